Source: an optimization exercise on an open RTL-to-GDS flow (aim: small area, a short achievable clock period and few clock cycles per item). Production flows keep margins and buffers that such runs may drop.
RTL that was checked went through simulation tests only; none was proved equivalent to the original.
The runs stand in the order in which they began. Some may have run side by side, so a run need not build on the results above it, and the first need not be the original design.
Some runs may be left out. An edit can pass the tests and still lose a function that they never use.
The RTL of runs 3 to 6 was laid out without a check of its function.
Power and IR drop assume default switching activity.

==> flow/design.v <==
`default_nettype none
package rtm_pkg;
  localparam int ENTRIES = 16;
  localparam int IDX_W   = (ENTRIES > 1) ? $clog2(ENTRIES) : 1;
  localparam int CNT_W   = $clog2(ENTRIES + 1);
  localparam int SLOT_W  = 4;
  typedef enum logic [2:0] {
    ST_ADDED     = 3'd0,
    ST_DUPLICATE = 3'd1,
    ST_FULL      = 3'd2,
    ST_MATCHED   = 3'd3,
    ST_NO_ROUTE  = 3'd4
  } rtm_status_t;
  typedef enum logic {
    ACT_ADD   = 1'b0,
    ACT_MATCH = 1'b1
  } rtm_action_t;
  typedef struct packed {
    logic        action;
    logic [31:0] address;
    logic [31:0] mask;
    logic [31:0] next_hop;
  } rtm_in_t;
  typedef struct packed {
    logic [2:0]        status;
    logic [31:0]       gateway_out;
    logic [SLOT_W-1:0] slot;
  } rtm_out_t;
  typedef struct packed {
    logic [31:0] dest;
    logic [31:0] mask;
    logic [31:0] gateway;
  } rtm_route_t;
  typedef struct packed {
    logic             en;
    logic [IDX_W-1:0] addr;
    rtm_route_t       data;
  } rtm_wr_t;
endpackage
`default_nettype wire
`default_nettype none
module rtm_route_mem
(
  input  wire logic             clk,
  input  wire rtm_pkg::rtm_wr_t wr,
  input  wire logic             rd_en,
  input  wire logic [rtm_pkg::IDX_W-1:0] rd_addr,
  output rtm_pkg::rtm_route_t   rd_data
);
  logic [95:0] route_mem_r [0:rtm_pkg::ENTRIES-1];
  rtm_pkg::rtm_route_t rd_data_r;
  always_ff @(posedge clk) begin
    if (wr.en) begin
      route_mem_r[wr.addr] <= wr.data;
    end
  end
  always_ff @(posedge clk) begin
    if (rd_en) begin
      rd_data_r <= route_mem_r[rd_addr];
    end
  end
  assign rd_data = rd_data_r;
endmodule
`default_nettype wire
`default_nettype none
module ipv4_route_table_match_core
(
  input  wire logic    clk,
  input  wire logic    rst_n,
  input  wire logic    start,
  input  wire rtm_pkg::rtm_in_t in_data,
  output logic         busy,
  output logic         out_valid,
  output rtm_pkg::rtm_out_t out_data
);
  localparam logic [rtm_pkg::CNT_W-1:0] CNT_ONE  = 1;
  localparam logic [rtm_pkg::CNT_W-1:0] CNT_FULL = rtm_pkg::ENTRIES;
  localparam logic [rtm_pkg::IDX_W-1:0] IDX_ONE  = 1;
  typedef enum logic {
    S_IDLE,
    S_SCAN
  } state_t;
  state_t             state_r,    state_nxt;
  logic [rtm_pkg::CNT_W-1:0]   count_r,    count_nxt;
  logic [rtm_pkg::CNT_W-1:0]   left_r,     left_nxt;
  logic [rtm_pkg::IDX_W-1:0]   iss_idx_r,  iss_idx_nxt;
  logic               pend_r,     pend_nxt;
  logic [rtm_pkg::IDX_W-1:0]   pend_idx_r, pend_idx_nxt;
  logic               out_valid_r, out_valid_nxt;
  rtm_pkg::rtm_out_t           out_data_r, out_data_nxt;
  logic               act_r;
  logic [31:0]        addr_r;
  logic [31:0]        mask_r;
  logic [31:0]        gw_r;
  rtm_pkg::rtm_wr_t            mem_wr;
  logic               mem_rd_en;
  logic [rtm_pkg::IDX_W-1:0]   mem_rd_addr;
  rtm_pkg::rtm_route_t         mem_rd_data;
  logic               accept;
  logic               hit;
  logic [rtm_pkg::CNT_W-1:0]   count_dec;
  logic [rtm_pkg::IDX_W+rtm_pkg::SLOT_W-1:0] pend_slot_w;
  logic [rtm_pkg::IDX_W+rtm_pkg::SLOT_W-1:0] add_slot_w;
  rtm_route_mem u_mem (
    .clk     (clk),
    .wr      (mem_wr),
    .rd_en   (mem_rd_en),
    .rd_addr (mem_rd_addr),
    .rd_data (mem_rd_data)
  );
  assign accept    = start && (state_r == S_IDLE);
  assign count_dec = count_r - CNT_ONE;
  assign pend_slot_w = {{rtm_pkg::SLOT_W{1'b0}}, pend_idx_r};
  assign add_slot_w  = {{rtm_pkg::SLOT_W{1'b0}}, count_r[rtm_pkg::IDX_W-1:0]};
  always_comb begin
    if (act_r == rtm_pkg::ACT_MATCH) begin
      hit = pend_r && ((addr_r & mem_rd_data.mask) == mem_rd_data.dest);
    end else begin
      hit = pend_r && (mem_rd_data.dest == addr_r) && (mem_rd_data.mask == mask_r);
    end
  end
  always_comb begin
    state_nxt     = state_r;
    count_nxt     = count_r;
    left_nxt      = left_r;
    iss_idx_nxt   = iss_idx_r;
    pend_nxt      = 1'b0;
    pend_idx_nxt  = pend_idx_r;
    out_valid_nxt = 1'b0;
    out_data_nxt  = out_data_r;
    mem_rd_en     = 1'b0;
    mem_rd_addr   = iss_idx_r;
    mem_wr.en     = 1'b0;
    mem_wr.addr   = count_r[rtm_pkg::IDX_W-1:0];
    mem_wr.data   = {addr_r, mask_r, gw_r};
    case (state_r)
      S_IDLE: begin
        if (start) begin
          state_nxt = S_SCAN;
          left_nxt  = count_r;
          if (in_data.action == rtm_pkg::ACT_MATCH) begin
            iss_idx_nxt = count_dec[rtm_pkg::IDX_W-1:0];
          end else begin
            iss_idx_nxt = '0;
          end
        end
      end
      S_SCAN: begin
        if (hit) begin
          state_nxt     = S_IDLE;
          out_valid_nxt = 1'b1;
          if (act_r == rtm_pkg::ACT_MATCH) begin
            out_data_nxt.status      = rtm_pkg::ST_MATCHED;
            out_data_nxt.gateway_out = mem_rd_data.gateway;
            out_data_nxt.slot        = pend_slot_w[rtm_pkg::SLOT_W-1:0];
          end else begin
            out_data_nxt.status      = rtm_pkg::ST_DUPLICATE;
            out_data_nxt.gateway_out = '0;
            out_data_nxt.slot        = '0;
          end
        end else if (left_r == '0) begin
          state_nxt                = S_IDLE;
          out_valid_nxt            = 1'b1;
          out_data_nxt.gateway_out = '0;
          out_data_nxt.slot        = '0;
          if (act_r == rtm_pkg::ACT_MATCH) begin
            out_data_nxt.status = rtm_pkg::ST_NO_ROUTE;
          end else if (count_r == CNT_FULL) begin
            out_data_nxt.status = rtm_pkg::ST_FULL;
          end else begin
            mem_wr.en           = 1'b1;
            count_nxt           = count_r + CNT_ONE;
            out_data_nxt.status = rtm_pkg::ST_ADDED;
            out_data_nxt.slot   = add_slot_w[rtm_pkg::SLOT_W-1:0];
          end
        end else begin
          mem_rd_en    = 1'b1;
          pend_nxt     = 1'b1;
          pend_idx_nxt = iss_idx_r;
          left_nxt     = left_r - CNT_ONE;
          if (act_r == rtm_pkg::ACT_MATCH) begin
            iss_idx_nxt = iss_idx_r - IDX_ONE;
          end else begin
            iss_idx_nxt = iss_idx_r + IDX_ONE;
          end
        end
      end
      default: begin
        state_nxt = S_IDLE;
      end
    endcase
  end
  always_ff @(posedge clk) begin
    if (!rst_n) begin
      state_r     <= S_IDLE;
      count_r     <= '0;
      left_r      <= '0;
      iss_idx_r   <= '0;
      pend_r      <= 1'b0;
      pend_idx_r  <= '0;
      out_valid_r <= 1'b0;
    end else begin
      state_r     <= state_nxt;
      count_r     <= count_nxt;
      left_r      <= left_nxt;
      iss_idx_r   <= iss_idx_nxt;
      pend_r      <= pend_nxt;
      pend_idx_r  <= pend_idx_nxt;
      out_valid_r <= out_valid_nxt;
    end
    out_data_r <= out_data_nxt;
  end
  always_ff @(posedge clk) begin
    if (accept) begin
      act_r  <= in_data.action;
      addr_r <= (in_data.action == rtm_pkg::ACT_MATCH) ? in_data.address
                                              : (in_data.address & in_data.mask);
      mask_r <= in_data.mask;
      gw_r   <= in_data.next_hop;
    end
  end
  assign busy      = (state_r != S_IDLE);
  assign out_valid = out_valid_r;
  assign out_data  = out_data_r;
endmodule
`default_nettype wire
`default_nettype none
module ipv4_route_table (
  input  wire logic        clk,
  input  wire logic        rst_n,
  input  wire logic        start,
  input  wire logic        in_action,
  input  wire logic [31:0] in_address,
  input  wire logic [31:0] in_mask,
  input  wire logic [31:0] in_next_hop,
  output logic             busy,
  output logic             out_valid,
  output logic [2:0]       out_status,
  output logic [31:0]      out_gateway,
  output logic [3:0]       out_slot
);
  rtm_pkg::rtm_in_t  in_data;
  rtm_pkg::rtm_out_t out_data;
  assign in_data = {in_action, in_address, in_mask, in_next_hop};
  ipv4_route_table_match_core u_core (
    .clk       (clk),
    .rst_n     (rst_n),
    .start     (start),
    .in_data   (in_data),
    .busy      (busy),
    .out_valid (out_valid),
    .out_data  (out_data)
  );
  assign out_status  = out_data.status;
  assign out_gateway = out_data.gateway_out;
  assign out_slot    = out_data.slot;
endmodule
`default_nettype wire
==> flow/run.sh <==
#!/bin/bash
# synth_recipe.tcl (not shown) runs the flow's synth.tcl, then flattens the netlist and writes it again
# the make line also repeats each setting of config.mk as NAME=value (left out here)
make -C /OpenROAD-flow-scripts/flow DESIGN_CONFIG=/design/flow/config.mk WORK_HOME=/design/flow/orfs CLKGATE_MAP_FILE= SYNTH_SCRIPT=/design/flow/synth_recipe.tcl finish
==> flow/config.mk <==
export PLATFORM = sky130hd
export DESIGN_NAME = ipv4_route_table
export DESIGN_NICKNAME = ipv4_route_table
export VERILOG_FILES = /design/flow/design.v
export SDC_FILE = /design/flow/constraint.sdc
export NUM_CORES = 4
export LEC_CHECK = 0
export CAP_MARGIN = 20
export CORE_MARGIN = 2
export CORE_UTILIZATION = 40
export SLEW_MARGIN = 20
==> flow/constraint.sdc <==
create_clock -name core_clock -period 5.0 [get_ports {clk}]
set_input_delay 1.0000 -clock core_clock [delete_from_list [all_inputs] [get_ports {clk}]]
set_output_delay 1.0000 -clock core_clock [all_outputs]
set_load 0.01 [all_outputs]
==> flow_metrics.tcl, run 1 <==
set metrics [dict create \
    p_leak_uw 0.0236 \
    cp_data_required_time_ps 5440 \
    io_pins 141 \
    yosys_register_bits 1789 \
    core_um2 169000 \
    rsz0062_at_grt "false" \
    drive_above_1_share_pct 25.2 \
    nets 3236 \
    status "timing/DRC/antenna clean" \
    synth_top_cell_by_area "edfxtp_1" \
    critical_path.max_fanout 49 \
    place.gp.congestion 0.848 \
    fin_crit_ps 4180 \
    ys_warn_count 2 \
    hp-class "reg2reg" \
    track_usage_pct 18.7 \
    layout_common_cells "edfxtp_1, mux4_2, clkbuf_16, clkdlybuf4s50_1, clkbuf_1" \
    final_cells 5482 \
    final_util_pct 46.4 \
    htreeDepth 4 \
    cts_resized 0 \
    place_inst 5166 \
    ys_async_sr_fraction_pct 0 \
    grt_pass1_vias 31807 \
    synthFlopType "edfxtp_1" \
    critical_path.top_delay_family "simple AND/OR/NAND/NOR gates" \
    dp_hpwl_um 88700 \
    vias 30861 \
    io_buffer_count 140 \
    die-area_um2 173000 \
    critPathLaunchType "register" \
    fin_crit_sh_pct 83.7 \
    die_w_um 416 \
    drtPass1Iterations 5 \
    synth_fp_nets 2958 \
    whs_ps 485 \
    area_growth_pct 15.6 \
    synth_edf_count 1768 \
    cellPowerDensity_nw_per_um2 406 \
    crit_buf_inv 1 \
    ir_worst_vdd_uv 358 \
    worstPathArrival_ps 4630 \
    grt_pass1_wl_um 232000 \
    clkSinkCount 1789 \
    routed_via_density 5.63 \
    drt-wirelength-per-cell_um 29.4 \
    clock.fmax_mhz 239 \
    synthTopCellsByArea "edfxtp_1, mux4_2, dfxtp_1" \
    final_common_cell "edfxtp_1" \
    ys_seq_area_share_pct 78.9 \
    row_count 151 \
    finalClockSkew_ps 40.5 \
    routed_wl_um 161000 \
    clock_path_buffers 3 \
    maxSlewViolCount 0 \
    antenna_left 0 \
    worstMarginPinSlew_ps 1110 \
    start_util_pct 40.2 \
    drcViolationCount 0 \
    drt_iter0_drc 3417 \
    max-slew-margin-rel_pct 25.7 \
    finish.instance_area_um2 78400 \
    setup_viol 0 \
    syn_inst 2848 \
    cpMaxStageDelayCell "nor2_4" \
    yosysTopAreaCellShare_pct 78.3 \
    post_cts_buffers 0 \
    fin_total_pwr_uw 31800 \
    grt_start_max_net_pins 79 \
    cts_buffers 176 \
    hold_viol_final 0 \
    holdBufCountCts 0 \
    die_h_um 416 \
    grt_antenna_before_repair 8 \
    clk_pin_slew_ps 70 \
    worst_path_largest_cell_delay_ps 700 \
    crit_chain "xnor2_1, nand4_1, nor4_1, and3_1, a21oi_1, nand3b_1, nor2_4, buf_12" \
    grt_overflow_total 0 \
    placed_cell_area_um2 72900 \
    maxCapViolCount 0 \
    path_class "reg2reg" \
    syn_avg_cell_area_um2 23.8 \
    cts_tree "built" \
    synth_cell_types 65 \
    clkLatencyLatePin_ps 820 \
    netlist_area_um2 67800 \
    cts_root_buffer "clkbuf_16" \
    fillerInstances 13742 \
    critPathCaptureType "register" \
]
-- worst paths after layout --
kind / from / to / slack, ps / depth (start not counted)
worst max-delay path: u_core.mask_r[6] / u_core.u_mem.route_mem_r[7][59] / 820 / 8
worst min-delay path: u_core.pend_idx_r[0] / u_core.pend_idx_r[0] / 490 / 2
worst max register to register: u_core.mask_r[6] / u_core.u_mem.route_mem_r[7][59] / 820 / 8
worst min register to register: u_core.pend_idx_r[0] / u_core.pend_idx_r[0] / 490 / 2
-- cell families (layout without fill, tap and decap cells) --
family                   Yosys count  count (layout)  share of synthesized area, %
buffers and inverters            147             562                         0.843
other                              0               1                             0
flip-flops                      1789            1789                          78.9
multiplexers                     482             482                          16.0
AO/OA/AOI/OAI                    105             105                          1.21
adder cells (fa/ha/maj)           10              10                         0.196
AND/OR/NAND/NOR                  257             257                          2.16
XOR/XNOR                          58              58                         0.749
-- worst reg2reg max path, cell delays in order (launching register included) --
cell	delay [ps]
edfxtp_1	660
xnor2_1	370
nand4_1	280
nor4_1	100
and3_1	300
a21oi_1	470
nand3b_1	410
nor2_4	700
buf_12	430
-- cells in the mapped netlist (all sizes together), types with 8 or more instances --
| library cell | instances |
|---|---|
| a21oi | 16 |
| and2 | 35 |
| and3 | 9 |
| buf | 43 |
| clkbuf | 81 |
| dfxtp | 21 |
| edfxtp | 1768 |
| ha | 9 |
| inv | 21 |
| mux4 | 480 |
| nand2 | 35 |
| nand2b | 40 |
| nand3 | 21 |
| nand4 | 34 |
| nor2 | 23 |
| nor2b | 9 |
| nor3 | 17 |
| nor4 | 10 |
| o2111ai | 8 |
| o21a | 32 |
| o21ai | 8 |
| xnor2 | 36 |
| xor2 | 22 |
-- sequential cells by signal (all words and copies together) (netlist names) --
| name | cells |
|---|---|
| u_core.u_mem.route_mem_r | 1536 |
| u_core.u_mem.rd_data_r | 96 |
| u_core.out_data_r | 39 |
| u_core.addr_r | 32 |
| u_core.gw_r | 32 |
| u_core.mask_r | 32 |
| u_core.count_r | 5 |
| u_core.left_r | 5 |
| u_core.iss_idx_r | 4 |
| u_core.pend_idx_r | 4 |
| u_core.act_r | 1 |
| u_core.out_valid_r | 1 |
| u_core.pend_r | 1 |
| u_core.state_r | 1 |
-- metrics by stage --
step                      setup WS [ps]  TNS [ps]
after global routing                580         0
after floorplan                   -1470  -2051160
after global placement              880         0
final                               815         0
after detailed placement            801         0
after CTS                           788         0
-- power by group --
group          total [µW]  switching, µW  leakage, µW  internal, µW
Sequential          17100            378       0.0162         16800
Clock               12800           5540      0.00268          7240
Combinational        1920            952      0.00477           968
-- final cells by class --
| type | count | area (µm²) | area share, % |
|---|---|---|---|
| Inverter | 23 | 91.3 | 0.116 |
| Tap cell | 2218 | 2780 | 3.54 |
| Clock inverter | 87 | 910 | 1.16 |
| Multi-Input combinational cell | 912 | 13900 | 17.7 |
| Clock buffer | 228 | 4640 | 5.92 |
| Antenna cell | 1 | 2.50 | 0.00319 |
| Timing Repair Buffer | 224 | 2550 | 3.26 |
| Sequential cell | 1789 | 53500 | 68.3 |
-- layer usage --
| metal | up-vias | share of wire, % | track usage [%] | routed length (µm) |
|---|---|---|---|---|
| li1 | 12756 | - | - | - |
| met1 | 16763 | 42 | 26.2 | 68500 |
| met2 | 1119 | 49 | 30.3 | 79300 |
| met3 | 223 | 5.3 | 2.74 | 8550 |
| met4 | 0 | 3.1 | 5.98 | 4960 |
| met5 | - | 0 | 0 | 0 |
Testbench counts, summed over its fixed seeds: cycles 204,376, items 19,200.
==> inputs of run 2 (changes only) <==
==> flow/design.v (replaced) <==
`default_nettype none
package rtm_pkg;
  localparam int ENTRIES = 16;
  localparam logic [2:0] ST_ADDED     = 3'd0;
  localparam logic [2:0] ST_DUPLICATE = 3'd1;
  localparam logic [2:0] ST_FULL      = 3'd2;
  localparam logic [2:0] ST_MATCHED   = 3'd3;
  localparam logic [2:0] ST_NO_ROUTE  = 3'd4;
endpackage
`default_nettype wire
`default_nettype none
module rtm_route_mem
(
  input  wire logic        clk,
  input  wire logic        we,
  input  wire logic [31:0] wr_dest,
  input  wire logic [31:0] wr_mask,
  input  wire logic [31:0] wr_gw,
  input  wire logic        valid,
  input  wire logic [31:0] cmp_addr,
  input  wire logic [31:0] cmp_mask,
  output logic             hit,
  output logic             meq,
  output logic [31:0]      gw
);
  logic [31:0] dest_r;
  logic [31:0] mask_r;
  logic [31:0] gw_r;
  always_ff @(posedge clk) begin
    if (we) begin
      dest_r <= wr_dest;
      mask_r <= wr_mask;
      gw_r   <= wr_gw;
    end
  end
  assign hit = valid && ((cmp_addr & mask_r) == dest_r);
  assign meq = (mask_r == cmp_mask);
  assign gw  = gw_r;
endmodule
`default_nettype wire
`default_nettype none
module ipv4_route_table_match_core
(
  input  wire logic        clk,
  input  wire logic        rst_n,
  input  wire logic        start,
  input  wire logic        in_action,
  input  wire logic [31:0] in_address,
  input  wire logic [31:0] in_mask,
  input  wire logic [31:0] in_next_hop,
  output logic             busy,
  output logic             out_valid,
  output logic [2:0]       out_status,
  output logic [31:0]      out_gateway,
  output logic [3:0]       out_slot
);
  localparam int N = rtm_pkg::ENTRIES;
  logic        v0_r;
  logic        act0_r;
  logic [31:0] addr0_r;
  logic [31:0] mask0_r;
  logic [31:0] gw0_r;
  always_ff @(posedge clk) begin
    v0_r    <= start && rst_n;
    act0_r  <= in_action;
    addr0_r <= in_address;
    mask0_r <= in_mask;
    gw0_r   <= in_next_hop;
  end
  logic [N-1:0]  valid_r;      
  logic [N-1:0]  free_oh_r;    
  logic [3:0]    count_r;      
  logic [N-1:0]  hit;
  logic [N-1:0]  meq;
  logic [31:0]   slot_gw [0:N-1];
  logic          is_add;
  logic          dup;
  logic          full;
  logic          added;
  assign is_add = v0_r && !act0_r;
  assign full   = valid_r[N-1];
  genvar gi;
  generate
    for (gi = 0; gi < N; gi++) begin : g_slot
      rtm_route_mem u_slot (
        .clk      (clk),
        .we       (is_add && free_oh_r[gi]),
        .wr_dest  (addr0_r & mask0_r),
        .wr_mask  (mask0_r),
        .wr_gw    (gw0_r),
        .valid    (valid_r[gi]),
        .cmp_addr (addr0_r),
        .cmp_mask (mask0_r),
        .hit      (hit[gi]),
        .meq      (meq[gi]),
        .gw       (slot_gw[gi])
      );
    end
  endgenerate
  assign dup   = |(hit & meq);
  assign added = is_add && !dup && !full;
  always_ff @(posedge clk) begin
    if (!rst_n) begin
      valid_r   <= '0;
      free_oh_r <= {{(N-1){1'b0}}, 1'b1};
      count_r   <= '0;
    end else if (added) begin
      valid_r   <= {valid_r[N-2:0], 1'b1};
      free_oh_r <= {free_oh_r[N-2:0], 1'b0};
      count_r   <= count_r + 4'd1;
    end
  end
  logic          v1_r;
  logic          act1_r;
  logic [N-1:0]  hit1_r;
  logic [2:0]    add_st1_r;
  logic [3:0]    add_slot1_r;
  always_ff @(posedge clk) begin
    v1_r        <= v0_r && rst_n;
    act1_r      <= act0_r;
    hit1_r      <= hit;
    add_st1_r   <= dup  ? rtm_pkg::ST_DUPLICATE :
                   full ? rtm_pkg::ST_FULL : rtm_pkg::ST_ADDED;
    add_slot1_r <= added ? count_r : 4'd0;
  end
  logic [N-1:0]  any_l0;
  logic [31:0]   gw_l0 [0:N-1];
  logic [7:0]    any_l1;
  logic [31:0]   gw_l1 [0:7];
  logic [0:0]    idx_l1 [0:7];
  logic [3:0]    any_l2;
  logic [31:0]   gw_l2 [0:3];
  logic [1:0]    idx_l2 [0:3];
  logic [1:0]    any_l3;
  logic [31:0]   gw_l3 [0:1];
  logic [2:0]    idx_l3 [0:1];
  logic          any_m;
  logic [31:0]   gw_m;
  logic [3:0]    idx_m;
  always_comb begin
    for (int i = 0; i < 8; i++) begin
      any_l1[i] = hit1_r[2*i+1] | hit1_r[2*i];
      gw_l1[i]  = hit1_r[2*i+1] ? slot_gw[2*i+1] : slot_gw[2*i];
      idx_l1[i] = hit1_r[2*i+1];
    end
    for (int i = 0; i < 4; i++) begin
      any_l2[i] = any_l1[2*i+1] | any_l1[2*i];
      gw_l2[i]  = any_l1[2*i+1] ? gw_l1[2*i+1] : gw_l1[2*i];
      idx_l2[i] = any_l1[2*i+1] ? {1'b1, idx_l1[2*i+1]} : {1'b0, idx_l1[2*i]};
    end
    for (int i = 0; i < 2; i++) begin
      any_l3[i] = any_l2[2*i+1] | any_l2[2*i];
      gw_l3[i]  = any_l2[2*i+1] ? gw_l2[2*i+1] : gw_l2[2*i];
      idx_l3[i] = any_l2[2*i+1] ? {1'b1, idx_l2[2*i+1]} : {1'b0, idx_l2[2*i]};
    end
    any_m = any_l3[1] | any_l3[0];
    gw_m  = any_l3[1] ? gw_l3[1] : gw_l3[0];
    idx_m = any_l3[1] ? {1'b1, idx_l3[1]} : {1'b0, idx_l3[0]};
  end
  logic          out_valid_r;
  logic [2:0]    out_status_r;
  logic [31:0]   out_gw_r;
  logic [3:0]    out_slot_r;
  always_ff @(posedge clk) begin
    out_valid_r <= v1_r && rst_n;
    if (act1_r) begin
      out_status_r <= any_m ? rtm_pkg::ST_MATCHED : rtm_pkg::ST_NO_ROUTE;
      out_gw_r     <= any_m ? gw_m : 32'd0;
      out_slot_r   <= any_m ? idx_m : 4'd0;
    end else begin
      out_status_r <= add_st1_r;
      out_gw_r     <= 32'd0;
      out_slot_r   <= add_slot1_r;
    end
  end
  assign busy        = 1'b0;
  assign out_valid   = out_valid_r;
  assign out_status  = out_status_r;
  assign out_gateway = out_gw_r;
  assign out_slot    = out_slot_r;
endmodule
`default_nettype wire
`default_nettype none
module ipv4_route_table (
  input  wire logic        clk,
  input  wire logic        rst_n,
  input  wire logic        start,
  input  wire logic        in_action,
  input  wire logic [31:0] in_address,
  input  wire logic [31:0] in_mask,
  input  wire logic [31:0] in_next_hop,
  output logic             busy,
  output logic             out_valid,
  output logic [2:0]       out_status,
  output logic [31:0]      out_gateway,
  output logic [3:0]       out_slot
);
  ipv4_route_table_match_core u_core (
    .clk         (clk),
    .rst_n       (rst_n),
    .start       (start),
    .in_action   (in_action),
    .in_address  (in_address),
    .in_mask     (in_mask),
    .in_next_hop (in_next_hop),
    .busy        (busy),
    .out_valid   (out_valid),
    .out_status  (out_status),
    .out_gateway (out_gateway),
    .out_slot    (out_slot)
  );
endmodule
`default_nettype wire
==> run 2 against run 1 <==
Compared with the run above: synthesized area up 3.1%; cell count up 38%; critical path type unchanged; clock-buffer cell count up 20; die area up 3.0%; largest cell class unchanged; sequential power down 6%.
==> flow_metrics.tcl, run 2 <==
set metrics [dict create \
    worstMarginPinSlew_ps 1200 \
    reg2reg_to "u_core.count_r[3]" \
    status "timing/DRC/antenna clean" \
    worst_path_largest_cell_delay_ps 950 \
    io_pins 141 \
    cts_root_buffer "clkbuf_16" \
    final_cells 7582 \
    p_leak_uw 0.0271 \
    vias 43605 \
    internal-power_uw 23700 \
    reg2reg_slack_ps 760 \
    cp_common_cell "nand4_1" \
    die_w_um 422 \
    synth.most_common_cell "edfxtp_1" \
    syn_avg_cell_area_um2 14.5 \
    drtPass1Iterations 11 \
    dp_hpwl_um 148000 \
    switchingPower_uw 6730 \
    ys_seq_area_share_pct 71.6 \
    routed_wl_um 237000 \
    holdBufCountCts 0 \
    clkLatencyLatePin_ps 820 \
    grt_pass1_wl_um 324000 \
    ys_warn_count 15 \
    clk_pin_slew_ps 60 \
    setup_viol 0 \
    cts_tree "built" \
    nets 5195 \
    cts_resized 0 \
    min_to "u_core.act1_r" \
    area_growth_pct 15.3 \
    routed_via_density 5.75 \
    drive_above_1_share_pct 10.2 \
    seqPwrFrac_pct 52.9 \
    fin_crit_sh_pct 84.8 \
    synthTopCellsByArea "edfxtp_1, xor2_1, dfxtp_1" \
    antenna_left 0 \
    ir_worst_vdd_uv 352 \
    muxShareOfSynthArea_pct 0.990 \
    netlist_area_um2 69900 \
    ff2ff_path_depth 11 \
    io_buffer_count 139 \
    clock.fmax_mhz 236 \
    ys_async_sr_fraction_pct 0 \
    cpMaxStageDelayCell "dfxtp_1" \
    critPathCaptureType "register" \
    synth_fp_nets 4929 \
    yosys_register_bits 1734 \
    p_comb_share_pct 3.9 \
    synth_compound_area_share_pct 6.02 \
    grt_antenna_before_repair 24 \
    yosysTopAreaCellShare_pct 66.0 \
    hp-class "reg2reg" \
    crit_buf_inv 2 \
    synth_top_cell_by_area "edfxtp_1" \
    synthAdderAreaFrac_pct 0.0179 \
    reg2reg_from "u_core.addr0_r[23]" \
    htreeDepth 4 \
    synthFlopType "edfxtp_1" \
    maxCapViolCount 0 \
    synth-xor-area-share_pct 11.1 \
    place_inst 7239 \
    maxSlewViolCount 0 \
    critPathLaunchType "register" \
    grt_overflow_total 0 \
    row_count 153 \
    rsz0062_at_grt "false" \
    crit_chain "buf_4, a21o_1, a211oi_1, nand4_1, nor4_1, a32oi_1, nand4_1, nor4_4, buf_4, nand4_1, mux2i_1" \
    critical_path.max_fanout 15 \
    switching_share_pct 22.1 \
    post_cts_buffers 0 \
    grt_start_max_net_pins 97 \
    fin_tns_setup_ps 0 \
    hold_start "u_core.act0_r" \
    drcViolationCount 0 \
    core_um2 174000 \
    critical_path.top_delay_family "simple AND/OR/NAND/NOR gates" \
    synth_edf_count 1536 \
    place.gp.congestion 0.946 \
    grt_pass1_vias 41398 \
    finalClockSkew_ps 34.5 \
    die_h_um 422 \
    cp_data_required_time_ps 5690 \
    syn_inst 4828 \
    clkSinkCount 1734 \
    final_common_cell "edfxtp_1" \
    layout_common_cells "edfxtp_1, xor2_1, nand2_1, a21oi_1, clkbuf_16" \
    max-slew-margin-rel_pct 19.7 \
    drt_iter0_drc 6487 \
    worstPathArrival_ps 4930 \
    largestRegisters "u_core.g_slot.u_slot.dest_r (512), u_core.g_slot.u_slot.gw_r (512), u_core.g_slot.u_slot.mask_r (512)" \
    path_class "reg2reg" \
    clkPwrFrac_pct 43.2 \
    cts_buffers 177 \
    synth_comb_area_leader "XOR/XNOR gates" \
    die-area_um2 178000 \
    hold_viol_final 0 \
    cellPowerDensity_nw_per_um2 378 \
    synth_cell_types 50 \
    drt-wirelength-per-cell_um 31.3 \
    fin_crit_ps 4240 \
    track_usage_pct 26.0 \
    start_util_pct 40.2 \
    whs_path_depth 0 \
    synth_common_cells "edfxtp_1, xor2_1, nand2_1, a21oi_1, dfxtp_1" \
    synthSimpleGateAreaFrac_pct 8.39 \
    clock_path_buffers 3 \
]
[run 2: layout make-up]
type / instances / area (µm²)
fillers: 15482 / 93200
flip-flops and latches: 1734 / 50100
multi-input cells: 2822 / 18600
clock buffers: 248 / 5030
repair buffers: 319 / 3030
well taps: 2325 / 2910
clock inverters: 82 / 674
inverters: 40 / 150
diodes: 12 / 30.0
[run 2: stage by stage]
step / util (%) / total power (µW) / area, µm² / setup slack, ps / hold slack [ps]
2_1_floorplan: - / 16700 / 69900 / 1430 / 331
3_3_place_gp: 43.1 / 17600 / 74900 / 950 / 363
3_5_place_dp: 43.1 / 17600 / 74900 / 936 / 364
4_1_cts: 46.3 / 30600 / 80600 / 930 / 376
5_1_grt: 46.4 / 31200 / 80600 / 661 / 377
6_report: 46.4 / 30400 / 80600 / 758 / 362
[run 2: power by group through the flow]
stage / registers (µW) / clock network [µW] / logic (µW)
after floorplan: 16200 / 0 / 532
after global placement: 16400 / 0 / 1160
after detailed placement: 16400 / 0 / 1160
after CTS: 16100 / 13300 / 1160
after global routing: 16100 / 13900 / 1210
final: 16100 / 13100 / 1190
[run 2: worst max path at each step]
stage / startpoint / endpoint / slack [ps] / cells after the start
5_1_grt: u_core.addr0_r[3] / u_core.count_r[3] / 660 / 11
3_3_place_gp: u_core.addr0_r[7] / u_core.count_r[3] / 950 / 10
6_report: u_core.addr0_r[23] / u_core.count_r[3] / 760 / 11
4_1_cts: u_core.addr0_r[23] / u_core.count_r[3] / 930 / 11
3_5_place_dp: u_core.addr0_r[23] / u_core.count_r[3] / 940 / 11
2_1_floorplan: u_core.v0_r / u_core.g_slot[0].u_slot.dest_r[0] / 1430 / 3
[run 2: kinds of logic (layout without fill, tap and decap cells)]
kind of cell,after synthesis,after routing
other cells,1,13
xor+xnor,886,886
simple gates,1190,1190
fa+ha+maj,1,1
compound gates,675,675
mux,69,69
buf+inv,272,689
flops,1734,1734
[run 2: metal layers]
layer	up-vias	global-route usage (%)	part of all wire [%]
li1	18375	-	-
met1	22097	34.6	38
met2	2627	41.9	47
met3	500	5.17	10
met4	6	10.7	4.3
met5	-	0	0.013
[run 2: worst register-to-register path, stage by stage, from the launching register on]
cell	delay, ps
dfxtp_1	950
buf_4	410
a21o_1	150
a211oi_1	110
nand4_1	110
nor4_1	80
a32oi_1	580
nand4_1	330
nor4_4	790
buf_4	320
nand4_1	130
mux2i_1	140
Testbench counts for the RTL of run 2, summed over its fixed seeds: cycles 19,488, items 19,200.
==> inputs of run 3 (changes only) <==
==> flow/design.v (replaced) <==
`default_nettype none
package rtm_pkg;
  localparam int ENTRIES = 16;
  localparam logic [2:0] ST_ADDED     = 3'd0;
  localparam logic [2:0] ST_DUPLICATE = 3'd1;
  localparam logic [2:0] ST_FULL      = 3'd2;
  localparam logic [2:0] ST_MATCHED   = 3'd3;
  localparam logic [2:0] ST_NO_ROUTE  = 3'd4;
endpackage
`default_nettype wire
`default_nettype none
module rtm_route_mem
(
  input  wire logic        clk,
  input  wire logic        we,
  input  wire logic [31:0] wr_dest,
  input  wire logic [31:0] wr_mask,
  input  wire logic [31:0] wr_gw,
  input  wire logic [31:0] bad_x,
  input  wire logic [31:0] bad_z,
  input  wire logic [31:0] bad_o,
  output logic             hit,
  output logic [31:0]      gw
);
  logic [31:0] dest_r;
  logic [31:0] mask_r;
  logic [31:0] gw_r;
  logic [31:0] bad;
  always_ff @(posedge clk) begin
    if (we) begin
      dest_r <= wr_dest;
      mask_r <= wr_mask;
      gw_r   <= wr_gw;
    end
  end
  always_comb begin
    for (int b = 0; b < 32; b++) begin
      bad[b] = mask_r[b] ? (dest_r[b] ? bad_o[b] : bad_z[b]) : bad_x[b];
    end
  end
  assign hit = (bad == 32'd0);
  assign gw  = gw_r;
endmodule
`default_nettype wire
`default_nettype none
module ipv4_route_table_match_core
(
  input  wire logic        clk,
  input  wire logic        rst_n,
  input  wire logic        start,
  input  wire logic        in_action,
  input  wire logic [31:0] in_address,
  input  wire logic [31:0] in_mask,
  input  wire logic [31:0] in_next_hop,
  output logic             busy,
  output logic             out_valid,
  output logic [2:0]       out_status,
  output logic [31:0]      out_gateway,
  output logic [3:0]       out_slot
);
  localparam int N = rtm_pkg::ENTRIES;
  logic        add_mode;
  logic [31:0] bad_x;
  logic [31:0] bad_z;
  logic [31:0] bad_o;
  assign add_mode = !in_action;
  assign bad_x = {32{add_mode}} & in_mask;
  assign bad_z = in_address  | ({32{add_mode}} & ~in_mask);
  assign bad_o = ~in_address | ({32{add_mode}} & ~in_mask);
  logic [N-1:0]  valid_r;      
  logic [N-1:0]  free_oh_r;    
  logic [N-1:0]  free_oh_nxt;
  logic [3:0]    count_r;      
  logic [N-1:0]  hit;
  logic [31:0]   slot_gw [0:N-1];
  genvar gi;
  generate
    for (gi = 0; gi < N; gi++) begin : g_slot
      rtm_route_mem u_slot (
        .clk     (clk),
        .we      (free_oh_nxt[gi]),
        .wr_dest (in_address & in_mask),
        .wr_mask (in_mask),
        .wr_gw   (in_next_hop),
        .bad_x   (bad_x),
        .bad_z   (bad_z),
        .bad_o   (bad_o),
        .hit     (hit[gi]),
        .gw      (slot_gw[gi])
      );
    end
  endgenerate
  logic          v1_r;
  logic          act1_r;
  logic [N-1:0]  hit1_r;
  always_ff @(posedge clk) begin
    v1_r   <= start && rst_n;
    act1_r <= in_action;
    hit1_r <= hit;
  end
  logic [N-1:0]  vhit;
  logic          dup;
  logic          full;
  logic          added;
  assign vhit  = hit1_r & valid_r;
  assign dup   = |vhit;
  assign full  = valid_r[N-1];
  assign added = v1_r && !act1_r && !dup && !full;
  assign free_oh_nxt = added ? {free_oh_r[N-2:0], 1'b0} : free_oh_r;
  always_ff @(posedge clk) begin
    if (!rst_n) begin
      valid_r   <= '0;
      free_oh_r <= {{(N-1){1'b0}}, 1'b1};
      count_r   <= '0;
    end else if (added) begin
      valid_r   <= {valid_r[N-2:0], 1'b1};
      free_oh_r <= {free_oh_r[N-2:0], 1'b0};
      count_r   <= count_r + 4'd1;
    end
  end
  logic [N-1:0]  sel;
  logic [31:0]   gw_m;
  logic [3:0]    idx_m;
  always_comb begin
    for (int i = 0; i < N; i++) begin
      sel[i] = vhit[i];
      for (int j = i + 1; j < N; j++) begin
        sel[i] = sel[i] & !vhit[j];
      end
    end
    gw_m  = '0;
    idx_m = '0;
    for (int i = 0; i < N; i++) begin
      gw_m  = gw_m  | ({32{sel[i]}} & slot_gw[i]);
      idx_m = idx_m | ({4{sel[i]}} & 4'(i));
    end
  end
  logic          out_valid_r;
  logic [2:0]    out_status_r;
  logic [31:0]   out_gw_r;
  logic [3:0]    out_slot_r;
  always_ff @(posedge clk) begin
    out_valid_r <= v1_r && rst_n;
    if (act1_r) begin
      out_status_r <= dup ? rtm_pkg::ST_MATCHED : rtm_pkg::ST_NO_ROUTE;
      out_gw_r     <= gw_m;
      out_slot_r   <= idx_m;
    end else begin
      out_status_r <= dup  ? rtm_pkg::ST_DUPLICATE :
                      full ? rtm_pkg::ST_FULL : rtm_pkg::ST_ADDED;
      out_gw_r     <= 32'd0;
      out_slot_r   <= added ? count_r : 4'd0;
    end
  end
  assign busy        = 1'b0;
  assign out_valid   = out_valid_r;
  assign out_status  = out_status_r;
  assign out_gateway = out_gw_r;
  assign out_slot    = out_slot_r;
endmodule
`default_nettype wire
`default_nettype none
module ipv4_route_table (
  input  wire logic        clk,
  input  wire logic        rst_n,
  input  wire logic        start,
  input  wire logic        in_action,
  input  wire logic [31:0] in_address,
  input  wire logic [31:0] in_mask,
  input  wire logic [31:0] in_next_hop,
  output logic             busy,
  output logic             out_valid,
  output logic [2:0]       out_status,
  output logic [31:0]      out_gateway,
  output logic [3:0]       out_slot
);
  ipv4_route_table_match_core u_core (
    .clk         (clk),
    .rst_n       (rst_n),
    .start       (start),
    .in_action   (in_action),
    .in_address  (in_address),
    .in_mask     (in_mask),
    .in_next_hop (in_next_hop),
    .busy        (busy),
    .out_valid   (out_valid),
    .out_status  (out_status),
    .out_gateway (out_gateway),
    .out_slot    (out_slot)
  );
endmodule
`default_nettype wire
==> run 3 against run 2 <==
Compared with the run above: core utilization increased by 2.1 points; register-to-register slack improved by 460 ps; still clean on timing, DRC and antenna; via count up 0.82%.
==> flow_metrics.tcl, run 3 <==
set metrics [dict create \
    maxCapViolCount 0 \
    clkSinkCount 1630 \
    synthFlopType "edfxtp_1" \
    crit_buf_inv 1 \
    drive_above_1_share_pct 16.0 \
    path_class "in2reg" \
    vias 43964 \
    routed_via_density 6.38 \
    clock.fmax_mhz 246 \
    ys_async_sr_fraction_pct 0 \
    ys_warn_count 3 \
    synth_common_cells "edfxtp_1, xor2_1, o21ai_0, o22ai_1, clkbuf_1" \
    layout_common_cells "edfxtp_1, xor2_1, o21ai_0, buf_4, o22ai_1" \
    die_w_um 404 \
    fin_crit_ps 4070 \
    final_common_cell "edfxtp_1" \
    finalClockSkew_ps 37.4 \
    syn_avg_cell_area_um2 15.6 \
    grt_antenna_before_repair 30 \
    cts_root_buffer "clkbuf_16" \
    critical_path.max_fanout 10 \
    setup_viol 0 \
    drtPass1Iterations 9 \
    io_buffer_count 139 \
    syn_inst 4097 \
    cp.depth 7 \
    worst_path_largest_cell_delay_ps 890 \
    nets 4774 \
    cpMaxStageDelayCell "clkdlybuf4s50_1" \
    grt_overflow_total 0 \
    cellPowerDensity_nw_per_um2 387 \
    ff2ff_path_depth 6 \
    die-area_um2 163000 \
    critical_path.top_delay_family "simple AND/OR/NAND/NOR gates" \
    netlist_area_um2 63900 \
    drt_iter0_drc 7332 \
    htreeDepth 4 \
    final_util_pct 48.5 \
    yosys_register_bits 1630 \
    setup_slack_ps 930 \
    p_leak_uw 0.0256 \
    clkLatencyLatePin_ps 840 \
    core_um2 158000 \
    synth_edf_count 1536 \
    holdBufCountCts 0 \
    dpl_worst_slack_ps 246 \
    cts_tree "built" \
    whs_ps 478 \
    ys_seq_area_share_pct 75.2 \
    maxSlewViolCount 0 \
    row_count 146 \
    post_cts_buffers 0 \
    fin_crit_sh_pct 81.4 \
    clock_path_buffers 3 \
    status "timing/DRC/antenna clean" \
    start_util_pct 40.3 \
    critPathCaptureType "register" \
    hp-class "reg2reg" \
    dp_hpwl_um 234000 \
    hold_viol_final 0 \
    max-slew-margin-rel_pct 18.5 \
    whs_path_depth 2 \
    place_inst 6570 \
    synth_cell_types 60 \
    synth.most_common_cell "edfxtp_1" \
    synthTopCellsByArea "edfxtp_1, xor2_1, o21ai_0" \
    ir_worst_vdd_uv 343 \
    drcViolationCount 0 \
    largestRegisters "u_core.g_slot.u_slot.dest_r (512), u_core.g_slot.u_slot.gw_r (512), u_core.g_slot.u_slot.mask_r (512)" \
    grt_start_max_net_pins 98 \
    place.gp.congestion 1.07 \
    crit_chain "clkdlybuf4s50_1, xor2_1, o21ai_1, nand4_1, or4_1, nor4_1, nor4b_1" \
    grt_pass1_wl_um 406000 \
    drt-wirelength-per-cell_um 45.9 \
    track_usage_pct 38.4 \
    die_h_um 404 \
    fin_total_pwr_uw 29700 \
    final_cells 6896 \
    worstPathArrival_ps 4730 \
    io_pins 141 \
    area_growth_pct 20.2 \
    grt_pass1_vias 40848 \
    rsz0062_at_grt "false" \
    clk_pin_slew_ps 60 \
    cts_buffers 173 \
    cp_data_required_time_ps 5660 \
    worstMarginPinSlew_ps 1220 \
    yosysTopAreaCellShare_pct 72.2 \
    antenna_left 0 \
    synth_fp_nets 4198 \
    cts_resized 0 \
    critPathLaunchType "input port" \
    routed_wl_um 317000 \
    synth_top_cell_by_area "edfxtp_1" \
]
==> run 3: changes by cell type after synthesis, sizes merged, moves of 116 or more <==
| cell | change |
|---|---|
| xor2 | -277 |
| o22ai | +207 |
| a21oi | -207 |
| nand2 | -422 |
| buf | -116 |
| o21ai | +345 |
==> run 3: layout make-up <==
type | instances | area (µm²)
antenna | 9 | 22.5
clock buffer | 232 | 4710
clock inverter | 85 | 797
fill | 13660 | 81600
inverter | 46 | 173
multi-input combinational | 2203 | 15200
sequential | 1630 | 48000
tap | 2072 | 2590
timing repair buffer | 619 | 5280
==> run 3: where the power goes <==
group / total (µW) / internal [µW] / switching, µW
Combinational: 1940 / 507 / 1430
Sequential: 15200 / 15100 / 90.3
Clock: 12600 / 6990 / 5650
==> run 3: worst register-to-register path, delay by kind of cell (launching register included) <==
kind / cells / cell delay, ps
multiplexers: 1 / 840
AND/OR/NAND/NOR: 2 / 580
AO/OA/AOI/OAI: 1 / 410
buffers and inverters: 2 / 1170
flip-flops: 1 / 480
==> run 3: metal layers <==
| layer | up-vias | routed length [µm] | part of all wire [%] | GRT usage, % |
|---|---|---|---|---|
| li1 | 17339 | - | - | - |
| met1 | 23009 | 124000 | 39 | 51.5 |
| met2 | 3049 | 140000 | 44 | 58.5 |
| met3 | 549 | 29200 | 9.2 | 7.15 |
| met4 | 18 | 22600 | 7.1 | 22.8 |
| met5 | - | 117 | 0.037 | 0 |
==> run 3: cells by family after synthesis <==
group	share of synthesized area (%)
flip-flops	75.2
AO/OA/AOI/OAI	11.1
AND/OR/NAND/NOR	4.73
XOR/XNOR	7.04
buffers and inverters	1.60
multiplexers	0.298
adder cells (fa/ha/maj)	0.0196
other	0.00587
==> run 3: final timing paths <==
path | from | endpoint | slack [ps]
setup / recovery | in_address[25] | u_core.hit1_r[3] | 930
hold / removal | u_core.valid_r[5] | u_core.valid_r[6] | 480
setup reg to reg | u_core.hit1_r[12] | u_core.g_slot[2].u_slot.dest_r[21] | 1220
hold reg to reg | u_core.valid_r[5] | u_core.valid_r[6] | 480
==> run 3: metrics by stage <==
step / area [µm²] / TNS (ps)
CTS: 76800 / 0
floorplan: 63900 / 0
global placement: 71200 / -202
finish: 76800 / 0
global route: 76800 / 0
detailed placement: 71200 / 0
==> inputs of run 4 (changes only) <==
--- a/flow/config.mk
+++ b/flow/config.mk
@@ -10,2 +10,5 @@
 export CORE_UTILIZATION = 40
+export CTS_CLUSTER_DIAMETER = 60
+export CTS_CLUSTER_SIZE = 30
+export SETUP_SLACK_MARGIN = 2.6
 export SLEW_MARGIN = 20
==> run 4 against run 3 <==
Compared with the run above: now fails the layout checks on max-capacitance violations, max-slew violations; sequential share of layout area down 6.6 points; design area up 12%; cell count up 5.1%; die area unchanged; clock skew up 24 ps; clock power down 7%; total power down 1.4%; fmax up 43%; clock-buffer cell count down 93; critical endpoint is now u_core.g_slot[11].u_slot.gw_r[13]; largest power group unchanged.
==> flow_metrics.tcl, run 4 <==
set metrics [dict create \
    status "failed layout checks" \
    so.violations "max-capacitance violations, max-slew violations" \
    clk_pin_slew_ps 100 \
    critPathLaunchType "register" \
    place.gp.congestion 1.12 \
    ff_latch_area_um2 48000 \
    routed_via_density 6.97 \
    worstMarginPinSlew_ps 1790 \
    routed_wl_um 378000 \
    clkLatencyLatePin_ps 840 \
    yosys_register_bits 1630 \
    drcViolationCount 0 \
    clkSinkCount 1630 \
    die_w_um 404 \
    synth_cell_types 60 \
    yosysTopAreaCellShare_pct 72.2 \
    die_h_um 404 \
    synthFlopType "edfxtp_1" \
    core_um2 158000 \
    synth_common_cells "edfxtp_1, xor2_1, o21ai_0, o22ai_1, clkbuf_1" \
    grt_start_max_net_pins 39 \
    maxCapViolCount 1 \
    critPathCaptureType "register" \
    dpl_worst_slack_ps 408 \
    p_leak_uw 0.0294 \
    track_usage_pct 43.9 \
    dp_hpwl_um 224000 \
    fillerInstances 12595 \
    setup_viol 0 \
    rsz0062_at_grt "true" \
    grt_pass1_vias 45087 \
    worstPathArrival_ps 3450 \
    synth_edf_count 1536 \
    cts_buffers 130 \
    maxSlewViolCount 12 \
    final_common_cell "edfxtp_1" \
    drtPass1Iterations 9 \
    drive_above_1_share_pct 29.3 \
    grt_pass1_wl_um 460000 \
    fin_crit_sh_pct 56.9 \
    grt_overflow_total 0 \
    hold_viol_final 0 \
    ys_seq_area_share_pct 75.2 \
    multi_input_area_um2 17900 \
    hp-class "reg2reg" \
    start_util_pct 40.3 \
    layout_common_cells "edfxtp_1, xor2_1, buf_4, o21ai_0, o22ai_1" \
    netlist_area_um2 63900 \
    row_count 146 \
    antenna_left 0 \
    fin_crit_ps 2840 \
    die-area_um2 163000 \
    ir_worst_vdd_uv 373 \
    synth.most_common_cell "edfxtp_1" \
    cts_root_buffer "clkbuf_16" \
    ys_async_sr_fraction_pct 0 \
    ys_warn_count 3 \
    critical_path.max_fanout 7 \
    io_buffer_count 139 \
    largestRegisters "u_core.g_slot.u_slot.dest_r (512), u_core.g_slot.u_slot.gw_r (512), u_core.g_slot.u_slot.mask_r (512)" \
    syn_avg_cell_area_um2 15.6 \
    finalClockSkew_ps 61.0 \
    setup_slack_ps 2160 \
    htreeDepth 4 \
    area_growth_pct 34.7 \
    drt_iter0_drc 10470 \
    placed_cell_area_um2 70900 \
    cp_data_required_time_ps 5600 \
    path_class "reg2reg" \
    nets 5147 \
    grt_antenna_before_repair 31 \
    cellPowerDensity_nw_per_um2 341 \
    synth_fp_nets 4198 \
    drt-wirelength-per-cell_um 52.2 \
    io_pins 141 \
    vias 50548 \
    synthTopCellsByArea "edfxtp_1, xor2_1, o21ai_0" \
    clock_path_buffers 3 \
    finish.instance_area_um2 86000 \
    max-slew-margin-rel_pct -19.1 \
    clock.fmax_mhz 352 \
    fin_tns_setup_ps 0 \
    synth_top_cell_by_area "edfxtp_1" \
    cts_tree "built" \
    syn_inst 4097 \
]
==> run 4: cell counts after synthesis <==
Identical to the previous run, type by type.
==> run 4: path summary, 6_finish.rpt <==
path | from | end | slack (ps) | cells after the start
max | u_core.hit1_r[8] | u_core.g_slot[11].u_slot.gw_r[13] | 2160 | 9
min | u_core.valid_r[1] | u_core.valid_r[2] | 480 | 2
max reg2reg | u_core.hit1_r[8] | u_core.g_slot[11].u_slot.gw_r[13] | 2160 | 9
min reg2reg | u_core.valid_r[1] | u_core.valid_r[2] | 480 | 2
==> run 4: cell families (layout without fill, tap and decap cells) <==
kind of cell / after synthesis / count (layout) / share of synthesized area, %
flip-flops: 1630 / 1630 / 75.2
XOR/XNOR: 513 / 513 / 7.04
AND/OR/NAND/NOR: 569 / 573 / 4.73
buffers and inverters: 264 / 1244 / 1.60
other: 1 / 23 / 0.00587
AO/OA/AOI/OAI: 1102 / 1102 / 11.1
adder cells (fa/ha/maj): 1 / 1 / 0.0196
multiplexers: 17 / 92 / 0.298
==> run 4: final cells by class <==
type | count | share of cell area (%)
multi-input cells | 2282 | 20.8
repair buffers | 956 | 14.5
clock inverters | 103 | 1.52
diodes | 22 | 0.0640
clock buffers | 139 | 3.97
well taps | 2072 | 3.01
inverters | 46 | 0.288
flip-flops and latches | 1630 | 55.9
==> run 4: worst max-delay path: stages (launching register included) <==
cell     delay [ps]
dfxtp_1         410
a22oi_2         290
nand4_1         260
nor4_4          280
buf_6           210
buf_12          120
buf_16          130
mux2_8          500
buf_12          210
buf_16          130
==> run 4: report_power, final <==
group | switching (µW) | leakage [µW] | total [µW] | internal (µW)
Clock | 5870 | 0.00228 | 11700 | 5790
Combinational | 1700 | 0.0123 | 2490 | 789
Sequential | 104 | 0.0148 | 15200 | 15100
Total | 7680 | 0.0294 | 29300 | 21600
==> run 4: routing by layer <==
| layer | vias up | routed length [µm] | global-route usage, % |
|---|---|---|---|
| met1 | 25538 | 126000 | 53.4 |
| met4 | 24 | 41800 | 35.5 |
| met5 | - | 250 | 0 |
| met2 | 5197 | 155000 | 62.8 |
| li1 | 18349 | - | - |
| met3 | 1440 | 55100 | 15.9 |
==> run 4: stage by stage <==
| stage | cells | power (µW) | utilization [%] | hold slack, ps |
|---|---|---|---|---|
| after global routing | 7231 | 29700 | 54.3 | 518 |
| after global placement | 6518 | 17200 | 44.7 | 461 |
| final | 7250 | 29300 | 54.3 | 485 |
| after CTS | 7095 | 28900 | 52.5 | 474 |
| after detailed placement | 6520 | 17200 | 44.7 | 470 |
| after floorplan | 4097 | 16000 | - | 447 |
==> run 4: timing repair <==
action                                  in CTS  in global routing
hold buffers                                 0                  0
pin swaps                                   84                 58
gates cloned                               146                 59
setup buffers                              187                 71
hold endpoints to repair                     0                  0
gates resized for setup                    959                264
endpoints found under the setup margin    1676               1611
==> inputs of run 5 (changes only) <==
--- a/flow/config.mk
+++ b/flow/config.mk
@@ -9,6 +9,6 @@
 export CORE_MARGIN = 2
-export CORE_UTILIZATION = 40
+export CORE_UTILIZATION = 50
 export CTS_CLUSTER_DIAMETER = 60
 export CTS_CLUSTER_SIZE = 30
-export SETUP_SLACK_MARGIN = 2.6
+export SETUP_SLACK_MARGIN = 2.0
 export SLEW_MARGIN = 20
==> run 5 against run 4 <==
Compared with the run above: now clean on timing, DRC and antenna; critical path depth fell by 1; worst hold slack better by 4.5 ps; combinational power shrank about 20%; sequential power about the same; fmax decreased by 14%; non-clock buffer count shrank 332; setup slack worse by 450 ps; synthesized cell count did not move; core utilization rose by 5.8 points; design area is 11% lower; sequential share of layout area rose by 6.9 points; clock power down 4%; largest cell class unchanged; highest routed layer unchanged.
==> flow_metrics.tcl, run 5 <==
set metrics [dict create \
    dp_hpwl_um 224000 \
    cts_buffers 131 \
    synthSimpleGateAreaFrac_pct 4.73 \
    netlist_area_um2 63900 \
    ys_warn_count 3 \
    clkLatencyLatePin_ps 820 \
    grt_antenna_before_repair 48 \
    track_usage_pct 48.9 \
    rsz0062_at_grt "true" \
    synth_fp_nets 4198 \
    drcViolationCount 0 \
    critPathCaptureType "register" \
    clkSinkCount 1630 \
    start_util_pct 50.2 \
    synth.most_common_cell "edfxtp_1" \
    status "timing/DRC/antenna clean" \
    worst_path_largest_cell_delay_ps 780 \
    syn_inst 4097 \
    vias 46507 \
    io_pins 141 \
    ir_worst_vdd_uv 357 \
    final_common_cell "edfxtp_1" \
    synth_compound_area_share_pct 11.1 \
    cellPowerDensity_nw_per_um2 371 \
    cpMaxStageDelayCell "nand4_1" \
    die-area_um2 131000 \
    hold_viol_final 0 \
    clk_pin_slew_ps 90 \
    drt_iter0_drc 10002 \
    drtPass1Iterations 11 \
    synth_top_cell_by_area "edfxtp_1" \
    fin_tns_setup_ps 0 \
    drive_above_1_share_pct 17.8 \
    max-slew-margin-rel_pct 10.1 \
    io_buffer_count 139 \
    synthFlopType "edfxtp_1" \
    clock.fmax_mhz 303 \
    largestRegisters "u_core.g_slot.u_slot.dest_r (512), u_core.g_slot.u_slot.gw_r (512), u_core.g_slot.u_slot.mask_r (512)" \
    finalClockSkew_ps 51.1 \
    area_growth_pct 19.7 \
    synth-xor-area-share_pct 7.04 \
    antenna_left 0 \
    whs_ps 489 \
    ys_async_sr_fraction_pct 0 \
    clock_path_buffers 3 \
    row_count 131 \
    critPathLaunchType "input port" \
    ys_seq_area_share_pct 75.2 \
    maxCapViolCount 0 \
    routed_wl_um 324000 \
    worstPathArrival_ps 3980 \
    layout_common_cells "edfxtp_1, xor2_1, o21ai_0, buf_4, o22ai_1" \
    worstMarginPinSlew_ps 1350 \
    critical_path.top_delay_family "simple AND/OR/NAND/NOR gates" \
    die_w_um 361 \
    maxSlewViolCount 0 \
    die_h_um 361 \
    path_class "in2reg" \
    setup_viol 0 \
    yosys_register_bits 1630 \
    cts_tree "built" \
    synth_comb_area_leader "compound AO/OA/AOI/OAI gates" \
    nets 4761 \
    grt_start_max_net_pins 56 \
    muxShareOfSynthArea_pct 0.298 \
    p_leak_uw 0.0257 \
    drt-wirelength-per-cell_um 50.1 \
    synthTopCellsByArea "edfxtp_1, xor2_1, o21ai_0" \
    synthAdderAreaFrac_pct 0.0196 \
    hp-class "reg2reg" \
    grt_pass1_wl_um 412000 \
    yosysTopAreaCellShare_pct 72.2 \
    core_um2 127000 \
    fin_crit_ps 3300 \
    fin_crit_sh_pct 66.0 \
    crit_buf_inv 2 \
    grt_pass1_vias 42332 \
    place.gp.congestion 1.13 \
    htreeDepth 4 \
    synth_common_cells "edfxtp_1, xor2_1, o21ai_0, o22ai_1, clkbuf_1" \
    critical_path.max_fanout 16 \
    syn_avg_cell_area_um2 15.6 \
    synth_edf_count 1536 \
    cp_data_required_time_ps 5680 \
    synth_cell_types 60 \
    crit_chain "clkdlybuf4s50_1, buf_12, xor2_1, o21ai_1, nand4_1, nor3_4, nand2_2, nor4_4" \
    routed_via_density 7.21 \
    cts_root_buffer "clkbuf_16" \
    grt_overflow_total 0 \
]
==> run 5: per-stage QoR <==
step                      util [%]  worst slack (ps)  cell area, µm²  power, µW  instances
after floorplan                  -              1660           63900      16000       4097
after global placement        55.5               324           70600      17200       6147
after detailed placement      55.5               317           70600      17200       6148
after CTS                     59.6              1820           75800      28200       6414
after global routing          60.1              1880           76400      28800       6427
final                         60.1              1700           76500      28400       6454
==> run 5: worst paths after layout <==
| kind | startpoint | endpoint | slack, ps | cells past startpoint |
|---|---|---|---|---|
| hold reg to reg | u_core.valid_r[4] | u_core.valid_r[5] | 490 | 2 |
| hold / removal | u_core.valid_r[4] | u_core.valid_r[5] | 490 | 2 |
| setup reg to reg | u_core.hit1_r[10] | u_core.g_slot[5].u_slot.dest_r[31] | 2020 | 6 |
| setup / recovery | in_address[2] | u_core.hit1_r[14] | 1700 | 8 |
==> run 5: report_power, final <==
group / internal [µW] / switching [µW] / leakage, µW
clock network: 5830 / 5390 / 0.00222
registers: 15100 / 103 / 0.0148
logic: 527 / 1450 / 0.00864
==> run 5: timing repair <==
| action | CTS | global route |
|---|---|---|
| setup buffers | 6 | 7 |
| pin swaps | 11 | 18 |
| setup endpoints to repair | 1391 | 781 |
| gates resized for setup | 111 | 117 |
| cloned | 24 | 4 |
| hold buffers | 0 | 0 |
==> run 5: cells by family after synthesis <==
group	after synthesis
buf+inv	264
other cells	1
xor+xnor	513
fa+ha+maj	1
mux	17
simple gates	569
compound gates	1102
flops	1630
==> run 5: final cells by class <==
cell class,count,area [µm²]
Antenna cell,29,72.6
Clock buffer,148,3540
Clock inverter,88,1030
Fill cell,9605,50700
Inverter,46,205
Multi-Input combinational cell,2227,16000
Sequential cell,1630,48000
Tap cell,1662,2080
Timing Repair Buffer,624,5510
==> run 5: worst register-to-register path: stages (launching register included) <==
cell      delay (ps)
dfxtp_1          430
a22oi_1          340
nand4_1          310
nor4_4           320
buf_4            220
clkbuf_8         400
mux2_4           600
==> run 5: per-layer routing <==
layer	vias up	track usage [%]	part of all wire, %
met5	-	0	0.047
met1	23521	61.0	34
met2	4519	70.6	42
met4	22	38.6	10
met3	1090	15.7	14
li1	17355	-	-
==> inputs of run 6 (changes only) <==
--- a/flow/design.v
+++ b/flow/design.v
@@ -71,3 +71,3 @@
   logic [N-1:0]  free_oh_r;    
-  logic [N-1:0]  free_oh_nxt;
+  logic [N-1:0]  wr_en;
   logic [3:0]    count_r;      
@@ -80,3 +80,3 @@
         .clk     (clk),
-        .we      (free_oh_nxt[gi]),
+        .we      (wr_en[gi]),
         .wr_dest (in_address & in_mask),
@@ -108,3 +108,3 @@
   assign added = v1_r && !act1_r && !dup && !full;
-  assign free_oh_nxt = added ? {free_oh_r[N-2:0], 1'b0} : free_oh_r;
+  assign wr_en = {free_oh_r[N-2:0], 1'b0} | (free_oh_r & {N{!added}});
   always_ff @(posedge clk) begin
--- a/flow/config.mk
+++ b/flow/config.mk
@@ -7,8 +7,8 @@
 export LEC_CHECK = 0
-export CAP_MARGIN = 20
+export CAP_MARGIN = 35
 export CORE_MARGIN = 2
-export CORE_UTILIZATION = 50
+export CORE_UTILIZATION = 55
 export CTS_CLUSTER_DIAMETER = 60
 export CTS_CLUSTER_SIZE = 30
-export SETUP_SLACK_MARGIN = 2.0
-export SLEW_MARGIN = 20
+export SETUP_SLACK_MARGIN = 2.5
+export SLEW_MARGIN = 35
==> run 6 against run 5 <==
Compared with the run above: core utilization grew 9.7 points; setup slack gained 420 ps; design area grew 6.2%; critical path type is now reg2reg; critical endpoint is now u_core.g_slot[2].u_slot.mask_r[3].
==> flow_metrics.tcl, run 6 <==
set metrics [dict create \
    hold_viol_final 0 \
    status "timing/DRC/antenna clean" \
    layout_common_cells "edfxtp_1, xor2_1, o21ai_0, buf_4, o22ai_1" \
    nets 5035 \
    worstPathArrival_ps 3330 \
    fin_crit_ps 2880 \
    io_pins 141 \
    drt_iter0_drc 10197 \
    p_leak_uw 0.0277 \
    grt_start_max_net_pins 65 \
    grt_pass1_vias 43241 \
    row_count 125 \
    synthFlopType "edfxtp_1" \
    rsz0062_at_grt "true" \
    clock_path_buffers 3 \
    critPathCaptureType "register" \
    ir_worst_vdd_uv 367 \
    grt_pass1_wl_um 393000 \
    ys_seq_area_share_pct 74.4 \
    synth_common_cells "edfxtp_1, o21ai_0, xor2_1, o22ai_1, clkbuf_1" \
    clkLatencyLatePin_ps 790 \
    yosys_register_bits 1630 \
    synth_cell_types 50 \
    drcViolationCount 0 \
    reg2reg_slack_ps 2120 \
    start_util_pct 55.5 \
    syn_inst 4325 \
    ys_async_sr_fraction_pct 0 \
    min_to "u_core.valid_r[3]" \
    io_buffer_count 139 \
    drt-wirelength-per-cell_um 49.0 \
    cts_buffers 119 \
    hold_start "u_core.valid_r[3]" \
    critPathLaunchType "register" \
    cts_tree "built" \
    synthTopCellsByArea "edfxtp_1, xor2_1, o21ai_0" \
    area_growth_pct 25.8 \
    critical_path.max_fanout 22 \
    syn_avg_cell_area_um2 14.9 \
    die-area_um2 120000 \
    ff2ff_path_depth 9 \
    yosysTopAreaCellShare_pct 71.4 \
    htreeDepth 3 \
    fin_crit_sh_pct 57.6 \
    setup_viol 0 \
    die_w_um 347 \
    worstMarginPinSlew_ps 1150 \
    clk_pin_slew_ps 80 \
    maxCapViolCount 0 \
    max-slew-margin-rel_pct 22.9 \
    reg2reg_to "u_core.g_slot[2].u_slot.mask_r[3]" \
    synth_edf_count 1536 \
    whs_ps 479 \
    clkSinkCount 1630 \
    antenna_left 0 \
    whs_path_depth 2 \
    drtPass1Iterations 8 \
    netlist_area_um2 64600 \
    ff_latch_area_um2 48000 \
    hp-class "reg2reg" \
    core_um2 116000 \
    cp_data_required_time_ps 5450 \
    routed_via_density 7.56 \
    die_h_um 347 \
    ys_warn_count 3 \
    clock.fmax_mhz 347 \
    reg2reg_from "u_core.hit1_r[12]" \
    routed_wl_um 323000 \
    path_class "reg2reg" \
    place.gp.congestion 1.13 \
    dp_hpwl_um 184000 \
    synth_fp_nets 4426 \
    holdBufCountCts 0 \
    cts_root_buffer "clkbuf_16" \
    cellPowerDensity_nw_per_um2 343 \
    grt_antenna_before_repair 34 \
    drive_above_1_share_pct 21.2 \
    synth.most_common_cell "edfxtp_1" \
    fillerInstances 7558 \
    largestRegisters "u_core.g_slot.u_slot.dest_r (512), u_core.g_slot.u_slot.gw_r (512), u_core.g_slot.u_slot.mask_r (512)" \
    grt_overflow_total 0 \
    vias 49783 \
    final_common_cell "edfxtp_1" \
    track_usage_pct 49.5 \
    maxSlewViolCount 0 \
    multi_input_area_um2 16900 \
    finalClockSkew_ps 53.7 \
    synth_top_cell_by_area "edfxtp_1" \
    fin_tns_setup_ps 0 \
]
-- run 6: cell types whose count changed in the layout (fill, tap and decap cells not counted), moves of 56 or more --
cell	before	now
o21ai_0	445	502
buf_12	26	93
a211oi_1	1	60
buf_4	436	259
a222oi_1	103	2
buf_16	2	85
nand3_1	48	104
-- run 6: power by group --
part           switching, µW  internal [µW]  total (µW)
Sequential               145          15100       15200
Clock                   5610           5010       10600
Combinational           1370            606        1980
Total                   7130          20700       27800
-- run 6: stage by stage --
stage | utilization, % | std cells | setup slack, ps | total power [µW] | area (µm²)
floorplan | - | 4325 | 2170 | 16100 | 65000
global placement | 59.4 | 5978 | 367 | 17100 | 69100
detailed placement | 59.5 | 5983 | 626 | 17100 | 69200
CTS | 67.0 | 6412 | 2170 | 27500 | 78000
global route | 69.7 | 6565 | 2180 | 28200 | 81200
finish | 69.8 | 6586 | 2120 | 27800 | 81200
-- run 6: logic make-up after synthesis --
logic type	after synthesis	synth area share [%]
AOI/OAI and AO/OA	1220	11.4
xor gates and xnor gates	513	6.96
adders and majority gates	1	0.0194
buffers and inverters	287	1.71
DFF	1630	74.4
other	1	0.00581
and+or+nand+nor	673	5.55
-- run 6: worst max-delay path, stage by stage (launching register included) --
cell	delay, ps
dfxtp_4	400
a22oi_2	340
nand4_1	210
or4_4	650
buf_12	190
buf_6	120
nand2_4	70
nand2b_4	150
buf_12	170
buf_16	160
-- run 6: final cells by class --
cell class              instances  share of cell area, %
multi-input cells            2442                   20.8
inverters                      33                  0.236
clock inverters               104                   1.52
flip-flops and latches       1630                   59.1
clock buffers                 123                   3.72
well taps                    1524                   2.35
diodes                         22                 0.0678
repair buffers                708                   12.2
-- run 6: per-layer routing --
metal  routed length, µm  up-vias  part of all wire, %  track usage (%)
li1                    -    18343                    -                -
met1               99600    24455                   31             61.3
met2              132000     5427                   41             71.8
met3               51800     1540                   16             15.7
met4               38900       18                   12             40.1
met5                 164        -                0.051                0
-- run 6: worst max path at each step --
stage                     slack (ps)  cells after the start               from                                   to
after floorplan                 2170                      8  u_core.valid_r[7]   u_core.g_slot[10].u_slot.dest_r[0]
after global placement           370                      7          in_action                     u_core.hit1_r[5]
after detailed placement         630                      7          in_action                     u_core.hit1_r[5]
after CTS                       2170                      9   u_core.hit1_r[7]   u_core.g_slot[2].u_slot.dest_r[13]
after global routing            2180                      9  u_core.hit1_r[12]  u_core.g_slot[15].u_slot.dest_r[21]
final                           2120                      9  u_core.hit1_r[12]    u_core.g_slot[2].u_slot.mask_r[3]
-- run 6: what timing repair did --
item / CTS / global route
gates resized for setup: 501 / 279
endpoints found under the setup margin: 1678 / 1586
cloned: 99 / 80
pin swaps: 39 / 50
setup buffers: 103 / 71
==> inputs of run 7 (changes only) <==
--- a/flow/design.v
+++ b/flow/design.v
@@ -15,3 +15,3 @@
   input  wire logic        we,
-  input  wire logic [31:0] wr_dest,
+  input  wire logic [31:0] wr_ndest,    
   input  wire logic [31:0] wr_mask,
@@ -24,3 +24,3 @@
 );
-  logic [31:0] dest_r;
+  logic [31:0] ndest_r;
   logic [31:0] mask_r;
@@ -30,5 +30,5 @@
     if (we) begin
-      dest_r <= wr_dest;
-      mask_r <= wr_mask;
-      gw_r   <= wr_gw;
+      ndest_r <= wr_ndest;
+      mask_r  <= wr_mask;
+      gw_r    <= wr_gw;
     end
@@ -37,3 +37,3 @@
     for (int b = 0; b < 32; b++) begin
-      bad[b] = mask_r[b] ? (dest_r[b] ? bad_o[b] : bad_z[b]) : bad_x[b];
+      bad[b] = mask_r[b] ? (ndest_r[b] ? bad_z[b] : bad_o[b]) : bad_x[b];
     end
@@ -62,9 +62,17 @@
   logic        add_mode;
-  logic [31:0] bad_x;
-  logic [31:0] bad_z;
-  logic [31:0] bad_o;
+  logic        v0_r;
+  logic        act0_r;
+  logic [31:0] bad_x_r;
+  logic [31:0] bad_z_r;
+  logic [31:0] bad_o_r;
+  logic [31:0] gw0_r;
   assign add_mode = !in_action;
-  assign bad_x = {32{add_mode}} & in_mask;
-  assign bad_z = in_address  | ({32{add_mode}} & ~in_mask);
-  assign bad_o = ~in_address | ({32{add_mode}} & ~in_mask);
+  always_ff @(posedge clk) begin
+    v0_r    <= start && rst_n;
+    act0_r  <= in_action;
+    bad_x_r <= {32{add_mode}} & in_mask;
+    bad_z_r <= in_address  | ({32{add_mode}} & ~in_mask);
+    bad_o_r <= ~in_address | ({32{add_mode}} & ~in_mask);
+    gw0_r   <= in_next_hop;
+  end
   logic [N-1:0]  valid_r;      
@@ -81,8 +89,8 @@
         .we      (wr_en[gi]),
-        .wr_dest (in_address & in_mask),
-        .wr_mask (in_mask),
-        .wr_gw   (in_next_hop),
-        .bad_x   (bad_x),
-        .bad_z   (bad_z),
-        .bad_o   (bad_o),
+        .wr_ndest(bad_o_r),        
+        .wr_mask (bad_x_r),        
+        .wr_gw   (gw0_r),
+        .bad_x   (bad_x_r),
+        .bad_z   (bad_z_r),
+        .bad_o   (bad_o_r),
         .hit     (hit[gi]),
@@ -96,4 +104,4 @@
   always_ff @(posedge clk) begin
-    v1_r   <= start && rst_n;
-    act1_r <= in_action;
+    v1_r   <= v0_r && rst_n;
+    act1_r <= act0_r;
     hit1_r <= hit;
==> run 7 against run 6 <==
Compared with the run above: still clean on timing, DRC and antenna; register-to-register slack better by 210 ps; setup slack improved by 210 ps; critical path depth down 2; total power increased by 9.2%; critical endpoint is now u_core.hit1_r[14]; highest routed layer unchanged.
==> flow_metrics.tcl, run 7 <==
set metrics [dict create \
    cts_tree "built" \
    largestRegisters "u_core.g_slot.u_slot.gw_r (512), u_core.g_slot.u_slot.mask_r (512), u_core.g_slot.u_slot.ndest_r (512)" \
    synth_cell_types 58 \
    critPathLaunchType "register" \
    drive_above_1_share_pct 27.0 \
    grt_overflow_total 0 \
    wl_met3_um 30000 \
    yosysTopAreaCellShare_pct 67.7 \
    switching_share_pct 23.8 \
    internal-power_uw 23200 \
    htreeDepth 4 \
    clkLatencyLatePin_ps 810 \
    cts_buffers 138 \
    ir_worst_vdd_uv 421 \
    nets 4673 \
    whs_ps 360 \
    row_count 129 \
    reg2reg_slack_ps 2330 \
    syn_inst 4188 \
    ff2ff_path_depth 7 \
    routed.top_layer "met5" \
    core_um2 123000 \
    routed_wl_um 262000 \
    io_pins 141 \
    netlist_area_um2 68100 \
    drt-wirelength-per-cell_um 41.5 \
    die-area_um2 127000 \
    die_w_um 356 \
    wl_met1_um 90200 \
    clock_path_buffers 3 \
    maxSlewViolCount 0 \
    holdBufCountCts 0 \
    clk_pin_slew_ps 90 \
    seqPwrFrac_pct 54.4 \
    start_util_pct 55.2 \
    switchingPower_uw 7250 \
    antenna_left 0 \
    synthTopCellsByArea "edfxtp_1, mux2_2, dfxtp_1" \
    ys_async_sr_fraction_pct 0 \
    path_class "reg2reg" \
    rsz0062_at_grt "true" \
    crit_path_start "u_core.bad_o_r[13]" \
    drtPass1Iterations 7 \
    cp_data_required_time_ps 5700 \
    cellPowerDensity_nw_per_um2 381 \
    vias 44887 \
    io_buffer_count 139 \
    status "timing/DRC/antenna clean" \
    drt_iter0_drc 7859 \
    die_h_um 356 \
    cts_root_buffer "clkbuf_16" \
    ys_seq_area_share_pct 74.3 \
    synth_fp_nets 4289 \
    place.gp.congestion 1.02 \
    layout_common_cells "edfxtp_1, mux2_2, buf_4, o22ai_1, a22oi_1" \
    synth_edf_count 1536 \
    ys_warn_count 3 \
    hold_viol_final 0 \
    maxCapViolCount 0 \
    routed_via_density 7.09 \
    hp-class "reg2reg" \
    max-slew-margin-rel_pct 29.6 \
    grt_start_max_net_pins 68 \
    min_to "u_core.act1_r" \
    worstPathArrival_ps 3370 \
    synth.most_common_cell "edfxtp_1" \
    final_common_cell "edfxtp_1" \
    dp_hpwl_um 155000 \
    clkPwrFrac_pct 39.8 \
    reg2reg_to "u_core.hit1_r[14]" \
    critical_path.max_fanout 13 \
    synthFlopType "edfxtp_1" \
    fin_tns_setup_ps 0 \
    fin_crit_sh_pct 53.4 \
    setup_viol 0 \
    met2_length_um 118000 \
    finalClockSkew_ps 38.8 \
    clkSinkCount 1760 \
    synth_common_cells "edfxtp_1, mux2_2, dfxtp_1, o22ai_1, a22oi_1" \
    reg2reg_from "u_core.bad_o_r[13]" \
    area_growth_pct 17.1 \
    p_comb_share_pct 5.8 \
    fin_crit_ps 2670 \
    grt_antenna_before_repair 25 \
    critPathCaptureType "register" \
    syn_avg_cell_area_um2 16.3 \
    p_leak_uw 0.0265 \
    grt_pass1_wl_um 345000 \
    yosys_register_bits 1760 \
    track_usage_pct 40.5 \
    worstMarginPinSlew_ps 1060 \
    clock.fmax_mhz 375 \
    whs_path_depth 0 \
    fillerInstances 8900 \
    hold_start "u_core.act0_r" \
    drcViolationCount 0 \
    synth_top_cell_by_area "edfxtp_1" \
    grt_pass1_vias 41358 \
]
==> run 7: metrics by stage <==
step	util [%]	cells	total power [µW]	instance area (µm²)	setup slack, ps
finish	64.7	6330	30400	79700	2330
global route	64.6	6318	31000	79700	2330
CTS	63.6	6235	30200	78400	2490
detailed placement	58.8	5933	18400	72500	1150
global placement	58.7	5926	18400	72400	1140
floorplan	-	4188	17400	68200	2420
==> run 7: per-layer routing <==
layer  vias up  GRT usage, %
met5         -             0
met4        12          30.0
met3       846          9.57
met2      3599          61.7
met1     22630          50.7
li1      17800             -
==> run 7: power by group through the flow <==
stage / sequential (µW) / clock [µW] / combinational, µW
6_report: 16500 / 12100 / 1760
5_1_grt: 16500 / 12700 / 1760
4_1_cts: 16500 / 12100 / 1550
3_5_place_dp: 16900 / 0 / 1510
3_3_place_gp: 16900 / 0 / 1500
2_1_floorplan: 16700 / 0 / 651
==> run 7: final cells by class <==
type | count | area [µm²] | area share [%]
multi-input combinational | 2178 | 17300 | 21.7
inverter | 56 | 295 | 0.370
timing repair buffer | 438 | 4370 | 5.48
sequential | 1760 | 50800 | 63.7
tap | 1637 | 2050 | 2.57
antenna | 12 | 30.0 | 0.0377
clock inverter | 93 | 1190 | 1.49
clock buffer | 156 | 3760 | 4.72
==> run 7: what timing repair did <==
| action | CTS | global route |
|---|---|---|
| pin swaps | 12 | 21 |
| hold endpoints to repair | 0 | 0 |
| gates cloned | 24 | 9 |
| setup buffers | 29 | 73 |
| resized for setup | 180 | 103 |
| endpoints found under the setup margin | 1660 | 712 |
==> run 7: critical path, stage by stage, from the launching register on <==
cell	delay, ps
dfxtp_4	420
buf_4	160
mux2_2	250
a22o_1	250
a221oi_1	240
nand4_1	550
nor4_2	420
buf_4	260
==> run 7: cell families after synthesis <==
| kind of cell | after synthesis | synth area share (%) |
|---|---|---|
| flip-flops | 1760 | 74.3 |
| other | 1 | 0.00551 |
| multiplexers | 514 | 8.45 |
| AND/OR/NAND/NOR | 684 | 5.55 |
| adder cells (fa/ha/maj) | 1 | 0.0184 |
| AO/OA/AOI/OAI | 951 | 10.0 |
| XOR/XNOR | 1 | 0.0129 |
| buffers and inverters | 276 | 1.59 |
==> run 7: how the worst max path moves through the flow <==
stage | end | slack, ps
2_1_floorplan | u_core.g_slot[10].u_slot.gw_r[0] | 2420
3_3_place_gp | u_core.g_slot[0].u_slot.mask_r[9] | 1140
3_5_place_dp | u_core.g_slot[6].u_slot.ndest_r[8] | 1150
4_1_cts | u_core.g_slot[2].u_slot.mask_r[10] | 2490
5_1_grt | u_core.hit1_r[7] | 2330
6_report | u_core.hit1_r[14] | 2330
Testbench counts for the RTL of run 7, summed over its fixed seeds: cycles 19,488, items 19,200.
==> inputs of run 8 (changes only) <==
--- a/flow/design.v
+++ b/flow/design.v
@@ -21,3 +21,3 @@
   input  wire logic [31:0] bad_o,
-  output logic             hit,
+  output logic [1:0]       hit,
   output logic [31:0]      gw
@@ -40,3 +40,3 @@
   end
-  assign hit = (bad == 32'd0);
+  assign hit = {bad[31:16] == 16'd0, bad[15:0] == 16'd0};
   assign gw  = gw_r;
@@ -81,3 +81,4 @@
   logic [3:0]    count_r;      
-  logic [N-1:0]  hit;
+  logic [N-1:0]  hit_lo;       
+  logic [N-1:0]  hit_hi;       
   logic [31:0]   slot_gw [0:N-1];
@@ -95,3 +96,3 @@
         .bad_o   (bad_o_r),
-        .hit     (hit[gi]),
+        .hit     ({hit_hi[gi], hit_lo[gi]}),
         .gw      (slot_gw[gi])
@@ -102,3 +103,4 @@
   logic          act1_r;
-  logic [N-1:0]  hit1_r;
+  logic [N-1:0]  hit1_lo_r;
+  logic [N-1:0]  hit1_hi_r;
   always_ff @(posedge clk) begin
@@ -106,3 +108,4 @@
     act1_r <= act0_r;
-    hit1_r <= hit;
+    hit1_lo_r <= hit_lo;
+    hit1_hi_r <= hit_hi;
   end
@@ -112,3 +115,3 @@
   logic          added;
-  assign vhit  = hit1_r & valid_r;
+  assign vhit  = hit1_lo_r & hit1_hi_r & valid_r;
   assign dup   = |vhit;
==> run 8 against run 7 <==
Compared with the run above: design area decreased by 2.8%; total power decreased by 3.2%; cell count shrank 5.8%; highest routed layer unchanged.
==> flow_metrics.tcl, run 8 <==
set metrics [dict create \
    status "timing/DRC/antenna clean" \
    final_common_cell "edfxtp_1" \
    die-area_um2 125000 \
    layout_common_cells "edfxtp_1, mux2_2, o22ai_1, a22oi_1, dfxtp_1" \
    cts_tree "built" \
    final_cells 5960 \
    reg2reg_to "u_core.hit1_lo_r[15]" \
    worstPathArrival_ps 3170 \
    grt_pass1_vias 40458 \
    maxSlewViolCount 0 \
    synth_edf_count 1536 \
    drive_above_1_share_pct 25.6 \
    placed_cell_area_um2 71100 \
    holdBufCountCts 0 \
    critPathCaptureType "register" \
    dp_hpwl_um 115000 \
    ys_async_sr_fraction_pct 0 \
    clock.fmax_mhz 389 \
    drcViolationCount 0 \
    fin_tns_setup_ps 0 \
    yosys_register_bits 1776 \
    yosysTopAreaCellShare_pct 68.9 \
    drt-wirelength-per-cell_um 36.3 \
    io_pins 141 \
    vias 41529 \
    reg2reg_slack_ps 2430 \
    htreeDepth 4 \
    setup_viol 0 \
    place_inst 5623 \
    critPathLaunchType "register" \
    fin_total_pwr_uw 29400 \
    cts_buffers 134 \
    fin_crit_ps 2570 \
    clk_pin_slew_ps 90 \
    clkPwrFrac_pct 38.6 \
    ff_latch_area_um2 51000 \
    row_count 128 \
    seqPwrFrac_pct 56.7 \
    cellPowerDensity_nw_per_um2 380 \
    routed_wl_um 216000 \
    synth_fp_nets 4009 \
    clock_path_buffers 3 \
    crit_path_start "u_core.bad_x_r[15]" \
    start_util_pct 55.2 \
    drt_iter0_drc 6482 \
    synth_top_cell_by_area "edfxtp_1" \
    ys_seq_area_share_pct 76.0 \
    ff2ff_path_depth 7 \
    area_growth_pct 15.7 \
    synth_common_cells "edfxtp_1, mux2_2, o22ai_1, dfxtp_1, a22oi_1" \
    max-slew-margin-rel_pct 33.5 \
    min_to "u_core.valid_r[3]" \
    routed_via_density 6.97 \
    syn_inst 3908 \
    worstMarginPinSlew_ps 998 \
    p_leak_uw 0.0248 \
    grt_pass1_wl_um 299000 \
    reg2reg_from "u_core.bad_x_r[15]" \
    ir_worst_vdd_uv 352 \
    die_h_um 353 \
    place.gp.congestion 0.878 \
    nets 4327 \
    finish.instance_area_um2 77500 \
    syn_avg_cell_area_um2 17.1 \
    grt_overflow_total 0 \
    ys_warn_count 3 \
    whs_path_depth 2 \
    grt_antenna_before_repair 19 \
    p_comb_share_pct 4.7 \
    synthFlopType "edfxtp_1" \
    multi_input_area_um2 15800 \
    die_w_um 353 \
    fillerInstances 8565 \
    critical_path.max_fanout 17 \
    synthTopCellsByArea "edfxtp_1, mux2_2, dfxtp_1" \
    largestRegisters "u_core.g_slot.u_slot.gw_r (512), u_core.g_slot.u_slot.mask_r (512), u_core.g_slot.u_slot.ndest_r (512)" \
    io_buffer_count 139 \
    hold_viol_final 0 \
    cts_root_buffer "clkbuf_16" \
    synth.most_common_cell "edfxtp_1" \
    path_class "reg2reg" \
    synth_cell_types 58 \
    clkLatencyLatePin_ps 770 \
    antenna_left 0 \
    fin_crit_sh_pct 51.4 \
    finalClockSkew_ps 38.4 \
    switchingPower_uw 6760 \
    core_um2 121000 \
    cp_data_required_time_ps 5600 \
    maxCapViolCount 0 \
    hold_start "u_core.valid_r[2]" \
    clkSinkCount 1776 \
    track_usage_pct 33.9 \
    hp-class "reg2reg" \
    switching_share_pct 23.0 \
    drtPass1Iterations 6 \
    grt_start_max_net_pins 98 \
    final_util_pct 63.9 \
    rsz0062_at_grt "true" \
    netlist_area_um2 67000 \
    internal-power_uw 22700 \
]
-- run 8: cell types whose count changed after synthesis, sizes merged, moves of 47 or more --
cell,delta
nand2b,-130
a221oi,+69
o21ai,-63
o22ai,+59
and3,-58
nor3,-54
nand3,-52
a31oi,-47
-- run 8: what timing repair did --
action	CTS	global route
resized for setup	139	36
gates cloned	30	11
setup buffers	34	16
endpoints found under the hold margin	0	0
endpoints found under the setup margin	1669	1115
pin swaps	10	3
-- run 8: metrics by stage --
step / worst slack, ps / hold WS (ps)
4_1_cts: 2450 / 450
3_5_place_dp: 1200 / 438
3_3_place_gp: 1240 / 429
5_1_grt: 2470 / 484
2_1_floorplan: 2440 / 310
6_report: 2430 / 448
-- run 8: worst max-delay path: stages (launching register included) --
cell and delay [ps]:
dfxtp_1 300, buf_4 250, inv_1 380, buf_4 390, o22ai_1 110, nor4_1 350
nand4_1 210, nor2_1 400
-- run 8: layer usage --
metal / GRT usage [%] / wire [µm] / vias up
li1: - / - / 16814
met5: 0 / 85 / -
met4: 13.2 / 10000 / 12
met2: 51.8 / 96900 / 3028
met1: 47.0 / 81900 / 21124
met3: 8.61 / 27200 / 551
-- run 8: layout make-up --
type,instances,area share (%)
Multi-Input combinational cell,1931,20.4
Tap cell,1625,2.62
Inverter,34,0.239
Antenna cell,3,0.00969
Sequential cell,1776,65.8
Timing Repair Buffer,349,5.02
Clock buffer,154,4.63
Clock inverter,88,1.31
-- run 8: cells by family (layout without fill, tap and decap cells) --
logic type | after synthesis | in the layout | share of synthesized area (%)
DFF | 1776 | 1776 | 76.0
muxes | 512 | 512 | 8.61
xor gates and xnor gates | 1 | 1 | 0.0131
AOI/OAI and AO/OA | 953 | 953 | 10.5
and+or+nand+nor | 441 | 463 | 3.50
other | 1 | 4 | 0.00560
buffers and inverters | 223 | 625 | 1.34
adders and majority gates | 1 | 1 | 0.0187
-- run 8: power groups by stage --
| stage | Sequential [µW] | Combinational (µW) | Clock, µW |
|---|---|---|---|
| floorplan | 16800 | 652 | 0 |
| global placement | 17000 | 1290 | 0 |
| detailed placement | 17000 | 1310 | 0 |
| CTS | 16700 | 1330 | 11500 |
| global route | 16700 | 1430 | 12000 |
| finish | 16700 | 1390 | 11400 |
-- run 8: worst max-delay path by stage --
stage	endpoint	slack, ps
3_5_place_dp	u_core.g_slot[10].u_slot.mask_r[27]	1200
3_3_place_gp	u_core.g_slot[10].u_slot.mask_r[25]	1240
6_report	u_core.hit1_lo_r[15]	2430
5_1_grt	u_core.free_oh_r[4]	2470
4_1_cts	u_core.g_slot[4].u_slot.gw_r[1]	2450
2_1_floorplan	u_core.g_slot[12].u_slot.gw_r[0]	2440
Testbench counts for the RTL of run 8, summed over its fixed seeds: cycles 19,488, items 19,200.
==> inputs of run 9 (changes only) <==
--- a/flow/config.mk
+++ b/flow/config.mk
@@ -12,3 +12,3 @@
 export CTS_CLUSTER_SIZE = 30
-export SETUP_SLACK_MARGIN = 2.5
+export SETUP_SLACK_MARGIN = 2.9
 export SLEW_MARGIN = 35
==> run 9 against run 8 <==
Compared with the run above: still clean on timing, DRC and antenna; die area stayed put; fmax is 5.0% higher; non-clock buffer count is 308 higher; via count is 7.5% higher; largest cell class unchanged; highest routed layer unchanged.
==> flow_metrics.tcl, run 9 <==
set metrics [dict create \
    clkPwrFrac_pct 38.7 \
    io_buffer_count 139 \
    largestRegisters "u_core.g_slot.u_slot.gw_r (512), u_core.g_slot.u_slot.mask_r (512), u_core.g_slot.u_slot.ndest_r (512)" \
    routed_via_density 7.09 \
    clk_pin_slew_ps 80 \
    internal-power_uw 22900 \
    maxSlewViolCount 0 \
    fin_crit_sh_pct 49.0 \
    p_leak_uw 0.0276 \
    hp-class "reg2reg" \
    grt_pass1_wl_um 315000 \
    die_w_um 353 \
    synth_cell_types 58 \
    layout_common_cells "edfxtp_1, mux2_2, o22ai_1, buf_4, clkbuf_16" \
    die_h_um 353 \
    grt_pass1_vias 41901 \
    synth.most_common_cell "edfxtp_1" \
    synthFlopType "edfxtp_1" \
    maxCapViolCount 0 \
    hold_viol_final 0 \
    htreeDepth 4 \
    synth_fp_nets 4009 \
    ir_worst_vdd_uv 399 \
    rsz0062_at_grt "true" \
    seqPwrFrac_pct 56.2 \
    path_class "reg2reg" \
    worstMarginPinSlew_ps 1050 \
    cts_buffers 134 \
    area_growth_pct 25.6 \
    cts_root_buffer "clkbuf_16" \
    fin_tns_setup_ps 0 \
    worst_path_largest_cell_delay_ps 340 \
    core_um2 121000 \
    fin_crit_ps 2450 \
    cp_common_cell "buf_12" \
    yosys_register_bits 1776 \
    io_pins 141 \
    synth_edf_count 1536 \
    start_util_pct 55.2 \
    synthTopCellsByArea "edfxtp_1, mux2_2, dfxtp_1" \
    holdBufCountCts 0 \
    yosysTopAreaCellShare_pct 68.9 \
    ys_warn_count 3 \
    drtPass1Iterations 7 \
    routed_wl_um 242000 \
    drive_above_1_share_pct 34.4 \
    max-slew-margin-rel_pct 30.0 \
    drt_iter0_drc 7798 \
    grt_overflow_total 0 \
    nets 4660 \
    drcViolationCount 0 \
    row_count 128 \
    status "timing/DRC/antenna clean" \
    placed_cell_area_um2 71400 \
    netlist_area_um2 67000 \
    switching_share_pct 23.1 \
    synth_top_cell_by_area "edfxtp_1" \
    synth_common_cells "edfxtp_1, mux2_2, o22ai_1, dfxtp_1, a22oi_1" \
    vias 44654 \
    clock_path_buffers 3 \
    clkLatencyLatePin_ps 780 \
    setup_viol 0 \
    syn_avg_cell_area_um2 17.1 \
    whs_path_depth 1 \
    critPathLaunchType "register" \
    cp_data_required_time_ps 5520 \
    drt-wirelength-per-cell_um 38.5 \
    ff2ff_path_depth 13 \
    ys_async_sr_fraction_pct 0 \
    critPathCaptureType "register" \
    antenna_left 0 \
    ys_seq_area_share_pct 76.0 \
    finish.instance_area_um2 84100 \
    clock.fmax_mhz 408 \
    grt_start_max_net_pins 98 \
    p_comb_share_pct 5.1 \
    crit_chain "nand3_2, nand4_1, nor2_4, buf_12, nand4_1, buf_6, buf_16, nand2_8, nand2b_4, buf_12, buf_6, buf_12, clkbuf_16" \
    final_common_cell "edfxtp_1" \
    critical_path.max_fanout 8 \
    place.gp.congestion 0.900 \
    worstPathArrival_ps 2970 \
    die-area_um2 125000 \
    cellPowerDensity_nw_per_um2 353 \
    syn_inst 3908 \
    switchingPower_uw 6870 \
    dp_hpwl_um 116000 \
    cts_tree "built" \
    track_usage_pct 36.0 \
    grt_antenna_before_repair 15 \
    finalClockSkew_ps 34.0 \
    clkSinkCount 1776 \
    cpMaxStageDelayCell "dfxtp_1" \
]
run 9: per-layer routing:
layer	track usage, %	vias to the layer above	share of wire, %
li1	-	17550	-
met3	10.6	701	14
met5	0	-	0.028
met1	49.6	22563	36
met4	15.9	10	6.0
met2	53.6	3830	44
run 9: cell type report:
cell class | count | area [µm²]
diodes | 4 | 10.0
repair buffers | 657 | 9420
clock inverters | 86 | 961
flip-flops and latches | 1776 | 51100
fillers | 7756 | 37100
well taps | 1625 | 2030
multi-input cells | 1956 | 16700
inverters | 34 | 218
clock buffers | 157 | 3690
run 9: cell families (layout without fill, tap and decap cells):
logic type | Yosys count | after routing | share of synthesized area [%]
AOI/OAI and AO/OA | 953 | 953 | 10.5
adders and majority gates | 1 | 1 | 0.0187
muxes | 512 | 512 | 8.61
other | 1 | 5 | 0.00560
xor gates and xnor gates | 1 | 1 | 0.0131
DFF | 1776 | 1776 | 76.0
buffers and inverters | 223 | 934 | 1.34
and+or+nand+nor | 441 | 488 | 3.50
run 9: final timing paths:
check	start	end	slack, ps
hold reg to reg	u_core.v0_r	u_core.v1_r	440
setup / recovery	u_core.hit1_hi_r[10]	u_core.g_slot[8].u_slot.gw_r[6]	2550
hold / removal	u_core.v0_r	u_core.v1_r	440
setup reg to reg	u_core.hit1_hi_r[10]	u_core.g_slot[8].u_slot.gw_r[6]	2550
run 9: repair_timing:
| action | CTS | global route |
|---|---|---|
| setup buffers | 159 | 80 |
| gates cloned | 82 | 88 |
| resized for setup | 512 | 204 |
| endpoints found under the hold margin | 0 | 0 |
| setup endpoints to repair | 1683 | 1644 |
| pin swaps | 26 | 36 |
run 9: metrics by stage:
stage / setup slack, ps / power (µW) / std cells / utilization [%] / hold WS [ps]
2_1_floorplan: 2520 / 17500 / 3908 / - / 310
3_3_place_gp: 1170 / 18300 / 5633 / 58.8 / 426
3_5_place_dp: 1110 / 18300 / 5639 / 58.9 / 427
4_1_cts: 2710 / 29600 / 6123 / 66.6 / 444
5_1_grt: 2520 / 30400 / 6291 / 69.4 / 450
6_report: 2550 / 29700 / 6295 / 69.4 / 442
run 9: worst max-delay path, delay by kind of cell (launching register included):
family	cells	cell delay, ps
buffers and inverters	7	1040
AND/OR/NAND/NOR	6	820
flip-flops	1	340
run 9: power by group through the flow:
stage / clock network [µW] / registers [µW] / logic, µW
2_1_floorplan: 0 / 16800 / 654
3_3_place_gp: 0 / 17000 / 1290
3_5_place_dp: 0 / 17000 / 1300
4_1_cts: 11500 / 16700 / 1410
5_1_grt: 12100 / 16700 / 1550
6_report: 11500 / 16700 / 1520
==> inputs of run 10 (changes only) <==
--- a/flow/config.mk
+++ b/flow/config.mk
@@ -12,3 +12,3 @@
 export CTS_CLUSTER_SIZE = 30
-export SETUP_SLACK_MARGIN = 2.9
+export SETUP_SLACK_MARGIN = 2.7
 export SLEW_MARGIN = 35
==> run 10 against run 9 <==
Compared with the run above: clock-buffer cell count is the same; highest routed layer unchanged; fmax grew 3.4%; sequential cell count is the same; via count shrank 5.2%; critical path type unchanged; synthesized cell count is the same.
==> flow_metrics.tcl, run 10 <==
set metrics [dict create \
    hold_viol_final 0 \
    place.gp.congestion 0.900 \
    clkSinkCount 1776 \
    io_buffer_count 139 \
    drt-wirelength-per-cell_um 36.8 \
    ff_latch_area_um2 51000 \
    grt_antenna_before_repair 12 \
    synth_fp_nets 4009 \
    start_util_pct 55.2 \
    fin_crit_sh_pct 47.4 \
    synth_common_cells "edfxtp_1, mux2_2, o22ai_1, dfxtp_1, a22oi_1" \
    grt_start_max_net_pins 98 \
    final_common_cell "edfxtp_1" \
    clkPwrFrac_pct 38.7 \
    fillerInstances 8408 \
    synth.most_common_cell "edfxtp_1" \
    drtPass1Iterations 8 \
    fin_tns_setup_ps 0 \
    setup_viol 0 \
    status "timing/DRC/antenna clean" \
    clock.fmax_mhz 422 \
    placed_cell_area_um2 71400 \
    syn_inst 3908 \
    hp-class "reg2reg" \
    nets 4414 \
    synth_cell_types 58 \
    synth_top_cell_by_area "edfxtp_1" \
    drt_iter0_drc 7076 \
    routed_wl_um 223000 \
    clkLatencyLatePin_ps 780 \
    multi_input_area_um2 16100 \
    ir_worst_vdd_uv 418 \
    die-area_um2 125000 \
    maxSlewViolCount 0 \
    largestRegisters "u_core.g_slot.u_slot.gw_r (512), u_core.g_slot.u_slot.mask_r (512), u_core.g_slot.u_slot.ndest_r (512)" \
    netlist_area_um2 67000 \
    synthFlopType "edfxtp_1" \
    critical_path.max_fanout 17 \
    critPathCaptureType "register" \
    routed_via_density 7.00 \
    cts_buffers 134 \
    critPathLaunchType "register" \
    dpl_worst_slack_ps 1110 \
    cts_root_buffer "clkbuf_16" \
    row_count 128 \
    max-slew-margin-rel_pct 33.5 \
    setup_slack_ps 2630 \
    p_comb_share_pct 4.8 \
    io_pins 141 \
    seqPwrFrac_pct 56.5 \
    fin_crit_ps 2370 \
    finalClockSkew_ps 37.7 \
    path_class "reg2reg" \
    grt_pass1_vias 40687 \
    dp_hpwl_um 116000 \
    p_leak_uw 0.0255 \
    die_w_um 353 \
    grt_pass1_wl_um 300000 \
    worstPathArrival_ps 2990 \
    die_h_um 353 \
    area_growth_pct 18.1 \
    cp_data_required_time_ps 5620 \
    cellPowerDensity_nw_per_um2 374 \
    ys_async_sr_fraction_pct 0 \
    syn_avg_cell_area_um2 17.1 \
    htreeDepth 4 \
    ys_warn_count 3 \
    track_usage_pct 34.1 \
    grt_overflow_total 0 \
    clock_path_buffers 3 \
    internal-power_uw 22800 \
    finish.instance_area_um2 79100 \
    layout_common_cells "edfxtp_1, mux2_2, o22ai_1, a22oi_1, dfxtp_1" \
    worstMarginPinSlew_ps 997 \
    switchingPower_uw 6780 \
    drive_above_1_share_pct 29.2 \
    holdBufCountCts 0 \
    core_um2 121000 \
    vias 42348 \
    drcViolationCount 0 \
    synth_edf_count 1536 \
    ys_seq_area_share_pct 76.0 \
    clk_pin_slew_ps 80 \
    maxCapViolCount 0 \
    cts_tree "built" \
    antenna_left 0 \
    yosys_register_bits 1776 \
    synthTopCellsByArea "edfxtp_1, mux2_2, dfxtp_1" \
    rsz0062_at_grt "true" \
    yosysTopAreaCellShare_pct 68.9 \
    switching_share_pct 22.9 \
]
[run 10: kinds of logic after synthesis]
logic type,count (synthesis),share of synthesized area [%]
DFF,1776,76.0
AOI/OAI and AO/OA,953,10.5
muxes,512,8.61
and+or+nand+nor,441,3.50
buffers and inverters,223,1.34
adders and majority gates,1,0.0187
other,1,0.00560
xor gates and xnor gates,1,0.0131
[run 10: final cells by class]
cell class | instances | area share (%)
sequential | 1776 | 64.5
multi-input combinational | 1938 | 20.4
timing repair buffer | 429 | 6.31
clock buffer | 157 | 4.67
tap | 1625 | 2.57
clock inverter | 86 | 1.22
inverter | 34 | 0.261
antenna | 7 | 0.0222
[run 10: layer usage]
metal / global-route usage, % / wire, µm
met1: 48.0 / 84200
met2: 51.3 / 98600
met3: 9.00 / 29600
met4: 13.2 / 10300
met5: 0 / 13
[run 10: what timing repair did]
action / CTS / global route
pin swaps: 11 / 8
gates cloned: 36 / 36
setup buffers: 54 / 37
resized for setup: 312 / 87
endpoints found under the setup margin: 1681 / 1551
[run 10: path summary, 6_finish.rpt]
kind	end	depth (start not counted)	from	slack, ps
hold / removal	u_core.v1_r	1	u_core.v0_r	440
setup reg to reg	u_core.hit1_hi_r[1]	7	u_core.bad_x_r[29]	2630
hold reg to reg	u_core.v1_r	1	u_core.v0_r	440
setup / recovery	u_core.hit1_hi_r[1]	7	u_core.bad_x_r[29]	2630
[run 10: power groups by stage]
stage	Clock (µW)	Sequential, µW	Combinational, µW
6_report	11500	16700	1420
2_1_floorplan	0	16800	654
3_5_place_dp	0	17000	1300
5_1_grt	12100	16700	1450
4_1_cts	11500	16700	1350
3_3_place_gp	0	17000	1290
[run 10: critical path: stages, from the launching register on]
cell and delay (ps):
dfxtp_1 300, buf_4 240, clkinvlp_4 330, buf_4 310
o22ai_1 110, nor4_1 370, nand4_1 150, nor2_2 360
[run 10: stage by stage]
| step | hold WS [ps] | total power (µW) | instances | util [%] |
|---|---|---|---|---|
| floorplan | 310 | 17500 | 3908 | - |
| global placement | 426 | 18300 | 5633 | 58.8 |
| detailed placement | 427 | 18300 | 5639 | 58.9 |
| CTS | 444 | 29600 | 5972 | 63.9 |
| global route | 445 | 30300 | 6046 | 65.2 |
| finish | 439 | 29600 | 6052 | 65.2 |
==> inputs of run 11 (changes only) <==
--- a/flow/config.mk
+++ b/flow/config.mk
@@ -11,4 +11,4 @@
 export CTS_CLUSTER_DIAMETER = 60
-export CTS_CLUSTER_SIZE = 30
-export SETUP_SLACK_MARGIN = 2.7
+export CTS_CLUSTER_SIZE = 34
+export SETUP_SLACK_MARGIN = 2.8
 export SLEW_MARGIN = 35
==> run 11 against run 10 <==
Compared with the run above: critical path depth increased by 6; design area increased by 5.5%; clock-buffer cell count decreased by 1; worst hold slack improved by 4.8 ps; critical path type unchanged.
==> flow_metrics.tcl, run 11 <==
set metrics [dict create \
    status "timing/DRC/antenna clean" \
    clkSinkCount 1776 \
    drcViolationCount 0 \
    fin_total_pwr_uw 29700 \
    start_util_pct 55.2 \
    area_growth_pct 24.6 \
    synth_fp_nets 4009 \
    clock.fmax_mhz 407 \
    path_class "reg2reg" \
    yosysTopAreaCellShare_pct 68.9 \
    synthTopCellsByArea "edfxtp_1, mux2_2, dfxtp_1" \
    place_inst 5639 \
    worstMarginPinSlew_ps 1030 \
    yosys_register_bits 1776 \
    ys_seq_area_share_pct 76.0 \
    whs_ps 444 \
    synth_edf_count 1536 \
    synthFlopType "edfxtp_1" \
    synth.most_common_cell "edfxtp_1" \
    final_common_cell "edfxtp_1" \
    worstPathArrival_ps 2930 \
    grt_pass1_vias 41652 \
    htreeDepth 4 \
    rsz0062_at_grt "true" \
    grt_overflow_total 0 \
    io_buffer_count 139 \
    row_count 128 \
    fillerInstances 7833 \
    fin_crit_ps 2460 \
    syn_avg_cell_area_um2 17.1 \
    finish.instance_area_um2 83400 \
    synth-xor-area-share_pct 0.0131 \
    setup_viol 0 \
    syn_inst 3908 \
    maxSlewViolCount 0 \
    ys_async_sr_fraction_pct 0 \
    drt_iter0_drc 7474 \
    vias 44118 \
    max-slew-margin-rel_pct 31.6 \
    layout_common_cells "edfxtp_1, mux2_2, o22ai_1, clkbuf_16, a22oi_1" \
    synth_common_cells "edfxtp_1, mux2_2, o22ai_1, dfxtp_1, a22oi_1" \
    core_um2 121000 \
    final_cells 6252 \
    synth_top_cell_by_area "edfxtp_1" \
    drtPass1Iterations 6 \
    cp_data_required_time_ps 5480 \
    hold_viol_final 0 \
    nets 4613 \
    synthAdderAreaFrac_pct 0.0187 \
    die-area_um2 125000 \
    io_pins 141 \
    maxCapViolCount 0 \
    muxShareOfSynthArea_pct 8.61 \
    placed_cell_area_um2 71400 \
    die_h_um 353 \
    grt_antenna_before_repair 14 \
    finalClockSkew_ps 34.2 \
    ys_warn_count 3 \
    cts_tree "built" \
    routed_wl_um 239000 \
    fin_crit_sh_pct 49.2 \
    track_usage_pct 35.8 \
    p_leak_uw 0.0273 \
    ir_worst_vdd_uv 421 \
    synthSimpleGateAreaFrac_pct 3.50 \
    synth_comb_area_leader "compound AO/OA/AOI/OAI gates" \
    netlist_area_um2 67000 \
    synth_compound_area_share_pct 10.5 \
    dp_hpwl_um 116000 \
    synth_cell_types 58 \
    clock_path_buffers 3 \
    drt-wirelength-per-cell_um 38.2 \
    critPathCaptureType "register" \
    antenna_left 0 \
    place.gp.congestion 0.900 \
    drive_above_1_share_pct 33.1 \
    cellPowerDensity_nw_per_um2 356 \
    grt_start_max_net_pins 98 \
    hp-class "reg2reg" \
    critPathLaunchType "register" \
    fin_tns_setup_ps 0 \
    cts_buffers 134 \
    clkLatencyLatePin_ps 780 \
    cts_root_buffer "clkbuf_16" \
    routed_via_density 7.06 \
    largestRegisters "u_core.g_slot.u_slot.gw_r (512), u_core.g_slot.u_slot.mask_r (512), u_core.g_slot.u_slot.ndest_r (512)" \
    critical_path.max_fanout 14 \
    clk_pin_slew_ps 80 \
    grt_pass1_wl_um 313000 \
    die_w_um 353 \
]
==> run 11: power by group <==
part | switching (µW) | leakage (µW) | internal (µW)
logic | 890 | 0.00889 | 604
registers | 405 | 0.0161 | 16300
clock network | 5560 | 0.00228 | 5920
==> run 11: final cells by class <==
class                           instances  area, µm²  share of cell area [%]
Tap cell                             1625       2030                    2.44
Inverter                               34        218                   0.261
Sequential cell                      1776      51100                    61.2
Clock buffer                          156       3680                    4.41
Timing Repair Buffer                  608       8880                    10.6
Antenna cell                            8       20.0                  0.0240
Multi-Input combinational cell       1958      16500                    19.8
Clock inverter                         87        971                    1.16
==> run 11: per-layer routing <==
layer / part of all wire (%) / global-route usage, % / vias up
met5: 0.018 / 0 / -
met4: 5.5 / 15.8 / 6
met3: 14 / 10.0 / 666
met2: 44 / 53.5 / 3679
met1: 36 / 49.4 / 22320
li1: - / - / 17447
==> run 11: kinds of logic after synthesis <==
logic type / count (synthesis)
buffers and inverters: 223
flip-flops: 1776
XOR/XNOR: 1
multiplexers: 512
adder cells (fa/ha/maj): 1
other: 1
AND/OR/NAND/NOR: 441
AO/OA/AOI/OAI: 953
==> run 11: critical path, cell delays in order (launching register included) <==
cell and delay, ps:
dfxtp_1 370, nand3_2 120, nand4_1 180, nor2_4 60, buf_12 120, nand4_1 100, buf_6 170, buf_16 130
buf_12 120, nand2_8 60, nand2b_4 200, buf_12 240, buf_12 140, buf_16 130
==> run 11: metrics by stage <==
step,utilization (%),setup slack (ps)
after floorplan,-,2520
after global placement,58.8,1170
after detailed placement,58.9,1110
after CTS,66.0,2640
after global routing,68.8,2510
final,68.8,2540
==> run 11: worst paths after layout <==
check                       start                                  to  slack (ps)  depth (start not counted)
max          u_core.hit1_lo_r[10]  u_core.g_slot[8].u_slot.mask_r[17]        2540                         13
min                   u_core.v0_r                         u_core.v1_r         440                          1
max reg2reg  u_core.hit1_lo_r[10]  u_core.g_slot[8].u_slot.mask_r[17]        2540                         13
min reg2reg           u_core.v0_r                         u_core.v1_r         440                          1
==> run 11: what timing repair did <==
action | CTS | global route
pin swaps | 22 | 16
setup endpoints to repair | 1681 | 1616
resized for setup | 461 | 188
gates cloned | 74 | 104
endpoints found under the hold margin | 0 | 0
hold buffers | 0 | 0
setup buffers | 132 | 51
==> inputs of run 12 (changes only) <==
--- a/flow/config.mk
+++ b/flow/config.mk
@@ -11,4 +11,4 @@
 export CTS_CLUSTER_DIAMETER = 60
-export CTS_CLUSTER_SIZE = 34
-export SETUP_SLACK_MARGIN = 2.8
+export CTS_CLUSTER_SIZE = 30
+export SETUP_SLACK_MARGIN = 2.75
 export SLEW_MARGIN = 35
==> run 12 against run 11 <==
Compared with the run above: synthesized area unchanged; sequential cell count did not move; critical path depth shrank 1; highest routed layer unchanged.
==> flow_metrics.tcl, run 12 <==
set metrics [dict create \
    status "timing/DRC/antenna clean" \
    clkLatencyLatePin_ps 770 \
    synth_common_cells "edfxtp_1, mux2_2, o22ai_1, dfxtp_1, a22oi_1" \
    layout_common_cells "edfxtp_1, mux2_2, o22ai_1, a22oi_1, clkbuf_16" \
    clock.fmax_mhz 428 \
    antenna_left 0 \
    yosysTopAreaCellShare_pct 68.9 \
    syn_avg_cell_area_um2 17.1 \
    clk_pin_slew_ps 90 \
    critPathLaunchType "register" \
    die_w_um 353 \
    critPathCaptureType "register" \
    min_to "u_core.v1_r" \
    crit_chain "nand3_4, nand4_4, nor2_4, buf_12, nand4_1, buf_6, buf_12, buf_16, nand2_8, buf_12, buf_4, nand2b_2" \
    worstPathArrival_ps 2790 \
    synth.most_common_cell "edfxtp_1" \
    wl_met3_um 30200 \
    fin_crit_ps 2340 \
    cts_root_buffer "clkbuf_16" \
    io_pins 141 \
    maxSlewViolCount 0 \
    final_common_cell "edfxtp_1" \
    drcViolationCount 0 \
    synth_cell_types 58 \
    grt_overflow_total 0 \
    worst_path_largest_cell_delay_ps 460 \
    ys_async_sr_fraction_pct 0 \
    cpMaxStageDelayCell "dfxtp_2" \
    grt_pass1_vias 41235 \
    synthTopCellsByArea "edfxtp_1, mux2_2, dfxtp_1" \
    whs_ps 439 \
    hold_viol_final 0 \
    maxCapViolCount 0 \
    routed_via_density 7.03 \
    synthFlopType "edfxtp_1" \
    max-slew-margin-rel_pct 32.4 \
    grt_start_max_net_pins 98 \
    routed_wl_um 229000 \
    vias 43126 \
    start_util_pct 55.2 \
    clkSinkCount 1776 \
    largestRegisters "u_core.g_slot.u_slot.gw_r (512), u_core.g_slot.u_slot.mask_r (512), u_core.g_slot.u_slot.ndest_r (512)" \
    yosys_register_bits 1776 \
    reg2reg_to "u_core.g_slot[1].u_slot.ndest_r[20]" \
    dp_hpwl_um 116000 \
    crit_buf_inv 6 \
    worstMarginPinSlew_ps 1010 \
    track_usage_pct 34.9 \
    cts_tree "built" \
    p_leak_uw 0.0262 \
    die_h_um 353 \
    holdBufCountCts 0 \
    core_um2 121000 \
    grt_pass1_wl_um 307000 \
    htreeDepth 4 \
    reg2reg_from "u_core.hit1_lo_r[14]" \
    routed.top_layer "met5" \
    setup_viol 0 \
    io_buffer_count 139 \
    hp-class "reg2reg" \
    drtPass1Iterations 6 \
    die-area_um2 125000 \
    path_class "reg2reg" \
    fin_crit_sh_pct 46.8 \
    rsz0062_at_grt "true" \
    cts_buffers 134 \
    grt_antenna_before_repair 13 \
    nets 4499 \
    synth_fp_nets 4009 \
    synth_edf_count 1536 \
    cellPowerDensity_nw_per_um2 366 \
    multi_input_area_um2 16200 \
    fillerInstances 8160 \
    ys_seq_area_share_pct 76.0 \
    clock_path_buffers 3 \
    whs_path_depth 1 \
    drt_iter0_drc 7518 \
    finalClockSkew_ps 33.9 \
    ir_worst_vdd_uv 418 \
    critical_path.max_fanout 10 \
    hold_start "u_core.v0_r" \
    drive_above_1_share_pct 31.0 \
    cp_common_cell "buf_12" \
    netlist_area_um2 67000 \
    critical_path.top_delay_family "buffers and inverters" \
    cp_data_required_time_ps 5450 \
    met2_length_um 102000 \
    drt-wirelength-per-cell_um 37.3 \
    synth_top_cell_by_area "edfxtp_1" \
    fin_tns_setup_ps 0 \
    ff_latch_area_um2 51100 \
    reg2reg_slack_ps 2660 \
    syn_inst 3908 \
    place.gp.congestion 0.900 \
    wl_met1_um 85200 \
    ys_warn_count 3 \
    area_growth_pct 20.9 \
    row_count 128 \
    ff2ff_path_depth 12 \
]
==> run 12: cell types whose count changed in the layout (fill, tap and decap cells not counted), sizes merged <==
cell	delta
and2	-1
buf	-76
inv	+2
diode	-1
nand2b	-17
clkinv	-2
clkbuf	-20
bufbuf	+1
clkinvlp	-1
==> run 12: logic make-up after synthesis <==
kind of cell / after synthesis / synth area share [%]
AOI/OAI and AO/OA: 953 / 10.5
xor gates and xnor gates: 1 / 0.0131
adders and majority gates: 1 / 0.0187
buffers and inverters: 223 / 1.34
DFF: 1776 / 76.0
muxes: 512 / 8.61
other: 1 / 0.00560
and+or+nand+nor: 441 / 3.50
==> run 12: metal layers <==
layer	vias to the layer above	global-route usage, %
met5	-	0
met4	6	15.3
met3	610	9.93
met2	3479	52.0
met1	21831	48.4
li1	17200	-
==> run 12: final cells by class <==
cell class	instances	area share (%)
Clock buffer	157	4.56
Multi-Input combinational cell	1940	20.1
Inverter	34	0.264
Antenna cell	7	0.0216
Clock inverter	86	1.19
Timing Repair Buffer	512	8.34
Sequential cell	1776	63.1
Tap cell	1625	2.51
==> run 12: repair_timing <==
action / in CTS / in global routing
endpoints found under the setup margin: 1681 / 1442
cloned: 53 / 64
setup buffers: 92 / 38
hold endpoints to repair: 0 / 0
pin swaps: 19 / 10
resized for setup: 380 / 147
==> run 12: power breakdown <==
part	leakage (µW)	internal [µW]	total (µW)	switching, µW
clock network	0.00228	5940	11500	5530
registers	0.0161	16300	16700	399
logic	0.00782	574	1440	871
total	0.0262	22800	29600	6800
==> run 12: stage by stage <==
stage | power [µW] | util (%) | cell area [µm²] | std cells | worst slack (ps)
after global placement | 18300 | 58.8 | 71200 | 5633 | 1170
after global routing | 30300 | 66.8 | 81000 | 6132 | 2590
final | 29600 | 66.8 | 81000 | 6137 | 2660
after floorplan | 17500 | - | 67200 | 3908 | 2520
after detailed placement | 18300 | 58.9 | 71400 | 5639 | 1110
after CTS | 29600 | 64.9 | 78700 | 6027 | 2670
==> run 12: worst reg2reg max path: stages, from the launching register on <==
cell and delay [ps]:
dfxtp_2 460, nand3_4 110, nand4_4 120, nor2_4 70, buf_12 120, nand4_1 90, buf_6 160, buf_12 120
buf_16 150, nand2_8 70, buf_12 190, buf_4 150, nand2b_2 230
==> run 12: how the worst max path moves through the flow <==
stage / endpoint / slack, ps / cells after the start / startpoint
after detailed placement: u_core.g_slot[1].u_slot.ndest_r[0] / 1110 / 9 / u_core.valid_r[14]
after global placement: u_core.g_slot[1].u_slot.ndest_r[3] / 1170 / 9 / u_core.valid_r[14]
after global routing: u_core.out_gw_r[20] / 2590 / 9 / u_core.hit1_hi_r[9]
final: u_core.g_slot[1].u_slot.ndest_r[20] / 2660 / 12 / u_core.hit1_lo_r[14]
after CTS: u_core.g_slot[9].u_slot.mask_r[25] / 2670 / 11 / u_core.hit1_hi_r[5]
after floorplan: u_core.g_slot[10].u_slot.gw_r[0] / 2520 / 8 / u_core.valid_r[5]
==> inputs of run 13 (changes only) <==
--- a/flow/config.mk
+++ b/flow/config.mk
@@ -9,6 +9,6 @@
 export CORE_MARGIN = 2
-export CORE_UTILIZATION = 55
+export CORE_UTILIZATION = 50
 export CTS_CLUSTER_DIAMETER = 60
 export CTS_CLUSTER_SIZE = 30
-export SETUP_SLACK_MARGIN = 2.75
+export SETUP_SLACK_MARGIN = 2.7
 export SLEW_MARGIN = 35
==> run 13 against run 12 <==
Compared with the run above: first-iteration DRC count shrank 3.7%; fmax shrank 1.0%; cell count grew 0.57%; non-clock buffer count shrank 102; synthesized area is the same; clock-buffer cell count grew 2; clock skew shrank 2.2 ps; via count shrank 2.8%; global-route usage shrank 3.0 points; sequential share of layout area grew 1.7 points; synthesized cell count is the same; critical endpoint is now u_core.hit1_hi_r[5]; highest routed layer unchanged.
==> flow_metrics.tcl, run 13 <==
set metrics [dict create \
    status "timing/DRC/antenna clean" \
    whs_ps 459 \
    syn_avg_cell_area_um2 17.1 \
    grt_start_max_net_pins 98 \
    fin_tns_setup_ps 0 \
    final_util_pct 59.2 \
    ys_warn_count 3 \
    muxShareOfSynthArea_pct 8.61 \
    die_h_um 370 \
    grt_overflow_total 0 \
    synth_edf_count 1536 \
    synth_compound_area_share_pct 10.5 \
    critPathCaptureType "register" \
    synth_comb_area_leader "compound AO/OA/AOI/OAI gates" \
    layout_common_cells "edfxtp_1, mux2_2, o22ai_1, a22oi_1, buf_4" \
    hold_viol_final 0 \
    vias 41901 \
    clock_path_buffers 3 \
    largestRegisters "u_core.g_slot.u_slot.gw_r (512), u_core.g_slot.u_slot.mask_r (512), u_core.g_slot.u_slot.ndest_r (512)" \
    synth-xor-area-share_pct 0.0131 \
    die_w_um 370 \
    ir_worst_vdd_uv 277 \
    synthFlopType "edfxtp_1" \
    die-area_um2 137000 \
    synth_cell_types 58 \
    synthTopCellsByArea "edfxtp_1, mux2_2, dfxtp_1" \
    drt_iter0_drc 7237 \
    clkLatencyLatePin_ps 790 \
    grt_antenna_before_repair 18 \
    ys_seq_area_share_pct 76.0 \
    start_util_pct 50.3 \
    grt_pass1_wl_um 305000 \
    synth_top_cell_by_area "edfxtp_1" \
    synth.most_common_cell "edfxtp_1" \
    drtPass1Iterations 6 \
    htreeDepth 4 \
    setup_slack_ps 2640 \
    clk_pin_slew_ps 90 \
    hp-class "reg2reg" \
    setup_viol 0 \
    maxCapViolCount 0 \
    synth_common_cells "edfxtp_1, mux2_2, o22ai_1, dfxtp_1, a22oi_1" \
    track_usage_pct 31.9 \
    multi_input_area_um2 16100 \
    grt_pass1_vias 39965 \
    cts_root_buffer "clkbuf_16" \
    nets 4398 \
    place.gp.congestion 0.842 \
    synth_fp_nets 4009 \
    clkSinkCount 1776 \
    p_leak_uw 0.0252 \
    worstPathArrival_ps 3010 \
    rsz0062_at_grt "true" \
    holdBufCountCts 0 \
    fin_crit_ps 2360 \
    netlist_area_um2 67000 \
    yosys_register_bits 1776 \
    row_count 134 \
    fin_crit_sh_pct 47.3 \
    yosysTopAreaCellShare_pct 68.9 \
    dp_hpwl_um 113000 \
    ys_async_sr_fraction_pct 0 \
    drive_above_1_share_pct 28.8 \
    antenna_left 0 \
    final_common_cell "edfxtp_1" \
    critical_path.max_fanout 17 \
    routed_via_density 6.79 \
    finalClockSkew_ps 31.7 \
    cellPowerDensity_nw_per_um2 376 \
    drt-wirelength-per-cell_um 36.3 \
    ff_latch_area_um2 51000 \
    synthSimpleGateAreaFrac_pct 3.50 \
    synthAdderAreaFrac_pct 0.0187 \
    core_um2 133000 \
    max-slew-margin-rel_pct 32.1 \
    dpl_worst_slack_ps 1260 \
    cts_tree "built" \
    area_growth_pct 17.7 \
    io_pins 141 \
    clock.fmax_mhz 423 \
    syn_inst 3908 \
    cts_buffers 134 \
    routed_wl_um 224000 \
    fillerInstances 9956 \
    maxSlewViolCount 0 \
    worstMarginPinSlew_ps 1020 \
    critPathLaunchType "register" \
    drcViolationCount 0 \
    io_buffer_count 139 \
    path_class "reg2reg" \
    cp_data_required_time_ps 5650 \
]
==> run 13: cell counts after synthesis <==
No cell type changed its count.
==> run 13: repair_timing <==
action,in CTS,in global routing
endpoints found under the setup margin,1676,818
pin swaps,9,3
cloned,47,13
setup buffers,53,30
gates resized for setup,336,52
==> run 13: worst paths after layout <==
path,cells after the start,startpoint,to,slack (ps)
setup / recovery,7,u_core.bad_x_r[24],u_core.hit1_hi_r[5],2640
hold / removal,1,u_core.v0_r,u_core.v1_r,460
setup reg to reg,7,u_core.bad_x_r[24],u_core.hit1_hi_r[5],2640
hold reg to reg,1,u_core.v0_r,u_core.v1_r,460
==> run 13: critical path, cell delays in order, from the launching register on <==
cell and delay (ps):
dfxtp_1 300, buf_4 230, inv_1 300, buf_6 300, o22ai_1 140, nor4_1 390, nand4_1 170, nor2_2 340
==> run 13: logic make-up after synthesis <==
group	after synthesis
flops	1776
compound gates	953
mux	512
simple gates	441
buf+inv	223
fa+ha+maj	1
other cells	1
xor+xnor	1
==> run 13: area by class of cell <==
type / count / area share [%]
antenna: 2 / 0.00635
multi-input combinational: 1941 / 20.4
clock buffer: 159 / 4.77
clock inverter: 82 / 1.15
tap: 1768 / 2.81
inverter: 34 / 0.254
sequential: 1776 / 64.8
timing repair buffer: 410 / 5.85
==> run 13: metrics by stage <==
step	cell area (µm²)	instances	power [µW]
after floorplan	67200	3908	17500
after global placement	71400	5779	18300
after detailed placement	71600	5786	18300
after CTS	78000	6127	29700
after global routing	78800	6170	30300
final	78800	6172	29600
==> run 13: report_power, final <==
part / internal, µW / total (µW) / switching, µW
Clock: 5980 / 11500 / 5530
Combinational: 561 / 1520 / 961
Sequential: 16300 / 16600 / 290
Total: 22800 / 29600 / 6790
==> run 13: layer usage <==
layer  up-vias  GRT usage [%]  share of wire (%)
met2      2962           47.2                 44
met3       469           7.80                 13
met1     21486           46.0                 39
met5         -              0              0.022
li1      16976              -                  -
met4         8           12.0                3.9
==> inputs of run 14 (changes only) <==
--- a/flow/config.mk
+++ b/flow/config.mk
@@ -9,3 +9,3 @@
 export CORE_MARGIN = 2
-export CORE_UTILIZATION = 50
+export CORE_UTILIZATION = 45
 export CTS_CLUSTER_DIAMETER = 60
==> run 14 against run 13 <==
Compared with the run above: wire length down 2.2%; largest cell class unchanged; setup slack better by 44 ps; still clean; global-route usage down 4.2 points; register-to-register slack better by 40 ps; first-iteration DRC count down 13%; critical endpoint unchanged; cell count up 2.2%; sequential share of layout area down 0.15 points.
==> flow_metrics.tcl, run 14 <==
set metrics [dict create \
    grt_use_met1_pct 40.0 \
    synth_edf_count 1536 \
    fin_total_pwr_uw 29400 \
    synth_common_cells "edfxtp_1, mux2_2, o22ai_1, dfxtp_1, a22oi_1" \
    ir_worst_vdd_uv 392 \
    routed_via_density 6.57 \
    gr-usage-met2_pct 42.5 \
    final_common_cell "edfxtp_1" \
    critical_path.top_delay_family "simple AND/OR/NAND/NOR gates" \
    busiest_layer "met2" \
    critPathCaptureType "register" \
    nets 4377 \
    fin_tns_setup_ps 0 \
    cts_tree "built" \
    cpMaxStageDelayCell "nor4_1" \
    whs_path_depth 1 \
    vias 41474 \
    crit_buf_inv 3 \
    antenna_left 0 \
    fillerInstances 11682 \
    max-slew-margin-rel_pct 34.0 \
    netlist_area_um2 67000 \
    die_h_um 390 \
    reg2reg_from "u_core.bad_x_r[20]" \
    die-area_um2 152000 \
    synth_cell_types 58 \
    path_class "reg2reg" \
    reg2reg_to "u_core.hit1_hi_r[5]" \
    p_leak_uw 0.0252 \
    synth.most_common_cell "edfxtp_1" \
    maxCapViolCount 0 \
    grt_antenna_before_repair 12 \
    row_count 141 \
    clk_pin_slew_ps 80 \
    clock_path_buffers 3 \
    final_cells 6310 \
    placed_cell_area_um2 71700 \
    die_w_um 390 \
    critical_path.max_fanout 17 \
    start_util_pct 45.4 \
    min_to "u_core.v1_r" \
    worstPathArrival_ps 2970 \
    critPathLaunchType "register" \
    cts_buffers 131 \
    ys_warn_count 3 \
    finish.instance_area_um2 79100 \
    drcViolationCount 0 \
    io_buffer_count 139 \
    synth_fp_nets 4009 \
    finalClockSkew_ps 38.7 \
    worst_path_largest_cell_delay_ps 400 \
    drive_above_1_share_pct 29.2 \
    area_growth_pct 18.1 \
    cellPowerDensity_nw_per_um2 372 \
    holdBufCountCts 0 \
    hp-class "reg2reg" \
    cp_data_required_time_ps 5650 \
    ff2ff_path_depth 7 \
    grt_overflow_total 0 \
    yosys_register_bits 1776 \
    drtPass1Iterations 6 \
    clock.fmax_mhz 431 \
    htreeDepth 4 \
    hold_viol_final 0 \
    multi_input_area_um2 16000 \
    fin_crit_sh_pct 46.4 \
    worstMarginPinSlew_ps 990 \
    io_pins 141 \
    synthTopCellsByArea "edfxtp_1, mux2_2, dfxtp_1" \
    maxSlewViolCount 0 \
    grt_start_max_net_pins 98 \
    clkLatencyLatePin_ps 790 \
    place.gp.congestion 0.854 \
    routed_wl_um 219000 \
    hold_start "u_core.v0_r" \
    place_inst 5933 \
    grt_pass1_wl_um 298000 \
    syn_inst 3908 \
    track_usage_pct 27.7 \
    grt_pass1_vias 39131 \
    rsz0062_at_grt "true" \
    reg2reg_slack_ps 2680 \
    largestRegisters "u_core.g_slot.u_slot.gw_r (512), u_core.g_slot.u_slot.mask_r (512), u_core.g_slot.u_slot.ndest_r (512)" \
    diodes 0 \
    cts_root_buffer "clkbuf_16" \
    cp_common_cell "buf_4" \
    dp_hpwl_um 115000 \
    ys_seq_area_share_pct 76.0 \
    setup_viol 0 \
    drt-wirelength-per-cell_um 34.7 \
    layout_common_cells "edfxtp_1, mux2_2, o22ai_1, a22oi_1, buf_4" \
    drt_iter0_drc 6322 \
    status "timing/DRC/antenna clean" \
    syn_avg_cell_area_um2 17.1 \
    use_met3_pct 5.04 \
    synth_top_cell_by_area "edfxtp_1" \
    ys_async_sr_fraction_pct 0 \
    fin_crit_ps 2320 \
    clkSinkCount 1776 \
    yosysTopAreaCellShare_pct 68.9 \
    core_um2 148000 \
    crit_chain "buf_4, clkinvlp_4, buf_4, o22ai_1, nor4_1, nand4_1, nor2_2" \
    cp.depth 7 \
    synthFlopType "edfxtp_1" \
    ff_latch_area_um2 51100 \
]
==> run 14: layout make-up <==
type	instances	area share [%]
Clock buffer	145	4.40
Tap cell	1930	3.05
Clock inverter	92	1.37
Timing Repair Buffer	404	6.10
Inverter	34	0.258
Multi-Input combinational cell	1929	20.2
Sequential cell	1776	64.6
==> run 14: worst reg2reg max path, delay by kind of cell (launching register included) <==
kind	cells	cell delay (ps)
buffers and inverters	3	880
AND/OR/NAND/NOR	3	900
AO/OA/AOI/OAI	1	130
flip-flops	1	300
==> run 14: what timing repair did <==
item,4_1_cts,5_1_grt
setup buffers,48,33
resized for setup,359,77
pin swaps,13,10
cloned,42,16
setup endpoints to repair,1679,1126
==> run 14: kinds of logic (layout without fill, tap and decap cells) <==
| family | count (synthesis) | after routing | synth area share, % |
|---|---|---|---|
| other cells | 1 | 1 | 0.00560 |
| xor+xnor | 1 | 1 | 0.0131 |
| simple gates | 441 | 461 | 3.50 |
| buf+inv | 223 | 675 | 1.34 |
| fa+ha+maj | 1 | 1 | 0.0187 |
| flops | 1776 | 1776 | 76.0 |
| compound gates | 953 | 953 | 10.5 |
| mux | 512 | 512 | 8.61 |
==> run 14: metrics by stage <==
| step | setup WS (ps) | hold slack, ps | util [%] |
|---|---|---|---|
| 2_1_floorplan | 2520 | 310 | - |
| 3_3_place_gp | 1690 | 418 | 48.4 |
| 3_5_place_dp | 1650 | 414 | 48.6 |
| 4_1_cts | 2670 | 443 | 52.9 |
| 5_1_grt | 2620 | 470 | 53.6 |
| 6_report | 2680 | 463 | 53.6 |
==> run 14: routing by layer <==
layer | part of all wire (%) | vias to the layer above
li1 | - | 16919
met1 | 40 | 21367
met2 | 45 | 2690
met3 | 11 | 486
met4 | 4.1 | 12
met5 | 0.036 | -
==> run 14: worst max path at each step <==
| stage | startpoint | to |
|---|---|---|
| floorplan | u_core.valid_r[5] | u_core.g_slot[10].u_slot.gw_r[0] |
| global placement | u_core.valid_r[14] | u_core.g_slot[12].u_slot.ndest_r[23] |
| detailed placement | u_core.valid_r[15] | u_core.g_slot[9].u_slot.ndest_r[14] |
| CTS | u_core.out_gw_r[4] | out_gateway[4] |
| global route | u_core.valid_r[9] | u_core.g_slot[8].u_slot.gw_r[7] |
| finish | u_core.bad_x_r[20] | u_core.hit1_hi_r[5] |
==> run 14: report_power, final <==
| group | total, µW | internal (µW) | switching [µW] |
|---|---|---|---|
| sequential | 16700 | 16300 | 422 |
| clock | 11300 | 5680 | 5670 |
| combinational | 1320 | 544 | 779 |
| total | 29400 | 22500 | 6870 |

## re-timing with driven ports
No port has a modelled driver above. Below, the same layouts with a new extraction and two added sets of constraints.
Step 1 assumes that a clkbuf_16 drives the clock port and a buf_2 every other input.
Step 2 adds t to the input delays and takes it off the output delays; t is the mean of the earliest and latest rising clock arrival at the registers after step 1. Input paths then give back, and output paths get back, about the clock's delay inside the block.
a / b / c = ideal ports / drivers / drivers and shift; a / b = the first two.
run	t (ns)	setup slack, ns	worst setup path after step 2
run 1	0.882	0.815 / 0.815 / 0.815	register to register
run 2	0.885	0.758 / 0.758 / 0.758	register to register
run 3	0.907	0.930 / 0.993 / 0.086	input to register
run 4	0.894	2.157 / 2.157 / 1.269	input to register
run 5	0.877	1.702 / 1.748 / 0.870	input to register
run 6	0.842	2.121 / 2.121 / 1.405	input to register
run 7	0.870	2.330 / 2.330 / 2.330	register to register
run 8	0.833	2.429 / 2.429 / 2.429	register to register
run 9	0.842	2.551 / 2.551 / 2.551	register to register
run 10	0.837	2.631 / 2.631 / 2.631	register to register
run 11	0.847	2.542 / 2.542 / 2.542	register to register
run 12	0.833	2.661 / 2.661 / 2.661	register to register
run 13	0.851	2.636 / 2.636 / 2.636	register to register
run 14	0.855	2.680 / 2.630 / 2.680	register to register
The setup slack of run 4, which loses most, moves by 0.000 ns with the drivers and by -0.888 ns with both steps.
